Source: an optimization exercise on an open RTL-to-GDS flow (aim: small area and a short achievable clock period). Production flows keep margins and buffers that such runs may drop. Only simulation tests tie the RTL to the original design; equivalence was not proved. Order is by start time. A run may have started before the one above it ended, and the first run may already hold edits. Some runs may be left out. An edit can pass the tests and still lose a function that they never use. Power is estimated from default activity; no workload was simulated.

==> flow/design.v <==
package imem_pkg;
  typedef enum logic {
    IMEM_LOAD = 1'b0,
    IMEM_RUN  = 1'b1
  } imem_state_e;
  localparam int IMEM_ADDR_W = 8;
  localparam int IMEM_DATA_W = 16;
  localparam int IMEM_DEPTH  = 256;
  function automatic logic even_par(input logic [63:0] d);
    return (^d);
  endfunction
endpackage
module imem_ram #(
  parameter int ADDR_W = 8,
  parameter int WIDTH  = 16,
  parameter int DEPTH  = 256
) (
  input  logic              clk,
  input  logic              rst_n,
  input  logic              i_we,
  input  logic [ADDR_W-1:0] i_waddr,
  input  logic [WIDTH-1:0]  i_wdata,
  input  logic              i_re,
  input  logic [ADDR_W-1:0] i_raddr,
  output logic [WIDTH-1:0]  o_rdata
);
  logic [WIDTH-1:0] r_mem [DEPTH];
  logic [WIDTH-1:0] r_rdata;
  always_ff @(posedge clk) begin
    if (i_we) r_mem[i_waddr] <= i_wdata;
  end
  always_ff @(posedge clk or negedge rst_n) begin
    if (!rst_n)    r_rdata <= '0;
    else if (i_re) r_rdata <= r_mem[i_raddr];
  end
  assign o_rdata = r_rdata;
endmodule
module imem_boot #(
  parameter int ADDR_W = imem_pkg::IMEM_ADDR_W,
  parameter int DATA_W = imem_pkg::IMEM_DATA_W,
  parameter int DEPTH  = imem_pkg::IMEM_DEPTH
) (
  input  logic              clk,
  input  logic              rst_n,
  input  logic              ld_valid,
  input  logic [DATA_W-1:0] ld_data,
  input  logic              ld_last,
  output logic              ld_ready,
  input  logic              reload,
  output logic              boot_done,
  output logic [ADDR_W:0]   ld_count,
  input  logic              fetch_en,
  input  logic [ADDR_W-1:0] fetch_addr,
  output logic [DATA_W-1:0] fetch_data,
  output logic              fetch_valid,
  output logic              parity_err
);
  localparam int IW = (DEPTH > 1) ? $clog2(DEPTH) : 1;
  localparam int MW = DATA_W;
  localparam logic [ADDR_W-1:0] LAST_PTR = ADDR_W'(DEPTH - 1);
  localparam logic [ADDR_W:0]   DEPTH_V  = (ADDR_W + 1)'(DEPTH);
  imem_pkg::imem_state_e       r_state;
  logic [ADDR_W-1:0] r_ptr;
  logic [ADDR_W:0]   r_cnt;
  logic              r_ld_ready;
  logic              r_boot_done;
  logic              r_vld;
  logic              r_oor;
  logic              w_accept;
  logic              w_in_range;
  logic              w_fetch;
  logic              w_re;
  logic [MW-1:0]     w_wdata;
  logic [MW-1:0]     w_rdata;
  assign w_accept   = (r_state == imem_pkg::IMEM_LOAD) && ld_valid;
  assign w_in_range = {1'b0, fetch_addr} < DEPTH_V;
  assign w_fetch    = (r_state == imem_pkg::IMEM_RUN) && fetch_en && !reload;
  assign w_re       = w_fetch && w_in_range;
  always_ff @(posedge clk or negedge rst_n) begin
    if (!rst_n) begin
      r_state     <= imem_pkg::IMEM_LOAD;
      r_ptr       <= '0;
      r_cnt       <= '0;
      r_ld_ready  <= 1'b1;
      r_boot_done <= 1'b0;
      r_vld       <= 1'b0;
      r_oor       <= 1'b0;
    end else begin
      case (r_state)
        imem_pkg::IMEM_LOAD: begin
          r_vld <= 1'b0;
          if (ld_valid) begin
            r_ptr <= r_ptr + 1'b1;
            r_cnt <= r_cnt + 1'b1;
            if (ld_last || (r_ptr == LAST_PTR)) begin
              r_state     <= imem_pkg::IMEM_RUN;
              r_ld_ready  <= 1'b0;
              r_boot_done <= 1'b1;
            end
          end
        end
        imem_pkg::IMEM_RUN: begin
          r_vld <= w_fetch;
          if (w_fetch) r_oor <= !w_in_range;
          if (reload) begin
            r_state     <= imem_pkg::IMEM_LOAD;
            r_ptr       <= '0;
            r_cnt       <= '0;
            r_ld_ready  <= 1'b1;
            r_boot_done <= 1'b0;
          end
        end
        default: r_state <= imem_pkg::IMEM_LOAD;
      endcase
    end
  end
  assign w_wdata    = ld_data;
  assign parity_err = 1'b0;
  imem_ram #(
    .ADDR_W (IW),
    .WIDTH  (MW),
    .DEPTH  (DEPTH)
  ) u_ram (
    .clk     (clk),
    .rst_n   (rst_n),
    .i_we    (w_accept),
    .i_waddr (r_ptr[IW-1:0]),
    .i_wdata (w_wdata),
    .i_re    (w_re),
    .i_raddr (fetch_addr[IW-1:0]),
    .o_rdata (w_rdata)
  );
  assign ld_ready    = r_ld_ready;
  assign boot_done   = r_boot_done;
  assign ld_count    = r_cnt;
  assign fetch_valid = r_vld;
  assign fetch_data  = r_oor ? '0 : w_rdata[DATA_W-1:0];
endmodule
==> flow/run.sh <==
#!/bin/bash
# synth_recipe.tcl (not shown) runs the flow's synth.tcl, then flattens the netlist and writes it again
# the make line also repeats each setting of config.mk as NAME=value (left out here)
make -C /OpenROAD-flow-scripts/flow DESIGN_CONFIG=/design/flow/config.mk WORK_HOME=/design/flow/orfs CLKGATE_MAP_FILE= SYNTH_SCRIPT=/design/flow/synth_recipe.tcl finish
==> flow/config.mk <==
export PLATFORM = sky130hd
export DESIGN_NAME = imem_boot
export DESIGN_NICKNAME = imem_boot
export VERILOG_FILES = /design/flow/design.v
export SDC_FILE = /design/flow/constraint.sdc
export NUM_CORES = 4
export LEC_CHECK = 0
export CAP_MARGIN = 20
export CORE_MARGIN = 2
export CORE_UTILIZATION = 40
export SLEW_MARGIN = 20
==> flow/constraint.sdc <==
create_clock -name core_clock -period 4.5 [get_ports {clk}]
set_input_delay 0.9000 -clock core_clock [delete_from_list [all_inputs] [get_ports {clk}]]
set_output_delay 0.9000 -clock core_clock [all_outputs]
set_load 0.01 [all_outputs]
==> out/results.txt, run 1 <==
Status - timing/DRC/antenna clean
Setup crit start kind - primary input
Vias per cell - 5.868
Setup Fix Bufs, Post-CTS - 0
Metal2 WL - 209.9 mm
Starting Density - 40.10%
Full die area - 404600 um^2
Final Non-Filler Cells - 13920
Met1 Routed Length - 180.8 mm
First-pass GRT wire length - 623.3 mm
Crit-path max FO - 38
Top post-synthesis cells by area - edfxtp_1 (77%), mux4_2 (10%), mux2i_1 (3.6%), mux4_1 (0.74%), o22ai_1 (0.72%)
Critical Path RT - 5400 ps
Sw frac - 22.02%
TritonCTS Buffers - 418
Switch Pwr - 0.01794 W
1st-iter DRT viols - 10640
Yosys warning total - 2
Final ANT Viol Nets - 0
Final Max Slew Viols - 0
F_max - 0.2360 GHz
Worst skew pair latency - 990 ps
Count of different cell masters after synthesis - 79
Share of the synthesized area in the top cell type - 76.96%
Router iterations before antenna repair - 7
Cts repair resizes - 0
RSZ-0062 raised after global routing - no
Mapped cell area - 159800 um^2
Vias in the first global route - 80710
Worst hold path type - in -> async
Routed wire length - 444.8 mm
Clock slew at reported path FFs - 70 ps
DP HPWL - 278.2 mm
Met3 routed WL - 37.67 mm
DR vias - 81680
Slew @ Worst Pin - 1303 ps
Share of layout cells above drive strength 1 - 25.22%
Fill count - 32710
Rel. slew slack - 12.96%
Largest net degree at the start of global routing - 137
GR Overflow Total - 0
Syn nets - 7560
Final hold viol count - 0
Die width - 636.1 um
Crit path buffers/inverters - 3
Post-synth ARST share - 0.8952%
Area grow syn2layout - 15.23%
Max Clock Skew - 58.94 ps
Synthesized instance count - 7525
CTS Sinks - 4133
Gp weighted congestion - 0.9003
Register bit total from synthesis - 4133
Crit path DAT - 5130 ps
VDD IR max - 352.1 uV
Crit path max-delay cell type - a2111oi_0
Root Driver - clkbuf_16
Top Ports - 59
Placed Cells - 13130
Logic pwr share - 5.5%
Residual DRC - 0
Most numerous cell in the Yosys netlist - edfxtp_1
Critical path's largest stage delay - 950 ps
Final worst path period need - 4237 ps
Multi-input gate area - 32810 um^2
EDFF count, synth - 4096
Initial antenna violation count - 30
Total track usage - 21.51%
Sequential Power Share - 52.5%
Max-cap violations - 0
Synth cell count leaders - edfxtp_1 (4096), mux4_2 (721), mux2i_1 (582), nor2_1 (303), nand2_1 (210)
Hold buffers post-CTS - 0
Mean post-synth cell area - 21.24 um^2
Final cycle utilization of the critical path - 94.16%
Rows - 232
Crit. End Element - flop
Highest metal used - met5
Wire length per cell - 31.96 um
Clk buf depth - 4
Seq. cell area - 123900 um^2
H-tree depth - 5
Setup Crit Path Kind - in -> reg
CP top delay family - compound AO/OA/AOI/OAI gates
Clk pwr share - 42.0%
Buffers added on ports - 57
Final Instance Area - 184200 um^2
CTS tree - built
CP Cell Sequence - buf_16 > buf_12 > buf_4 > mux4_2 > nand2_1 > a21oi_1 > o22ai_1 > a2111oi_0 > nand4_1 > nand3_1
Power Internal - 0.06351 W
Final nets - 8324
Placed Area - 170500 um^2
Die Span Y - 636.1 um
Final setup fails - 0
Leak Pwr - 59.30 nW
Pwr Density - 442.3 nW/um^2
Commonest register cell after synthesis - edfxtp_1
Core Area - 398600 um^2
Largest area contributor in the netlist - edfxtp_1
Sequential area share after synthesis - 77.54%
[final timing paths]
path | start | to | slack, ps | depth (start not counted)
max | fetch_addr[0] | u_ram.r_rdata[8] | 260 | 10
min reg2reg | r_cnt[8] | r_cnt[8] | 520 | 1
min | rst_n | r_cnt[2] | 80 | 1
min in group core_clock | ld_data[11] | u_ram.r_mem[102][11] | 290 | 1
max in group asynchronous | rst_n | u_ram.r_rdata[14] | 3330 | 2
max reg2reg | r_state | u_ram.r_rdata[8] | 400 | 8
[worst reg2reg max path, stage by stage (launching register included)]
cell and delay, ps:
dfrtp_1 430, nand3b_1 540, inv_1 480, nand2_1 120, buf_4 240, buf_4 190, a2111oi_0 970, nand4_1 750
nand3_1 310
[final cells by class]
cell class                      count  area share [%]
Antenna cell                       10         0.01359
Clock buffer                      502           5.945
Clock inverter                    274           1.388
Inverter                            7         0.01834
Multi-Input combinational cell   2937           17.81
Sequential cell                  4133           67.29
Tap cell                         5265           3.577
Timing Repair Buffer              792           3.953
[metrics by stage]
stage,setup TNS (ps),setup slack [ps],hold slack (ps),utilization (%),power [W]
after floorplan,0,1328,464.5,-,0.04554
after global placement,-2224,-497.7,461.0,42.77,0.04794
after detailed placement,-1342,-423.2,512.0,42.78,0.04802
after CTS,0,624.7,29.92,46.17,0.08193
after global routing,0,462.6,94.31,46.20,0.08358
final,0,262.9,82.47,46.21,0.08145
[layout by cell type, fill, tap and decap left out, types with 52 or more instances in the layout]
cell type and count:
o21ai_0 107, nor2_2 52, nand3_1 53, a2111oi_0 56
clkinv_1 99, o221ai_1 96, o22ai_1 183, nor2_1 248
clkbuf_1 70, a211oi_1 54, edfxtp_1 4096, a22oi_1 76
mux4_2 721, nand2_1 209, a21oi_1 92, mux2i_1 582
clkinv_2 84, buf_12 79, buf_4 651, clkbuf_16 421
[kinds of logic after synthesis]
family / synth area share (%)
buf+inv: 2.108
simple gates: 2.030
flops: 77.54
compound gates: 3.713
fa+ha+maj: 0.03914
xor+xnor: 0.005481
mux: 14.57
other cells: 0.002346
[power groups by stage]
stage          logic (W)  registers, W  clock network, W
3_5_place_dp     0.00446        0.0436                 0
2_1_floorplan    0.00213        0.0434                 0
6_report         0.00448        0.0427            0.0342
4_1_cts          0.00447        0.0427            0.0347
3_3_place_gp     0.00440        0.0435                 0
5_1_grt          0.00466        0.0427            0.0362
[routing by layer]
| layer | vias up | track usage (%) |
|---|---|---|
| met5 | - | 0 |
| met4 | 6 | 7.337 |
| met3 | 627 | 3.538 |
| met2 | 3940 | 34.03 |
| met1 | 43840 | 30.39 |
| li1 | 33270 | - |
[state kept, by name, summed over array words and instances (netlist names)]
signal and cells:
r_ptr 8, r_vld 1, u_ram.r_rdata 16, r_cnt 9, r_state 1, r_boot_done 1, r_ld_ready 1, u_ram.r_mem 4096
==> run 2, diff against run 1 <==
==> flow/design.v (replaced) <==
package imem_pkg;
  typedef enum logic {
    IMEM_LOAD = 1'b0,
    IMEM_RUN  = 1'b1
  } imem_state_e;
  localparam int IMEM_ADDR_W = 8;
  localparam int IMEM_DATA_W = 16;
  localparam int IMEM_DEPTH  = 256;
  function automatic logic even_par(input logic [63:0] d);
    return (^d);
  endfunction
endpackage
module imem_ram #(
  parameter int WIDTH = 16,
  parameter int DEPTH = 256
) (
  input  logic             clk,
  input  logic [DEPTH-1:0] i_we,
  input  logic [DEPTH-1:0] i_hold,
  input  logic [WIDTH-1:0] i_wdata,
  input  logic [DEPTH-1:0] i_wl,
  output logic [WIDTH-1:0] o_rdata
);
  localparam int N1 = DEPTH / 3;                
  localparam int R1 = DEPTH - 3 * N1;           
  localparam int T1 = N1 + (R1 > 0 ? 1 : 0);    
  localparam int N2 = T1 / 4;
  localparam int R2 = T1 - 4 * N2;
  localparam int T2 = N2 + (R2 > 0 ? 1 : 0);    
  localparam int N3 = T2 / 4;
  localparam int R3 = T2 - 4 * N3;
  localparam int T3 = N3 + (R3 > 0 ? 1 : 0);    
  logic [DEPTH*WIDTH-1:0] w_mem;
  for (genvar w = 0; w < DEPTH; w++) begin : g_word
    for (genvar b = 0; b < WIDTH; b++) begin : g_bit
      imem_bit u_bit (
        .clk    (clk),
        .i_we   (i_we[w]),
        .i_hold (i_hold[w]),
        .i_d    (i_wdata[b]),
        .o_q    (w_mem[w*WIDTH + b])
      );
    end
  end
  for (genvar b = 0; b < WIDTH; b++) begin : g_rd
    logic [DEPTH-1:0] w_col;
    logic [T1-1:0]    w_l1;
    logic [T2-1:0]    w_l2;
    logic [T3-1:0]    w_l3;
    for (genvar w = 0; w < DEPTH; w++) begin : g_col
      assign w_col[w] = w_mem[w*WIDTH + b];
    end
    for (genvar k = 0; k < N1; k++) begin : g_l1
      imem_aoi222 u_g (.i_a(w_col[3*k +: 3]), .i_s(i_wl[3*k +: 3]), .o_n(w_l1[k]));
    end
    if (R1 == 1) begin : g_l1r
      imem_nand2 u_g (.i_a(w_col[DEPTH-1]), .i_b(i_wl[DEPTH-1]), .o_n(w_l1[N1]));
    end else if (R1 == 2) begin : g_l1r
      imem_aoi22 u_g (.i_a(w_col[DEPTH-2 +: 2]), .i_s(i_wl[DEPTH-2 +: 2]), .o_n(w_l1[N1]));
    end
    for (genvar k = 0; k < N2; k++) begin : g_l2
      imem_nand #(.N(4)) u_g (.i_a(w_l1[4*k +: 4]), .o_y(w_l2[k]));
    end
    if (R2 > 0) begin : g_l2r
      imem_nand #(.N(R2)) u_g (.i_a(w_l1[4*N2 +: R2]), .o_y(w_l2[N2]));
    end
    for (genvar k = 0; k < N3; k++) begin : g_l3
      imem_nor #(.N(4)) u_g (.i_a(w_l2[4*k +: 4]), .o_y(w_l3[k]));
    end
    if (R3 > 0) begin : g_l3r
      imem_nor #(.N(R3)) u_g (.i_a(w_l2[4*N3 +: R3]), .o_y(w_l3[N3]));
    end
    imem_nand #(.N(T3)) u_l4 (.i_a(w_l3), .o_y(o_rdata[b]));
  end
endmodule
module imem_bit (
  input  logic clk,
  input  logic i_we,
  input  logic i_hold,
  input  logic i_d,
  output logic o_q
);
  logic r_q;
  always_ff @(posedge clk) begin
    r_q <= (i_d & i_we) | (r_q & i_hold);
  end
  assign o_q = r_q;
endmodule
module imem_aoi222 (
  input  logic [2:0] i_a,
  input  logic [2:0] i_s,
  output logic       o_n
);
  assign o_n = !(|(i_a & i_s));
endmodule
module imem_aoi22 (
  input  logic [1:0] i_a,
  input  logic [1:0] i_s,
  output logic       o_n
);
  assign o_n = !(|(i_a & i_s));
endmodule
module imem_nand2 (
  input  logic i_a,
  input  logic i_b,
  output logic o_n
);
  assign o_n = !(i_a & i_b);
endmodule
module imem_nand #(
  parameter int N = 4
) (
  input  logic [N-1:0] i_a,
  output logic         o_y
);
  assign o_y = !(&i_a);
endmodule
module imem_nor #(
  parameter int N = 4
) (
  input  logic [N-1:0] i_a,
  output logic         o_y
);
  assign o_y = !(|i_a);
endmodule
module imem_boot #(
  parameter int ADDR_W = imem_pkg::IMEM_ADDR_W,
  parameter int DATA_W = imem_pkg::IMEM_DATA_W,
  parameter int DEPTH  = imem_pkg::IMEM_DEPTH
) (
  input  logic              clk,
  input  logic              rst_n,
  input  logic              ld_valid,
  input  logic [DATA_W-1:0] ld_data,
  input  logic              ld_last,
  output logic              ld_ready,
  input  logic              reload,
  output logic              boot_done,
  output logic [ADDR_W:0]   ld_count,
  input  logic              fetch_en,
  input  logic [ADDR_W-1:0] fetch_addr,
  output logic [DATA_W-1:0] fetch_data,
  output logic              fetch_valid,
  output logic              parity_err
);
  localparam int LO_W = ADDR_W / 2;
  localparam int HI_W = ADDR_W - LO_W;
  logic              r_run;        
  logic              r_ld_ready;   
  logic [ADDR_W:0]   r_cnt;
  logic              r_vld;
  logic [DATA_W-1:0] r_rdata;
  logic              w_accept;
  logic [DEPTH-1:0]  w_we;
  logic [DEPTH-1:0]  w_hold;
  logic [(1<<LO_W)-1:0] w_pa;
  logic [(1<<HI_W)-1:0] w_pb;
  logic [DEPTH-1:0]  w_wl;
  logic [DATA_W-1:0] w_rdata;
  assign w_accept = !r_run && ld_valid;
  for (genvar w = 0; w < DEPTH; w++) begin : g_we
    assign w_we[w]   = w_accept && (r_cnt[ADDR_W-1:0] == ADDR_W'(w));
    assign w_hold[w] = !(r_ld_ready && ld_valid && (r_cnt[ADDR_W-1:0] == ADDR_W'(w)));
  end
  for (genvar a = 0; a < (1 << LO_W); a++) begin : g_pa
    assign w_pa[a] = (fetch_addr[LO_W-1:0] == LO_W'(a));
  end
  for (genvar a = 0; a < (1 << HI_W); a++) begin : g_pb
    assign w_pb[a] = (fetch_addr[ADDR_W-1:LO_W] == HI_W'(a));
  end
  for (genvar w = 0; w < DEPTH; w++) begin : g_wl
    assign w_wl[w] = w_pa[w % (1 << LO_W)] && w_pb[w / (1 << LO_W)];
  end
  always_ff @(posedge clk or negedge rst_n) begin
    if (!rst_n) begin
      r_run      <= 1'b0;
      r_ld_ready <= 1'b1;
      r_cnt      <= '0;
      r_vld      <= 1'b0;
    end else if (!r_run) begin
      r_vld <= 1'b0;
      if (ld_valid) begin
        r_cnt <= r_cnt + 1'b1;
        if (ld_last || (&r_cnt[ADDR_W-1:0])) begin
          r_run      <= 1'b1;
          r_ld_ready <= 1'b0;
        end
      end
    end else begin
      r_vld <= fetch_en && !reload;
      if (reload) begin
        r_run      <= 1'b0;
        r_ld_ready <= 1'b1;
        r_cnt      <= '0;
      end
    end
  end
  always_ff @(posedge clk) begin
    r_rdata <= w_rdata;
  end
  imem_ram #(
    .WIDTH (DATA_W),
    .DEPTH (DEPTH)
  ) u_ram (
    .clk     (clk),
    .i_we    (w_we),
    .i_hold  (w_hold),
    .i_wdata (ld_data),
    .i_wl    (w_wl),
    .o_rdata (w_rdata)
  );
  assign ld_ready    = r_ld_ready;
  assign boot_done   = r_run;
  assign ld_count    = r_cnt;
  assign fetch_valid = r_vld;
  assign fetch_data  = r_rdata;
  assign parity_err  = 1'b0;
endmodule
--- a/flow/config.mk
+++ b/flow/config.mk
@@ -7,5 +7,9 @@
 export LEC_CHECK = 0
 export CAP_MARGIN = 20
 export CORE_MARGIN = 2
-export CORE_UTILIZATION = 40
+export CORE_UTILIZATION = 60
+export CTS_CLUSTER_DIAMETER = 100
+export CTS_CLUSTER_SIZE = 30
+export SETUP_SLACK_MARGIN = 2.1
 export SLEW_MARGIN = 20
+export SYNTH_HIERARCHICAL = 1
==> out/results.txt, run 2 <==
Setup crit start kind - primary input
Pwr Density - 372.4 nW/um^2
Final design utilization - 70.03%
Total power - 0.06058 W
Top post-synthesis cells by area - dfxtp_1 (59%), a22o_1 (26%), a222oi_1 (9.7%), nand4_1 (1.5%), nor2_1 (1.5%)
Crit. End Element - flop
CP top delay family - simple AND/OR/NAND/NOR gates
Share of the synthesized area in the top cell type - 58.75%
TritonCTS Buffers - 157
Final setup fails - 0
Mean post-synth cell area - 12.58 um^2
Rel. slew slack - 23.45%
Status - timing/DRC/antenna clean
Max Clock Skew - 43.23 ps
Area grow syn2layout - 16.11%
Hold buffers post-CTS - 0
EDFF count, synth - 0
VDD IR max - 451.1 uV
Root Driver - clkbuf_16
Slew @ Worst Pin - 1148 ps
Buffers added on ports - 57
Register-to-Register Path Depth - 6
Starting Density - 60.32%
DP HPWL - 360.7 mm
RSZ-0062 raised after global routing - yes
Synthesized instance count - 11140
Initial antenna violation count - 12
Wire length per cell - 38.33 um
Final ANT Viol Nets - 0
Reg-to-Reg End - r_rdata[6]
Critical path's largest stage delay - 800 ps
Clock slew at reported path FFs - 110 ps
Final worst path period need - 3492 ps
Biggest register - u_ram.g_word.g_bit.u_bit.r_q
H-tree depth - 4
Vias per cell - 8.238
Setup Crit Path Kind - in -> reg
F_max - 0.2864 GHz
Commonest register cell after synthesis - dfxtp_1
CTS Sinks - 4124
Synth cell count leaders - dfxtp_1 (4112), a22o_1 (4096), a222oi_1 (1360), nor2_1 (545), nand4_1 (343)
Largest net degree at the start of global routing - 101
Routed wire length - 589.0 mm
Count of different cell masters after synthesis - 48
Die width - 487.3 um
Leak Pwr - 61.60 nW
Top flop regs - u_ram.g_word.g_bit.u_bit.r_q (4096), r_rdata (16), r_cnt (9)
Crit path buffers/inverters - 4
Fin Hold WS - 439.3 ps
Reg-to-reg startpoint - u_ram.g_word[138].g_bit[6].u_bit.r_q
Setup slack, reg-to-reg - 1410 ps
Core Area - 232300 um^2
DR vias - 126600
Total track usage - 47.00%
Crit path max-delay cell type - a222oi_1
First-pass GRT wire length - 836.3 mm
Most frequent cells in the layout - dfxtp_1 (4103), a22o_1 (4096), a222oi_1 (1360), buf_4 (828), nand4_1 (343)
Largest area contributor in the netlist - dfxtp_1
Gp weighted congestion - 1.002
Router iterations before antenna repair - 16
Rows - 177
Post-synth ARST share - 0.2910%
Register bit total from synthesis - 4124
Top Ports - 59
Worst hold path type - in -> async
CTS tree - built
Sequential area share after synthesis - 58.96%
1st-iter DRT viols - 30880
Crit-path max FO - 5
Yosys warning total - 8
CP Cell Sequence - buf_6 > nor2_2 > nand3_4 > buf_12 > buf_12 > nor2_4 > a222oi_1 > nand4_1 > nor4_4 > buf_4 > and4_4 > nand3_2
Final Max Slew Viols - 0
GR Overflow Total - 0
Worst skew pair latency - 890 ps
Critical Path RT - 5270 ps
Final nets - 12330
Residual DRC - 0
Share of layout cells above drive strength 1 - 17.05%
Syn nets - 11170
Commonest non-fill, non-tap cell in the layout - dfxtp_1
Final hold viol count - 0
Vias in the first global route - 115200
Most numerous cell in the Yosys netlist - dfxtp_1
Mapped cell area - 140100 um^2
Full die area - 237400 um^2
Crit path DAT - 4260 ps
Clk buf depth - 3
CP dominant cell by count - buf_12
Max-cap violations - 0
Die Span Y - 487.3 um
Max FFs per register - 4096
Final cycle utilization of the critical path - 77.60%
[run 2: changes by cell type in the layout (fill, tap and decap cells not counted), moves of 177 or more]
cell,previous run,this run
dfxtp_1,0,4103
a22o_1,32,4096
clkbuf_16,421,162
mux4_2,721,0
nand4_1,29,343
a222oi_1,0,1360
mux2i_1,582,1
o22ai_1,183,1
edfxtp_1,4096,0
buf_4,651,828
nor2_4,3,239
[run 2: routing by layer]
metal / up-vias / share of wire, % / track usage, %
met2: 11430 / 41 / 65.03
met5: - / 0.035 / 0.6124
li1: 50690 / - / -
met1: 62540 / 36 / 63.17
met3: 1925 / 15 / 13.91
met4: 20 / 7.8 / 31.45
[run 2: Yosys stat by module (local to each module, per instance), a selection]
module	flip-flops and latches	cells inside	times used	cell area, um^2
imem_aoi222	0	1	1360	10.01
imem_bit	1	2	4096	28.78
imem_boot	28	1089	1	5136
imem_nand2	0	1	16	3.754
[run 2: final cells by class]
| cell class | count | area, um^2 |
|---|---|---|
| diodes | 6 | 15.01 |
| clock buffers | 167 | 4051 |
| clock inverters | 17 | 210.2 |
| fillers | 16360 | 69620 |
| inverters | 3 | 11.26 |
| multi-input cells | 6900 | 61000 |
| flip-flops and latches | 4124 | 82650 |
| well taps | 3043 | 3807 |
| repair buffers | 1108 | 10950 |
[run 2: power breakdown]
part	internal (W)	switching, W	leakage, nW
combinational	0.00149	0.00275	26.2
sequential	0.0376	0.000693	33.3
clock	0.00669	0.0113	2.09
[run 2: metrics by stage]
| stage | cells | setup TNS, ps | setup slack [ps] | area [um^2] |
|---|---|---|---|---|
| 6_report | 15370 | 0 | 1008 | 162700 |
| 5_1_grt | 15360 | 0 | 1258 | 162700 |
| 4_1_cts | 15260 | 0 | 1323 | 159300 |
| 3_5_place_dp | 14910 | -8860 | -998.5 | 151900 |
| 3_3_place_gp | 14900 | -9473 | -1022 | 151700 |
| 2_1_floorplan | 11140 | 0 | 1856 | 140900 |
[run 2: cells by family after synthesis]
group | count (synthesis) | synth area share, %
flops | 4124 | 58.96
fa+ha+maj | 4 | 0.03572
simple gates | 1419 | 5.203
xor+xnor | 2 | 0.01250
mux | 2 | 0.01518
other cells | 1 | 0.002676
compound gates | 5469 | 35.38
buf+inv | 116 | 0.3857
[run 2: what timing repair did]
action | CTS | global route
gates cloned | 10 | 1
resized for setup | 444 | 600
setup endpoints to repair | 4141 | 3957
setup buffers | 152 | 102
pin swaps | 173 | 102
[run 2: worst max path at each step]
stage / endpoint / slack, ps / cells past startpoint / from
6_report: r_rdata[6] / 1010 / 12 / fetch_addr[0]
3_5_place_dp: r_rdata[6] / -1000 / 12 / fetch_addr[2]
5_1_grt: r_rdata[6] / 1260 / 12 / fetch_addr[0]
4_1_cts: r_rdata[6] / 1320 / 12 / fetch_addr[3]
2_1_floorplan: r_rdata[0] / 1860 / 8 / fetch_addr[5]
3_3_place_gp: r_rdata[6] / -1020 / 12 / fetch_addr[2]
==> run 3, diff against run 2 <==
==> flow/design.v (replaced) <==
package imem_pkg;
  typedef enum logic {
    IMEM_LOAD = 1'b0,
    IMEM_RUN  = 1'b1
  } imem_state_e;
  localparam int IMEM_ADDR_W = 8;
  localparam int IMEM_DATA_W = 16;
  localparam int IMEM_DEPTH  = 256;
  function automatic logic even_par(input logic [63:0] d);
    return (^d);
  endfunction
endpackage
module imem_ram #(
  parameter int WIDTH = 16
) (
  input  logic                clk,
  input  logic [255:0]        i_we,
  input  logic [255:0]        i_hold,
  input  logic [WIDTH-1:0]    i_wdata_n,
  input  logic [15:0]         i_lo_n,
  input  logic [15:0]         i_hi,
  output logic [WIDTH-1:0]    o_rdata
);
  logic [256*WIDTH-1:0] w_mem_n;
  for (genvar w = 0; w < 256; w++) begin : g_word
    for (genvar b = 0; b < WIDTH; b++) begin : g_bit
      imem_bit u_bit (
        .clk    (clk),
        .i_we   (i_we[w]),
        .i_hold (i_hold[w]),
        .i_d    (i_wdata_n[b]),
        .o_q    (w_mem_n[w*WIDTH + b])
      );
    end
  end
  for (genvar b = 0; b < WIDTH; b++) begin : g_rd
    logic [15:0] w_gn;      
    logic [3:0]  w_l5;
    logic [1:0]  w_l6;
    for (genvar g = 0; g < 16; g++) begin : g_grp
      logic [15:0] w_col_n;
      logic [7:0]  w_l1;    
      logic [3:0]  w_l2;    
      logic        w_l3;    
      for (genvar l = 0; l < 16; l++) begin : g_col
        assign w_col_n[l] = w_mem_n[(g*16 + l)*WIDTH + b];
      end
      for (genvar k = 0; k < 8; k++) begin : g_l1
        imem_oai22 u_g (.i_a(w_col_n[2*k +: 2]), .i_s(i_lo_n[2*k +: 2]), .o_y(w_l1[k]));
      end
      for (genvar k = 0; k < 4; k++) begin : g_l2
        imem_nor #(.N(2)) u_g (.i_a(w_l1[2*k +: 2]), .o_y(w_l2[k]));
      end
      imem_nand #(.N(4)) u_l3 (.i_a(w_l2), .o_y(w_l3));
      imem_nand #(.N(2)) u_l4 (.i_a({i_hi[g], w_l3}), .o_y(w_gn[g]));
    end
    for (genvar k = 0; k < 4; k++) begin : g_l5
      imem_nand #(.N(4)) u_g (.i_a(w_gn[4*k +: 4]), .o_y(w_l5[k]));
    end
    for (genvar k = 0; k < 2; k++) begin : g_l6
      imem_nor #(.N(2)) u_g (.i_a(w_l5[2*k +: 2]), .o_y(w_l6[k]));
    end
    imem_nand #(.N(2)) u_l7 (.i_a(w_l6), .o_y(o_rdata[b]));
  end
endmodule
module imem_bit (
  input  logic clk,
  input  logic i_we,
  input  logic i_hold,
  input  logic i_d,
  output logic o_q
);
  logic r_q;
  always_ff @(posedge clk) begin
    r_q <= (i_d & i_we) | (r_q & i_hold);
  end
  assign o_q = r_q;
endmodule
module imem_oai22 (
  input  logic [1:0] i_a,
  input  logic [1:0] i_s,
  output logic       o_y
);
  assign o_y = !((i_a[0] | i_s[0]) & (i_a[1] | i_s[1]));
endmodule
module imem_nand #(
  parameter int N = 4
) (
  input  logic [N-1:0] i_a,
  output logic         o_y
);
  assign o_y = !(&i_a);
endmodule
module imem_nor #(
  parameter int N = 4
) (
  input  logic [N-1:0] i_a,
  output logic         o_y
);
  assign o_y = !(|i_a);
endmodule
module imem_boot #(
  parameter int ADDR_W = imem_pkg::IMEM_ADDR_W,
  parameter int DATA_W = imem_pkg::IMEM_DATA_W,
  parameter int DEPTH  = imem_pkg::IMEM_DEPTH
) (
  input  logic              clk,
  input  logic              rst_n,
  input  logic              ld_valid,
  input  logic [DATA_W-1:0] ld_data,
  input  logic              ld_last,
  output logic              ld_ready,
  input  logic              reload,
  output logic              boot_done,
  output logic [ADDR_W:0]   ld_count,
  input  logic              fetch_en,
  input  logic [ADDR_W-1:0] fetch_addr,
  output logic [DATA_W-1:0] fetch_data,
  output logic              fetch_valid,
  output logic              parity_err
);
  localparam int LO_W = ADDR_W / 2;
  localparam int HI_W = ADDR_W - LO_W;
  logic              r_run;        
  logic              r_ld_ready;   
  logic [ADDR_W:0]   r_cnt;
  logic              r_vld;
  logic [DATA_W-1:0] r_rdata;
  logic              w_accept;
  logic [DEPTH-1:0]  w_we;
  logic [DEPTH-1:0]  w_hold;
  logic [(1<<LO_W)-1:0] w_pa;
  logic [(1<<HI_W)-1:0] w_pb;
  logic [DATA_W-1:0] w_rdata;
  assign w_accept = !r_run && ld_valid;
  for (genvar w = 0; w < DEPTH; w++) begin : g_we
    assign w_we[w]   = w_accept && (r_cnt[ADDR_W-1:0] == ADDR_W'(w));
    assign w_hold[w] = !(r_ld_ready && ld_valid && (r_cnt[ADDR_W-1:0] == ADDR_W'(w)));
  end
  for (genvar a = 0; a < (1 << LO_W); a++) begin : g_pa
    assign w_pa[a] = (fetch_addr[LO_W-1:0] != LO_W'(a));    
  end
  for (genvar a = 0; a < (1 << HI_W); a++) begin : g_pb
    assign w_pb[a] = (fetch_addr[ADDR_W-1:LO_W] == HI_W'(a));
  end
  always_ff @(posedge clk or negedge rst_n) begin
    if (!rst_n) begin
      r_run      <= 1'b0;
      r_ld_ready <= 1'b1;
      r_cnt      <= '0;
      r_vld      <= 1'b0;
    end else if (!r_run) begin
      r_vld <= 1'b0;
      if (ld_valid) begin
        r_cnt <= r_cnt + 1'b1;
        if (ld_last || (&r_cnt[ADDR_W-1:0])) begin
          r_run      <= 1'b1;
          r_ld_ready <= 1'b0;
        end
      end
    end else begin
      r_vld <= fetch_en && !reload;
      if (reload) begin
        r_run      <= 1'b0;
        r_ld_ready <= 1'b1;
        r_cnt      <= '0;
      end
    end
  end
  always_ff @(posedge clk) begin
    r_rdata <= w_rdata;
  end
  imem_ram #(
    .WIDTH (DATA_W)
  ) u_ram (
    .clk     (clk),
    .i_we    (w_we),
    .i_hold  (w_hold),
    .i_wdata_n (~ld_data),
    .i_lo_n  (w_pa),
    .i_hi    (w_pb),
    .o_rdata (w_rdata)
  );
  assign ld_ready    = r_ld_ready;
  assign boot_done   = r_run;
  assign ld_count    = r_cnt;
  assign fetch_valid = r_vld;
  assign fetch_data  = r_rdata;
  assign parity_err  = 1'b0;
endmodule
--- a/flow/config.mk
+++ b/flow/config.mk
@@ -7,9 +7,9 @@
 export LEC_CHECK = 0
 export CAP_MARGIN = 20
 export CORE_MARGIN = 2
-export CORE_UTILIZATION = 60
+export CORE_UTILIZATION = 50
 export CTS_CLUSTER_DIAMETER = 100
 export CTS_CLUSTER_SIZE = 30
-export SETUP_SLACK_MARGIN = 2.1
+export SETUP_SLACK_MARGIN = 2.0
 export SLEW_MARGIN = 20
 export SYNTH_HIERARCHICAL = 1
==> out/results.txt, run 3 <==
Router iterations before antenna repair - 7
Biggest register - u_ram.g_word.g_bit.u_bit.r_q
Setup crit start kind - primary input
Register-to-Register Path Depth - 7
Final cycle utilization of the critical path - 70.34%
Share of layout cells above drive strength 1 - 13.13%
First-pass GRT wire length - 906.5 mm
Syn nets - 12740
Final Instance Area - 165500 um^2
Crit-path max FO - 6
Total power - 0.06584 W
Max FFs per register - 4096
Switch Pwr - 0.01837 W
Routed wire length - 648.1 mm
VDD IR max - 393.4 uV
Crit. End Element - flop
Post-synth ARST share - 0.2910%
Setup Crit Path Kind - in -> reg
Gp weighted congestion - 0.9695
Leak Pwr - 66.75 nW
Clk pwr share - 28.0%
Vias in the first global route - 121200
Met1 Routed Length - 254.2 mm
DP HPWL - 388.3 mm
Post-synthesis simple-gate area fraction - 6.894%
Metal2 WL - 264.3 mm
DR vias - 131500
Largest net degree at the start of global routing - 133
GR Overflow Total - 0
CTS tree - built
Multi-input gate area - 61020 um^2
Synth cell count leaders - dfxtp_1 (4112), a22o_1 (4096), o22ai_1 (2049), nor2_1 (1326), nand2_1 (565)
Hold buffers post-CTS - 0
Root Driver - clkbuf_16
Starting Density - 50.27%
Most numerous cell in the Yosys netlist - dfxtp_1
CTS Sinks - 4124
Logic pwr share - 13.2%
Core Area - 282000 um^2
Placed Cells - 17190
Yosys warning total - 8
Final Max Slew Viols - 0
Top Ports - 59
Multiplexer share of the synthesized area - 0.01412%
F_max - 0.3159 GHz
Highest metal used - met5
Compound-cell area share of the yosys netlist - 34.42%
Count of different cell masters after synthesis - 49
Largest area contributor in the netlist - dfxtp_1
Rel. slew slack - 5.247%
Critical Path RT - 5330 ps
Post-synthesis xor/xnor area fraction - 0.006178%
Sequential Power Share - 58.7%
Fin Hold WS - 318.0 ps
Fill count - 23540
Buffers added on ports - 57
H-tree depth - 4
Worst hold path type - in -> async
Area grow syn2layout - 16.77%
Vias per cell - 7.461
Max-cap violations - 0
EDFF count, synth - 0
Max Clock Skew - 43.53 ps
Most frequent cells in the layout - dfxtp_1 (4098), a22o_1 (4096), o22ai_1 (2032), nor2_1 (1156), buf_4 (690)
Seq. cell area - 82690 um^2
Mapped cell area - 141800 um^2
Total track usage - 42.65%
Setup TNS - 0 ps
Synthesized-area fraction occupied by adder cells - 0.03530%
Rows - 195
Commonest register cell after synthesis - dfxtp_1
Crit path DAT - 4000 ps
Share of the synthesized area in the top cell type - 58.06%
Met3 routed WL - 85.89 mm
Final ANT Viol Nets - 0
Final hold viol count - 0
Sequential area share after synthesis - 58.28%
Mean post-synth cell area - 11.16 um^2
Die width - 536.5 um
Worst skew pair latency - 940 ps
Initial antenna violation count - 24
TritonCTS Buffers - 160
Top post-synthesis cells by area - dfxtp_1 (58%), a22o_1 (25%), o22ai_1 (9.0%), nor2_1 (3.5%), nand2_1 (1.5%)
1st-iter DRT viols - 21420
Status - timing/DRC/antenna clean
Final Non-Filler Cells - 17630
Residual DRC - 0
Final setup fails - 0
Top flop regs - u_ram.g_word.g_bit.u_bit.r_q (4096), r_rdata (16), r_cnt (9)
Commonest non-fill, non-tap cell in the layout - dfxtp_1
Full die area - 287800 um^2
Sw frac - 27.90%
Die Span Y - 536.5 um
Final nets - 13890
Main combinational cell family by area after synthesis - compound AO/OA/AOI/OAI gates
Clk buf depth - 4
Clock slew at reported path FFs - 120 ps
Wire length per cell - 36.76 um
Final worst path period need - 3165 ps
Placed Area - 154300 um^2
Synthesized instance count - 12710
Power Internal - 0.04747 W
RSZ-0062 raised after global routing - yes
Slew @ Worst Pin - 1421 ps
Pwr Density - 397.7 nW/um^2
Register bit total from synthesis - 4124
run 3: worst paths after layout:
path	from	endpoint	slack (ps)
worst max-delay path	fetch_addr[1]	r_rdata[3]	1330
worst min-delay path	rst_n	r_cnt[5]	320
worst max register to register	u_ram.g_word[202].g_bit[3].u_bit.r_q	r_rdata[3]	1760
worst min register to register	u_ram.g_word[1].g_bit[1].u_bit.r_q	u_ram.g_word[1].g_bit[1].u_bit.r_q	490
max in group asynchronous	rst_n	r_cnt[4]	3750
min in group core_clock	u_ram.g_word[1].g_bit[1].u_bit.r_q	u_ram.g_word[1].g_bit[1].u_bit.r_q	490
run 3: what timing repair did:
| item | CTS | global route |
|---|---|---|
| cloned | 52 | 12 |
| resized for setup | 833 | 220 |
| endpoints found under the setup margin | 4141 | 2349 |
| setup buffers | 149 | 35 |
| pin swaps | 162 | 97 |
run 3: layer usage:
layer  track usage, %  up-vias
li1                 -    53880
met1            57.80    66320
met2            59.88     9743
met3            13.03     1592
met4            24.58       18
met5                0        -
run 3: worst max-delay path, stage by stage:
cell	delay [ps]
buf_8	110
buf_8	140
nand4_1	140
buf_12	150
buf_16	130
buf_8	120
buf_16	130
o22ai_2	80
nor2_2	160
nand4_1	320
nand2_1	210
nand4_1	750
nor2_4	530
nand2_1	100
run 3: final cells by class:
cell class / count / share of cell area [%]
Antenna cell: 15 / 0.02267
Clock buffer: 168 / 2.488
Clock inverter: 10 / 0.08238
Inverter: 19 / 0.07936
Multi-Input combinational cell: 8472 / 36.86
Sequential cell: 4124 / 49.95
Tap cell: 3743 / 2.829
Timing Repair Buffer: 1081 / 7.687
run 3: cells by family (layout without fill, tap and decap cells):
| group | after synthesis | after routing |
|---|---|---|
| AOI/OAI and AO/OA | 6160 | 6160 |
| and+or+nand+nor | 2304 | 2304 |
| muxes | 2 | 2 |
| DFF | 4124 | 4124 |
| buffers and inverters | 110 | 1278 |
| other | 1 | 16 |
| xor gates and xnor gates | 1 | 1 |
| adders and majority gates | 4 | 4 |
run 3: power groups by stage:
| stage | clock network, W | logic, W | registers, W |
|---|---|---|---|
| after floorplan | 0 | 0.00340 | 0.0392 |
| after CTS | 0.0184 | 0.00800 | 0.0386 |
| after global routing | 0.0196 | 0.00869 | 0.0388 |
| after detailed placement | 0 | 0.00724 | 0.0394 |
| final | 0.0185 | 0.00872 | 0.0387 |
| after global placement | 0 | 0.00719 | 0.0394 |
run 3: Yosys stat by module, one instance, submodules excluded, excerpt:
module	copies in the design	cells	flops+latches
imem_boot	1	818	28
imem_bit	4096	2	1
imem_oai22	2048	1	0
run 3: through the flow:
step	setup slack, ps	utilization [%]
detailed placement	-692.4	54.70
global placement	-713.7	54.68
CTS	1686	58.13
global route	1421	58.68
floorplan	-3454	-
finish	1335	58.69
==> run 4, diff against run 3 <==
--- a/flow/design.v
+++ b/flow/design.v
@@ -19,7 +19,7 @@
   input  logic [WIDTH-1:0]    i_wdata_n,
   input  logic [15:0]         i_lo_n,
   input  logic [15:0]         i_hi,
-  output logic [WIDTH-1:0]    o_rdata
+  output logic [4*WIDTH-1:0]  o_rdata_q
 );
   logic [256*WIDTH-1:0] w_mem_n;
   for (genvar w = 0; w < 256; w++) begin : g_word
@@ -35,8 +35,6 @@
   end
   for (genvar b = 0; b < WIDTH; b++) begin : g_rd
     logic [15:0] w_gn;      
-    logic [3:0]  w_l5;
-    logic [1:0]  w_l6;
     for (genvar g = 0; g < 16; g++) begin : g_grp
       logic [15:0] w_col_n;
       logic [7:0]  w_l1;    
@@ -55,12 +53,8 @@
       imem_nand #(.N(2)) u_l4 (.i_a({i_hi[g], w_l3}), .o_y(w_gn[g]));
     end
     for (genvar k = 0; k < 4; k++) begin : g_l5
-      imem_nand #(.N(4)) u_g (.i_a(w_gn[4*k +: 4]), .o_y(w_l5[k]));
+      imem_nand #(.N(4)) u_g (.i_a(w_gn[4*k +: 4]), .o_y(o_rdata_q[k*WIDTH + b]));
     end
-    for (genvar k = 0; k < 2; k++) begin : g_l6
-      imem_nor #(.N(2)) u_g (.i_a(w_l5[2*k +: 2]), .o_y(w_l6[k]));
-    end
-    imem_nand #(.N(2)) u_l7 (.i_a(w_l6), .o_y(o_rdata[b]));
   end
 endmodule
 module imem_bit (
@@ -125,13 +119,13 @@
   logic              r_ld_ready;   
   logic [ADDR_W:0]   r_cnt;
   logic              r_vld;
-  logic [DATA_W-1:0] r_rdata;
+  logic [4*DATA_W-1:0] r_rdata_q;    
   logic              w_accept;
   logic [DEPTH-1:0]  w_we;
   logic [DEPTH-1:0]  w_hold;
   logic [(1<<LO_W)-1:0] w_pa;
   logic [(1<<HI_W)-1:0] w_pb;
-  logic [DATA_W-1:0] w_rdata;
+  logic [4*DATA_W-1:0] w_rdata_q;
   assign w_accept = !r_run && ld_valid;
   for (genvar w = 0; w < DEPTH; w++) begin : g_we
     assign w_we[w]   = w_accept && (r_cnt[ADDR_W-1:0] == ADDR_W'(w));
@@ -168,7 +162,7 @@
     end
   end
   always_ff @(posedge clk) begin
-    r_rdata <= w_rdata;
+    r_rdata_q <= w_rdata_q;
   end
   imem_ram #(
     .WIDTH (DATA_W)
@@ -179,12 +173,17 @@
     .i_wdata_n (~ld_data),
     .i_lo_n  (w_pa),
     .i_hi    (w_pb),
-    .o_rdata (w_rdata)
+    .o_rdata_q (w_rdata_q)
   );
   assign ld_ready    = r_ld_ready;
   assign boot_done   = r_run;
   assign ld_count    = r_cnt;
   assign fetch_valid = r_vld;
-  assign fetch_data  = r_rdata;
+  for (genvar b = 0; b < DATA_W; b++) begin : g_out
+    logic [1:0] w_n;
+    imem_nor #(.N(2)) u_lo (.i_a({r_rdata_q[b],            r_rdata_q[DATA_W + b]}),   .o_y(w_n[0]));
+    imem_nor #(.N(2)) u_hi (.i_a({r_rdata_q[2*DATA_W + b], r_rdata_q[3*DATA_W + b]}), .o_y(w_n[1]));
+    imem_nand #(.N(2)) u_or (.i_a(w_n), .o_y(fetch_data[b]));
+  end
   assign parity_err  = 1'b0;
 endmodule
--- a/flow/config.mk
+++ b/flow/config.mk
@@ -9,7 +9,7 @@
 export CORE_MARGIN = 2
 export CORE_UTILIZATION = 50
 export CTS_CLUSTER_DIAMETER = 100
-export CTS_CLUSTER_SIZE = 30
-export SETUP_SLACK_MARGIN = 2.0
+export CTS_CLUSTER_SIZE = 25
+export SETUP_SLACK_MARGIN = 1.8
 export SLEW_MARGIN = 20
 export SYNTH_HIERARCHICAL = 1
==> out/results.txt, run 4 <==
CTS Sinks - 4172
Synthesized-area fraction occupied by adder cells - 0.03508%
1st-iter DRT viols - 19390
Mean post-synth cell area - 11.19 um^2
Leak Pwr - 64.68 nW
TritonCTS Buffers - 190
Max-cap violations - 0
Syn nets - 12790
Share of layout cells above drive strength 1 - 10.55%
Top Ports - 59
Routed wire length - 615.5 mm
Hold buffers post-CTS - 0
Placed Cells - 17250
Top post-synthesis cells by area - dfxtp_1 (58%), a22o_1 (25%), o22ai_1 (9.0%), nor2_1 (3.5%), nand2_1 (1.5%)
Top flop regs - u_ram.g_word.g_bit.u_bit.r_q (4096), r_rdata_q (64), r_cnt (9)
Residual DRC - 0
Post-synthesis xor/xnor area fraction - 0.006138%
Final setup fails - 0
Crit-path max FO - 15
Mapped cell area - 142700 um^2
CP Cell Sequence - buf_4 > buf_4 > nor2b_1 > nand2_1 > buf_4 > nor2_1 > buf_4 > a22o_1
Synth cell count leaders - dfxtp_1 (4160), a22o_1 (4096), o22ai_1 (2048), nor2_1 (1333), nand2_1 (564)
Commonest non-fill, non-tap cell in the layout - dfxtp_1
Final nets - 13770
Most frequent cells in the layout - dfxtp_1 (4113), a22o_1 (4096), o22ai_1 (2048), nor2_1 (1264), buf_4 (664)
CP dominant cell by count - buf_4
Slew @ Worst Pin - 1220 ps
Core Area - 284500 um^2
H-tree depth - 4
GR Overflow Total - 0
Multiplexer share of the synthesized area - 0.01403%
Reg-to-Reg End - u_ram.g_word[232].g_bit[5].u_bit.r_q
Setup Crit Path Kind - reg -> reg
Count of different cell masters after synthesis - 42
Router iterations before antenna repair - 8
Clk buf depth - 4
Share of the synthesized area in the top cell type - 58.37%
Gp weighted congestion - 0.9774
Status - timing/DRC/antenna clean
EDFF count, synth - 0
Synthesized instance count - 12750
Crit. End Element - flop
Final ANT Viol Nets - 0
Vias in the first global route - 120400
Critical Path RT - 5370 ps
First-pass GRT wire length - 877.7 mm
Fill count - 24080
Sequential area share after synthesis - 58.58%
Root Driver - clkbuf_16
Post-synth ARST share - 0.2876%
VDD IR max - 460.5 uV
Worst skew pair latency - 940 ps
Final Non-Filler Cells - 17530
Rows - 196
Final hold viol count - 0
DR vias - 129400
Initial antenna violation count - 23
Vias per cell - 7.385
Buffers added on ports - 57
Largest area contributor in the netlist - dfxtp_1
Post-synthesis simple-gate area fraction - 6.843%
Commonest register cell after synthesis - dfxtp_1
Crit path max-delay cell type - nor2b_1
RSZ-0062 raised after global routing - yes
Final worst path period need - 2860 ps
Setup TNS - 0 ps
Register-to-Register Path Depth - 8
Compound-cell area share of the yosys netlist - 34.19%
Biggest register - u_ram.g_word.g_bit.u_bit.r_q
Clock slew at reported path FFs - 100 ps
Die width - 538.2 um
Critical path's largest stage delay - 630 ps
Max FFs per register - 4096
Yosys warning total - 8
Final Max Slew Viols - 0
Setup crit start kind - flop
Setup slack, reg-to-reg - 1640 ps
Max Clock Skew - 43.76 ps
Wire length per cell - 35.11 um
Full die area - 289700 um^2
CTS tree - built
Crit path DAT - 3730 ps
Worst hold path type - in -> async
Rel. slew slack - 18.65%
Largest net degree at the start of global routing - 142
Main combinational cell family by area after synthesis - compound AO/OA/AOI/OAI gates
Reg-to-reg startpoint - r_cnt[5]
Register bit total from synthesis - 4172
Total track usage - 40.28%
Die Span Y - 538.2 um
Starting Density - 50.16%
Area grow syn2layout - 13.73%
DP HPWL - 386.2 mm
Most numerous cell in the Yosys netlist - dfxtp_1
Pwr Density - 409.3 nW/um^2
F_max - 0.3496 GHz
Final cycle utilization of the critical path - 63.56%
==> run 4: changes by cell type after synthesis, sizes merged, moves of 6 or more <==
| cell | delta |
|---|---|
| dfxtp | +48 |
| and2 | -12 |
| nand3b | +7 |
| buf | +8 |
| nor3 | +11 |
| clkbuf | -14 |
| nor2b | +6 |
| or2 | +7 |
==> run 4: stage by stage <==
step                      hold WS (ps)  util (%)  total power, W  setup WS (ps)  area [um^2]
after global routing             388.4     57.03         0.06788           1695       162200
after floorplan                  443.2         -         0.04307          -3367       142700
after detailed placement         455.1     54.52         0.04665          247.7       155100
after CTS                        333.4     56.86         0.06605           1676       161800
final                            356.3     57.05         0.06642           1640       162300
after global placement           456.0     54.49         0.04654          296.0       155000
==> run 4: per-module statistics from Yosys (local to each module, per instance), excerpt <==
module      cells inside  flip-flops and latches  cell area (um^2)
imem_boot            866                      76              5012
imem_bit               2                       1             28.78
imem_oai22             1                       0             6.256
==> run 4: routing by layer <==
| layer | part of all wire, % | track usage [%] | vias up | wire length [um] |
|---|---|---|---|---|
| li1 | - | - | 53680 | - |
| met1 | 40 | 55.06 | 65210 | 244400 |
| met2 | 42 | 57.60 | 9090 | 257700 |
| met3 | 12 | 9.959 | 1447 | 73510 |
| met4 | 6.5 | 23.48 | 14 | 39740 |
| met5 | 0.016 | 0 | - | 99 |
==> run 4: repair_timing <==
item / CTS / global route
setup endpoints to repair: 4016 / 1605
cloned: 7 / 0
pin swaps: 43 / 12
gates resized for setup: 471 / 115
setup buffers: 41 / 10
hold endpoints to repair: 0 / 0
==> run 4: kinds of logic after synthesis <==
logic type / after synthesis
buffers and inverters: 104
AOI/OAI and AO/OA: 6157
other: 1
and+or+nand+nor: 2313
muxes: 2
xor gates and xnor gates: 1
DFF: 4172
adders and majority gates: 4
==> run 4: final cells by class <==
class,instances,area [um^2],share of cell area (%)
Antenna cell,16,40.04,0.02467
Timing Repair Buffer,873,8543,5.265
Multi-Input combinational cell,8478,60100,37.03
Inverter,19,131.4,0.08096
Sequential cell,4172,83740,51.60
Clock inverter,4,62.56,0.03855
Tap cell,3762,4707,2.901
Clock buffer,203,4962,3.058
==> run 4: worst max-delay path, delay by kind of cell (launching register included) <==
| kind | cells | cell delay [ps] |
|---|---|---|
| AND/OR/NAND/NOR | 3 | 1180 |
| buffers and inverters | 4 | 1020 |
| flip-flops | 1 | 390 |
| AO/OA/AOI/OAI | 1 | 190 |
==> run 4: worst max-delay path by stage <==
stage,startpoint,to,slack [ps],cells after the start
after global placement,fetch_addr[3],r_rdata_q[54],300,10
after global routing,r_cnt[4],u_ram.g_word[142].g_bit[10].u_bit.r_q,1700,7
after detailed placement,fetch_addr[3],r_rdata_q[54],250,10
after floorplan,fetch_addr[3],r_rdata_q[0],-3370,6
after CTS,r_cnt[1],u_ram.g_word[4].g_bit[2].u_bit.r_q,1680,7
final,r_cnt[5],u_ram.g_word[232].g_bit[5].u_bit.r_q,1640,8
==> run 4: where the power goes <==
group,switching [W],total (W),internal (W)
Sequential,0.000961,0.0393,0.0383
Clock,0.0120,0.0199,0.00791
Combinational,0.00488,0.00727,0.00239
Total,0.0178,0.0664,0.0486
==> run 5, diff against run 4 <==
==> flow/flow/run.sh (new file) <==
#!/bin/bash
# The standard layout, with the port buffers placed as sky130_fd_sc_hd__buf_4 instead of the
# buffer cell that buffer_ports picks by default (a slow delay buffer).
set -euo pipefail
bash standard.sh "BUFFER_PORTS_ARGS=-buffer_cell sky130_fd_sc_hd__buf_4" finish > standard.log 2>&1
==> flow/standard.sh (new file) <==
#!/bin/bash
# synth_recipe.tcl (not shown) runs the flow's synth.tcl, then flattens the netlist and writes it again
# the make line also repeats each setting of config.mk as NAME=value (left out here)
make -C /OpenROAD-flow-scripts/flow DESIGN_CONFIG=/design/flow/config.mk WORK_HOME=/design/flow/orfs CLKGATE_MAP_FILE= SYNTH_SCRIPT=/design/flow/synth_recipe.tcl "${@:-finish}"
--- a/flow/config.mk
+++ b/flow/config.mk
@@ -10,6 +10,6 @@
 export CORE_UTILIZATION = 50
 export CTS_CLUSTER_DIAMETER = 100
 export CTS_CLUSTER_SIZE = 25
-export SETUP_SLACK_MARGIN = 1.8
+export SETUP_SLACK_MARGIN = 1.9
 export SLEW_MARGIN = 20
 export SYNTH_HIERARCHICAL = 1
removed: flow/run.sh
==> out/results.txt, run 5 <==
Worst Hold Depth - 2
Pwr Density - 411.1 nW/um^2
Biggest register - u_ram.g_word.g_bit.u_bit.r_q
CP top delay family - simple AND/OR/NAND/NOR gates
GR met2 Demand/Resource - 56.92%
Crit. End Element - flop
Commonest non-fill, non-tap cell in the layout - dfxtp_1
Vias in the first global route - 119800
Final worst path period need - 2889 ps
Syn nets - 12790
Sequential area share after synthesis - 58.58%
Root Driver - clkbuf_16
Die width - 538.2 um
Final Max Slew Viols - 0
Router iterations before antenna repair - 6
F_max - 0.3461 GHz
1st-iter DRT viols - 19610
Max Clock Skew - 46.96 ps
Placed Cells - 17170
Residual DRC - 0
Crit path buffers/inverters - 5
Area grow syn2layout - 13.60%
Register bit total from synthesis - 4172
Commonest register cell after synthesis - dfxtp_1
GR Overflow Total - 0
Max-cap violations - 0
TritonCTS Buffers - 189
Setup crit start kind - primary input
Clk buf depth - 4
CTS tree - built
Critical Path RT - 5320 ps
Critical path's largest stage delay - 470 ps
Top Ports - 59
Setup Crit Path Kind - in -> reg
CTS Sinks - 4172
Setup TNS - 0 ps
CP Cell Sequence - buf_4 > nor2_4 > buf_12 > buf_4 > nand2_8 > buf_12 > buf_6 > o22ai_1 > nor2_1 > nand4_1 > nand2_2 > nand4_1
Rel. slew slack - 16.11%
Wire length per cell - 35.51 um
VDD IR max - 373.6 uV
Routed wire length - 620.9 mm
Max FFs per register - 4096
Synthesized instance count - 12750
Synth cell count leaders - dfxtp_1 (4160), a22o_1 (4096), o22ai_1 (2048), nor2_1 (1333), nand2_1 (564)
Final setup fails - 0
Hold path start - reload
DR vias - 129100
Gp weighted congestion - 0.9718
Status - timing/DRC/antenna clean
Count of different cell masters after synthesis - 42
Yosys warning total - 8
Top flop regs - u_ram.g_word.g_bit.u_bit.r_q (4096), r_rdata_q (64), r_cnt (9)
Top Usage Layer GRT - met2
Met1 Usage GRT - 55.37%
Met3 usage - 10.74%
Final Non-Filler Cells - 17490
Crit-path max FO - 35
Full die area - 289700 um^2
Core Area - 284500 um^2
Initial antenna violation count - 24
RSZ-0062 raised after global routing - yes
Fin Hold WS - 111.5 ps
Top post-synthesis cells by area - dfxtp_1 (58%), a22o_1 (25%), o22ai_1 (9.0%), nor2_1 (3.5%), nand2_1 (1.5%)
WHS Endpoint - r_vld
Die Span Y - 538.2 um
Rows - 196
Total power - 0.06664 W
Worst skew pair latency - 960 ps
Crit path DAT - 3710 ps
Leak Pwr - 64.16 nW
Largest net degree at the start of global routing - 131
Setup slack, reg-to-reg - 1830 ps
EDFF count, synth - 0
Most numerous cell in the Yosys netlist - dfxtp_1
Reg-to-Reg End - u_ram.g_word[156].g_bit[5].u_bit.r_q
Final hold viol count - 0
Total track usage - 40.40%
Slew @ Worst Pin - 1258 ps
Clock slew at reported path FFs - 110 ps
Starting Density - 50.16%
Register-to-Register Path Depth - 7
Final cycle utilization of the critical path - 64.21%
Share of layout cells above drive strength 1 - 11.21%
Final ANT Viol Nets - 0
Vias per cell - 7.382
Share of the synthesized area in the top cell type - 58.37%
Largest area contributor in the netlist - dfxtp_1
Mean post-synth cell area - 11.19 um^2
Most frequent cells in the layout - dfxtp_1 (4113), a22o_1 (4096), o22ai_1 (2048), nor2_1 (1219), buf_4 (664)
Final nets - 13730
Reg-to-reg startpoint - r_cnt[1]
H-tree depth - 4
Crit path max-delay cell type - nand4_1
DP HPWL - 387.4 mm
Post-synth ARST share - 0.2876%
Mapped cell area - 142700 um^2
Buffers added on ports - 57
Worst hold path type - in -> reg
First-pass GRT wire length - 879.1 mm
run 5: cell counts after synthesis:
Identical to the previous run, type by type.
run 5: cells by family (layout without fill, tap and decap cells):
group / after synthesis / count (layout) / synth area share (%)
AOI/OAI and AO/OA: 6157 / 6157 / 34.19
DFF: 4172 / 4172 / 58.58
and+or+nand+nor: 2313 / 2320 / 6.843
buffers and inverters: 104 / 1051 / 0.3359
adders and majority gates: 4 / 4 / 0.03508
muxes: 2 / 2 / 0.01403
other: 1 / 17 / 0.002628
xor gates and xnor gates: 1 / 1 / 0.006139
run 5: through the flow:
stage               setup slack, ps  instance area, um^2  util (%)
floorplan                     -3367               142700         -
global route                   1784               162100     56.97
finish                         1611               162100     56.98
global placement              482.5               154100     54.18
CTS                            1737               161200     56.67
detailed placement            469.7               154200     54.20
run 5: per-module statistics from Yosys (local to each module, per instance), excerpt:
module,copies in the design,flops+latches
imem_boot,1,76
imem_oai22,2048,0
imem_bit,4096,1
run 5: worst reg2reg max path, stage by stage (launching register included):
cell and delay (ps):
dfrtp_1 470, inv_1 170, ha_2 290, nand2_1 180, nor2_4 240, buf_6 440
nand2_2 440, a22o_1 320
run 5: layout make-up:
type / instances / area [um^2]
fillers: 24070 / 122400
flip-flops and latches: 4172 / 83750
multi-input cells: 8485 / 60510
repair buffers: 830 / 7986
clock buffers: 200 / 4941
well taps: 3762 / 4707
inverters: 19 / 131.4
diodes: 16 / 40.04
clock inverters: 2 / 31.28
run 5: power by group:
part	total [W]	internal [W]	leakage (nW)	switching, W
clock network	0.0198	0.00787	2.45	0.0120
logic	0.00754	0.00244	28.0	0.00510
registers	0.0393	0.0383	33.7	0.000973
run 5: per-layer routing:
layer	part of all wire, %	wire length [um]
met1	40	246300
met2	41	255600
met3	12	76740
met4	6.8	42210
met5	0.010	64
run 5: timing repair:
| item | 4_1_cts | 5_1_grt |
|---|---|---|
| resized for setup | 475 | 137 |
| setup buffers | 62 | 24 |
| hold endpoints to repair | 12 | 0 |
| setup endpoints to repair | 4119 | 1753 |
| pin swaps | 37 | 32 |
| hold buffers | 1 | 0 |
| gates cloned | 2 | 8 |
run 5: worst max path at each step:
stage,from,end,depth (start not counted)
after floorplan,fetch_addr[3],r_rdata_q[0],6
after global placement,fetch_addr[3],r_rdata_q[56],11
after detailed placement,fetch_addr[3],r_rdata_q[56],11
after CTS,r_rdata_q[28],fetch_data[12],3
after global routing,r_rdata_q[28],fetch_data[12],3
final,fetch_addr[1],r_rdata_q[56],12
==> run 6, diff against run 5 <==
--- a/flow/design.v
+++ b/flow/design.v
@@ -19,7 +19,7 @@
   input  logic [WIDTH-1:0]    i_wdata_n,
   input  logic [15:0]         i_lo_n,
   input  logic [15:0]         i_hi,
-  output logic [4*WIDTH-1:0]  o_rdata_q
+  output logic [2*WIDTH-1:0]  o_rdata_hn
 );
   logic [256*WIDTH-1:0] w_mem_n;
   for (genvar w = 0; w < 256; w++) begin : g_word
@@ -35,6 +35,7 @@
   end
   for (genvar b = 0; b < WIDTH; b++) begin : g_rd
     logic [15:0] w_gn;      
+    logic [3:0]  w_l5;
     for (genvar g = 0; g < 16; g++) begin : g_grp
       logic [15:0] w_col_n;
       logic [7:0]  w_l1;    
@@ -53,7 +54,10 @@
       imem_nand #(.N(2)) u_l4 (.i_a({i_hi[g], w_l3}), .o_y(w_gn[g]));
     end
     for (genvar k = 0; k < 4; k++) begin : g_l5
-      imem_nand #(.N(4)) u_g (.i_a(w_gn[4*k +: 4]), .o_y(o_rdata_q[k*WIDTH + b]));
+      imem_nand #(.N(4)) u_g (.i_a(w_gn[4*k +: 4]), .o_y(w_l5[k]));
+    end
+    for (genvar k = 0; k < 2; k++) begin : g_l6
+      imem_nor #(.N(2)) u_g (.i_a(w_l5[2*k +: 2]), .o_y(o_rdata_hn[k*WIDTH + b]));
     end
   end
 endmodule
@@ -119,13 +123,13 @@
   logic              r_ld_ready;   
   logic [ADDR_W:0]   r_cnt;
   logic              r_vld;
-  logic [4*DATA_W-1:0] r_rdata_q;    
+  logic [2*DATA_W-1:0] r_rdata_hn;   
   logic              w_accept;
   logic [DEPTH-1:0]  w_we;
   logic [DEPTH-1:0]  w_hold;
   logic [(1<<LO_W)-1:0] w_pa;
   logic [(1<<HI_W)-1:0] w_pb;
-  logic [4*DATA_W-1:0] w_rdata_q;
+  logic [2*DATA_W-1:0] w_rdata_hn;
   assign w_accept = !r_run && ld_valid;
   for (genvar w = 0; w < DEPTH; w++) begin : g_we
     assign w_we[w]   = w_accept && (r_cnt[ADDR_W-1:0] == ADDR_W'(w));
@@ -162,7 +166,7 @@
     end
   end
   always_ff @(posedge clk) begin
-    r_rdata_q <= w_rdata_q;
+    r_rdata_hn <= w_rdata_hn;
   end
   imem_ram #(
     .WIDTH (DATA_W)
@@ -173,17 +177,14 @@
     .i_wdata_n (~ld_data),
     .i_lo_n  (w_pa),
     .i_hi    (w_pb),
-    .o_rdata_q (w_rdata_q)
+    .o_rdata_hn (w_rdata_hn)
   );
   assign ld_ready    = r_ld_ready;
   assign boot_done   = r_run;
   assign ld_count    = r_cnt;
   assign fetch_valid = r_vld;
   for (genvar b = 0; b < DATA_W; b++) begin : g_out
-    logic [1:0] w_n;
-    imem_nor #(.N(2)) u_lo (.i_a({r_rdata_q[b],            r_rdata_q[DATA_W + b]}),   .o_y(w_n[0]));
-    imem_nor #(.N(2)) u_hi (.i_a({r_rdata_q[2*DATA_W + b], r_rdata_q[3*DATA_W + b]}), .o_y(w_n[1]));
-    imem_nand #(.N(2)) u_or (.i_a(w_n), .o_y(fetch_data[b]));
+    imem_nand #(.N(2)) u_or (.i_a({r_rdata_hn[DATA_W + b], r_rdata_hn[b]}), .o_y(fetch_data[b]));
   end
   assign parity_err  = 1'b0;
 endmodule
--- a/flow/config.mk
+++ b/flow/config.mk
@@ -10,6 +10,6 @@
 export CORE_UTILIZATION = 50
 export CTS_CLUSTER_DIAMETER = 100
 export CTS_CLUSTER_SIZE = 25
-export SETUP_SLACK_MARGIN = 1.9
+export SETUP_SLACK_MARGIN = 2.0
 export SLEW_MARGIN = 20
 export SYNTH_HIERARCHICAL = 1
==> out/results.txt, run 6 <==
Share of layout cells above drive strength 1 - 14.05%
Mapped cell area - 142100 um^2
Crit. End Element - flop
Commonest non-fill, non-tap cell in the layout - dfxtp_1
Final ANT Viol Nets - 0
Final worst path period need - 2843 ps
Sequential Power Share - 58.8%
F_max - 0.3518 GHz
Crit-path max FO - 9
Residual DRC - 0
Final hold viol count - 0
Mean post-synth cell area - 11.17 um^2
CTS tree - built
Critical Path Stages - 11
Status - timing/DRC/antenna clean
Full die area - 288600 um^2
DR vias - 132600
Synthesized instance count - 12720
Most frequent cells in the layout - dfxtp_1 (4103), a22o_1 (4096), o22ai_1 (2016), nor2_1 (1134), buf_4 (750)
End of the critical path - r_rdata_hn[30]
Setup crit start kind - primary input
Reg-to-reg startpoint - r_cnt[6]
Largest area contributor in the netlist - dfxtp_1
Max Clock Skew - 34.54 ps
Vias in the first global route - 122000
Power Internal - 0.04817 W
Fill count - 23090
Setup slack, reg-to-reg - 1910 ps
Slew @ Worst Pin - 1410 ps
TritonCTS Buffers - 187
Starting Density - 50.31%
Clock slew at reported path FFs - 100 ps
DP HPWL - 383.8 mm
CP Cell Sequence - buf_12 > nor2b_4 > nand2_8 > buf_16 > bufbuf_16 > o22ai_1 > nor2_1 > nand4_1 > nand2_1 > nand4_1 > nor2_1
Reg-to-Reg End - u_ram.g_word[43].g_bit[4].u_bit.r_q
Root Driver - clkbuf_16
EDFF count, synth - 0
Buffers added on ports - 57
First-pass GRT wire length - 925.8 mm
Largest net degree at the start of global routing - 150
Leak Pwr - 68.64 nW
Critical path's largest stage delay - 590 ps
Rel. slew slack - 6.002%
Sw frac - 26.64%
Max FFs per register - 4096
Setup TNS - 0 ps
Rows - 195
Crit path max-delay cell type - nand4_1
Place WS - 113.2 ps
Worst skew pair latency - 950 ps
Router iterations before antenna repair - 9
Final setup fails - 0
Area grow syn2layout - 18.52%
Top flop regs - u_ram.g_word.g_bit.u_bit.r_q (4096), r_rdata_hn (32), r_cnt (9)
1st-iter DRT viols - 21200
VDD IR max - 322.1 uV
Worst hold path type - in -> reg
RSZ-0062 raised after global routing - yes
GR Overflow Total - 0
CTS Sinks - 4140
Biggest register - u_ram.g_word.g_bit.u_bit.r_q
Final nets - 14030
Post-synth ARST share - 0.2899%
Top post-synthesis cells by area - dfxtp_1 (58%), a22o_1 (25%), o22ai_1 (9.0%), nor2_1 (3.5%), nand2_1 (1.5%)
Worst setup startpoint - fetch_addr[2]
Clk pwr share - 30.0%
Pwr Density - 389.8 nW/um^2
Logic pwr share - 11.2%
Share of the synthesized area in the top cell type - 58.14%
Setup Crit Path Kind - in -> reg
Die Span Y - 537.2 um
Clk buf depth - 4
Gp weighted congestion - 0.9997
Final cycle utilization of the critical path - 63.17%
Total track usage - 43.57%
Final Max Slew Viols - 0
Most numerous cell in the Yosys netlist - dfxtp_1
Critical Path RT - 5350 ps
Core Area - 282500 um^2
Crit path DAT - 3690 ps
Top Ports - 59
CP top delay family - simple AND/OR/NAND/NOR gates
Routed wire length - 659.7 mm
Register bit total from synthesis - 4140
Final Instance Area - 168500 um^2
Switch Pwr - 0.01749 W
Yosys warning total - 8
Die width - 537.2 um
Placed Area - 154200 um^2
Count of different cell masters after synthesis - 47
Wire length per cell - 37.13 um
Synth cell count leaders - dfxtp_1 (4128), a22o_1 (4096), o22ai_1 (2049), nor2_1 (1327), nand2_1 (568)
Commonest register cell after synthesis - dfxtp_1
H-tree depth - 4
Sequential area share after synthesis - 58.35%
Max-cap violations - 0
Vias per cell - 7.465
Syn nets - 12760
Crit path buffers/inverters - 3
Post-route setup slack - 1657 ps
Initial antenna violation count - 29
Register-to-Register Path Depth - 6
==> run 6: changes by cell type after synthesis, moves of 6 or more <==
cell,delta
nor2_1,-6
dfxtp_1,-32
nand3b_1,-7
nor2_2,+21
clkbuf_1,-11
nor3_1,-9
or2_2,-6
==> run 6: metal layers <==
layer  vias to the layer above  GRT usage, %  wire [um]
met5                         -             0        180
met4                        14         27.58      48700
met3                      1810         13.05      86410
met2                     10150         61.14     270100
met1                     66380         58.27     254300
li1                      54270             -          -
==> run 6: cell type report <==
type | instances | area [um^2] | share of cell area, %
flip-flops and latches | 4140 | 83050 | 49.30
multi-input cells | 8491 | 61710 | 36.63
repair buffers | 1158 | 13940 | 8.274
clock buffers | 200 | 4898 | 2.908
well taps | 3743 | 4683 | 2.780
inverters | 19 | 131.4 | 0.07798
diodes | 14 | 35.03 | 0.02080
clock inverters | 2 | 20.02 | 0.01188
==> run 6: worst min-delay path by stage <==
stage                                               start  depth (start not counted)                                     to
detailed placement  u_ram.g_word[105].g_bit[14].u_bit.r_q                          1  u_ram.g_word[105].g_bit[14].u_bit.r_q
floorplan            u_ram.g_word[101].g_bit[0].u_bit.r_q                          1   u_ram.g_word[101].g_bit[0].u_bit.r_q
global placement    u_ram.g_word[237].g_bit[14].u_bit.r_q                          1  u_ram.g_word[237].g_bit[14].u_bit.r_q
global route                                       reload                          2                                  r_vld
CTS                                                reload                          2                                  r_vld
finish                                             reload                          2                                  r_vld
==> run 6: logic make-up after synthesis <==
logic type      Yosys count  share of synthesized area (%)
compound gates         6157                          34.31
flops                  4140                          58.35
simple gates           2316                          6.923
buf+inv                  99                         0.3451
fa+ha+maj                 4                        0.03521
mux                       3                        0.02376
other cells               1                       0.002638
xor+xnor                  1                       0.006163
==> run 6: repair_timing <==
item,4_1_cts,5_1_grt
setup buffers,218,42
pin swaps,163,145
resized for setup,762,348
setup endpoints to repair,4139,3302
cloned,87,8
hold endpoints to repair,12,0
hold buffers,1,0
==> run 6: per-module statistics from Yosys, one instance, submodules excluded, excerpt <==
module / flip-flops and latches / cell area (um^2)
imem_boot: 44 / 4471
imem_oai22: 0 / 6.256
imem_bit: 1 / 28.78
==> run 6: power groups by stage <==
stage | clock network, W | registers [W] | logic (W)
after floorplan | 0 | 0.0391 | 0.00317
after global placement | 0 | 0.0394 | 0.00593
after detailed placement | 0 | 0.0394 | 0.00598
after CTS | 0.0197 | 0.0386 | 0.00681
after global routing | 0.0209 | 0.0387 | 0.00739
final | 0.0197 | 0.0386 | 0.00732
==> run 6: per-stage QoR <==
stage / total power (W) / utilization, % / std cells / hold WS, ps
after floorplan: 0.04228 / - / 12720 / 443.2
after global placement: 0.04530 / 54.55 / 17190 / 455.6
after detailed placement: 0.04539 / 54.57 / 17200 / 455.0
after CTS: 0.06511 / 58.97 / 17700 / 96.51
after global routing: 0.06704 / 59.62 / 17760 / 165.8
final: 0.06567 / 59.63 / 17770 / 144.7
==> run 7, diff against run 6 <==
--- a/flow/design.v
+++ b/flow/design.v
@@ -17,9 +17,9 @@
   input  logic [255:0]        i_we,
   input  logic [255:0]        i_hold,
   input  logic [WIDTH-1:0]    i_wdata_n,
-  input  logic [15:0]         i_lo_n,
+  input  logic [63:0]         i_lo_n,    
   input  logic [15:0]         i_hi,
-  output logic [2*WIDTH-1:0]  o_rdata_hn
+  output logic [4*WIDTH-1:0]  o_rdata_q
 );
   logic [256*WIDTH-1:0] w_mem_n;
   for (genvar w = 0; w < 256; w++) begin : g_word
@@ -35,7 +35,6 @@
   end
   for (genvar b = 0; b < WIDTH; b++) begin : g_rd
     logic [15:0] w_gn;      
-    logic [3:0]  w_l5;
     for (genvar g = 0; g < 16; g++) begin : g_grp
       logic [15:0] w_col_n;
       logic [7:0]  w_l1;    
@@ -45,7 +44,7 @@
         assign w_col_n[l] = w_mem_n[(g*16 + l)*WIDTH + b];
       end
       for (genvar k = 0; k < 8; k++) begin : g_l1
-        imem_oai22 u_g (.i_a(w_col_n[2*k +: 2]), .i_s(i_lo_n[2*k +: 2]), .o_y(w_l1[k]));
+        imem_oai22 u_g (.i_a(w_col_n[2*k +: 2]), .i_s(i_lo_n[16*(b/4) + 2*k +: 2]), .o_y(w_l1[k]));
       end
       for (genvar k = 0; k < 4; k++) begin : g_l2
         imem_nor #(.N(2)) u_g (.i_a(w_l1[2*k +: 2]), .o_y(w_l2[k]));
@@ -54,10 +53,7 @@
       imem_nand #(.N(2)) u_l4 (.i_a({i_hi[g], w_l3}), .o_y(w_gn[g]));
     end
     for (genvar k = 0; k < 4; k++) begin : g_l5
-      imem_nand #(.N(4)) u_g (.i_a(w_gn[4*k +: 4]), .o_y(w_l5[k]));
-    end
-    for (genvar k = 0; k < 2; k++) begin : g_l6
-      imem_nor #(.N(2)) u_g (.i_a(w_l5[2*k +: 2]), .o_y(o_rdata_hn[k*WIDTH + b]));
+      imem_nand #(.N(4)) u_g (.i_a(w_gn[4*k +: 4]), .o_y(o_rdata_q[k*WIDTH + b]));
     end
   end
 endmodule
@@ -73,6 +69,25 @@
     r_q <= (i_d & i_we) | (r_q & i_hold);
   end
   assign o_q = r_q;
+endmodule
+module imem_dec4 (
+  input  logic [3:0]  i_a,
+  output logic [15:0] o_n
+);
+  logic [3:0] w_p0, w_p1;
+  imem_pre2 u_p0 (.i_a(i_a[1:0]), .o_y(w_p0));
+  imem_pre2 u_p1 (.i_a(i_a[3:2]), .o_y(w_p1));
+  for (genvar k = 0; k < 16; k++) begin : g_k
+    imem_nand #(.N(2)) u_g (.i_a({w_p1[k/4], w_p0[k%4]}), .o_y(o_n[k]));
+  end
+endmodule
+module imem_pre2 (
+  input  logic [1:0] i_a,
+  output logic [3:0] o_y
+);
+  for (genvar k = 0; k < 4; k++) begin : g_k
+    assign o_y[k] = (i_a == 2'(k));
+  end
 endmodule
 module imem_oai22 (
   input  logic [1:0] i_a,
@@ -123,20 +138,20 @@
   logic              r_ld_ready;   
   logic [ADDR_W:0]   r_cnt;
   logic              r_vld;
-  logic [2*DATA_W-1:0] r_rdata_hn;   
+  logic [4*DATA_W-1:0] r_rdata_q;    
   logic              w_accept;
   logic [DEPTH-1:0]  w_we;
   logic [DEPTH-1:0]  w_hold;
-  logic [(1<<LO_W)-1:0] w_pa;
+  logic [4*(1<<LO_W)-1:0] w_pa;    
   logic [(1<<HI_W)-1:0] w_pb;
-  logic [2*DATA_W-1:0] w_rdata_hn;
+  logic [4*DATA_W-1:0] w_rdata_q;
   assign w_accept = !r_run && ld_valid;
   for (genvar w = 0; w < DEPTH; w++) begin : g_we
     assign w_we[w]   = w_accept && (r_cnt[ADDR_W-1:0] == ADDR_W'(w));
     assign w_hold[w] = !(r_ld_ready && ld_valid && (r_cnt[ADDR_W-1:0] == ADDR_W'(w)));
   end
-  for (genvar a = 0; a < (1 << LO_W); a++) begin : g_pa
-    assign w_pa[a] = (fetch_addr[LO_W-1:0] != LO_W'(a));    
+  for (genvar c = 0; c < 4; c++) begin : g_pa
+    imem_dec4 u_dec (.i_a(fetch_addr[LO_W-1:0]), .o_n(w_pa[c*(1<<LO_W) +: (1<<LO_W)]));
   end
   for (genvar a = 0; a < (1 << HI_W); a++) begin : g_pb
     assign w_pb[a] = (fetch_addr[ADDR_W-1:LO_W] == HI_W'(a));
@@ -166,7 +181,7 @@
     end
   end
   always_ff @(posedge clk) begin
-    r_rdata_hn <= w_rdata_hn;
+    r_rdata_q <= w_rdata_q;
   end
   imem_ram #(
     .WIDTH (DATA_W)
@@ -177,14 +192,17 @@
     .i_wdata_n (~ld_data),
     .i_lo_n  (w_pa),
     .i_hi    (w_pb),
-    .o_rdata_hn (w_rdata_hn)
+    .o_rdata_q (w_rdata_q)
   );
   assign ld_ready    = r_ld_ready;
   assign boot_done   = r_run;
   assign ld_count    = r_cnt;
   assign fetch_valid = r_vld;
   for (genvar b = 0; b < DATA_W; b++) begin : g_out
-    imem_nand #(.N(2)) u_or (.i_a({r_rdata_hn[DATA_W + b], r_rdata_hn[b]}), .o_y(fetch_data[b]));
+    logic [1:0] w_n;
+    imem_nor #(.N(2)) u_lo (.i_a({r_rdata_q[b],            r_rdata_q[DATA_W + b]}),   .o_y(w_n[0]));
+    imem_nor #(.N(2)) u_hi (.i_a({r_rdata_q[2*DATA_W + b], r_rdata_q[3*DATA_W + b]}), .o_y(w_n[1]));
+    imem_nand #(.N(2)) u_or (.i_a(w_n), .o_y(fetch_data[b]));
   end
   assign parity_err  = 1'b0;
 endmodule
--- a/flow/config.mk
+++ b/flow/config.mk
@@ -10,6 +10,6 @@
 export CORE_UTILIZATION = 50
 export CTS_CLUSTER_DIAMETER = 100
 export CTS_CLUSTER_SIZE = 25
-export SETUP_SLACK_MARGIN = 2.0
+export SETUP_SLACK_MARGIN = 1.9
 export SLEW_MARGIN = 20
 export SYNTH_HIERARCHICAL = 1
==> out/results.txt, run 7 <==
Setup Crit Path Kind - in -> reg
Commonest non-fill, non-tap cell in the layout - dfxtp_1
Final nets - 13810
Full die area - 290400 um^2
Crit-path max FO - 22
Root Driver - clkbuf_16
Post-synth ARST share - 0.2876%
Placed Area - 154500 um^2
Vias per cell - 7.701
CTS tree - built
Final Instance Area - 164000 um^2
Router iterations before antenna repair - 10
Largest net degree at the start of global routing - 143
Worst hold path type - in -> reg
Status - timing/DRC/antenna clean
Total track usage - 46.28%
CTS Sinks - 4172
Rel. slew slack - 20.13%
Register bit total from synthesis - 4172
Gp weighted congestion - 1.023
Pwr Density - 407.8 nW/um^2
Clock slew at reported path FFs - 100 ps
Clk pwr share - 29.8%
Top flop regs - u_ram.g_word.g_bit.u_bit.r_q (4096), r_rdata_q (64), r_cnt (9)
Final design utilization - 57.54%
Final setup fails - 0
H-tree depth - 4
TritonCTS Buffers - 189
Most frequent cells in the layout - dfxtp_1 (4111), a22o_1 (4096), o22ai_1 (2048), nor2_1 (1203), buf_4 (623)
RSZ-0062 raised after global routing - yes
Mapped cell area - 143100 um^2
Fill count - 23890
Final worst path period need - 2994 ps
Die width - 538.9 um
DP HPWL - 451.6 mm
DR vias - 135400
Max-cap violations - 0
Seq. cell area - 83750 um^2
Final hold viol count - 0
Area grow syn2layout - 14.62%
Largest area contributor in the netlist - dfxtp_1
Total power - 0.06687 W
Top Ports - 59
Share of layout cells above drive strength 1 - 12.01%
Wire length per cell - 40.82 um
Routed wire length - 717.5 mm
Max Clock Skew - 37.81 ps
Switch Pwr - 0.01832 W
Multi-input gate area - 62490 um^2
Share of the synthesized area in the top cell type - 58.21%
Clk buf depth - 4
Buffers added on ports - 57
Worst skew pair latency - 960 ps
Slew @ Worst Pin - 1198 ps
Most numerous cell in the Yosys netlist - dfxtp_1
Sequential Power Share - 58.8%
F_max - 0.3340 GHz
Sequential area share after synthesis - 58.42%
Max FFs per register - 4096
Die Span Y - 538.9 um
Top post-synthesis cells by area - dfxtp_1 (58%), a22o_1 (25%), o22ai_1 (9.0%), nor2_1 (3.6%), nand2_1 (1.6%)
Count of different cell masters after synthesis - 41
Logic pwr share - 11.3%
GR Overflow Total - 0
Commonest register cell after synthesis - dfxtp_1
Post-route setup slack - 1506 ps
Yosys warning total - 8
Vias in the first global route - 123200
Crit path DAT - 3730 ps
Initial antenna violation count - 47
Setup TNS - 0 ps
Final ANT Viol Nets - 0
Biggest register - u_ram.g_word.g_bit.u_bit.r_q
Crit. End Element - flop
Final cycle utilization of the critical path - 66.54%
First-pass GRT wire length - 972.1 mm
Setup crit start kind - primary input
Synthesized instance count - 12840
1st-iter DRT viols - 24760
Sw frac - 27.39%
Critical Path RT - 5240 ps
Place WS - 542.4 ps
Mean post-synth cell area - 11.14 um^2
Core Area - 285000 um^2
Power Internal - 0.04855 W
Rows - 196
Leak Pwr - 65.07 nW
EDFF count, synth - 0
Final Max Slew Viols - 0
Starting Density - 50.20%
Synth cell count leaders - dfxtp_1 (4160), a22o_1 (4096), o22ai_1 (2048), nor2_1 (1355), nand2_1 (616)
VDD IR max - 388.0 uV
Residual DRC - 0
Syn nets - 12880
[run 7: cells by family (layout without fill, tap and decap cells)]
group | Yosys count | count (layout) | synth area share [%]
compound gates | 6158 | 6158 | 34.10
flops | 4172 | 4172 | 58.42
simple gates | 2401 | 2418 | 7.106
buf+inv | 104 | 1034 | 0.3245
fa+ha+maj | 4 | 4 | 0.03499
other cells | 1 | 30 | 0.002621
mux | 1 | 1 | 0.006997
[run 7: critical path, stage by stage]
cell and delay (ps):
buf_4 210, and2b_2 390, nand2_8 370, buf_16 330, o22ai_1 170, nor2_1 190
nand4_1 430, nand2_1 350, nand4_1 320
[run 7: final timing paths]
kind,slack (ps),depth (start not counted),startpoint,endpoint
max,1510,9,fetch_addr[2],r_rdata_q[27]
min,110,2,reload,r_vld
max reg2reg,1820,11,r_cnt[0],u_ram.g_word[74].g_bit[6].u_bit.r_q
min reg2reg,480,1,u_ram.g_word[33].g_bit[4].u_bit.r_q,u_ram.g_word[33].g_bit[4].u_bit.r_q
max in group asynchronous,3950,2,rst_n,r_ld_ready
min in group asynchronous,310,2,rst_n,r_cnt[4]
[run 7: power by group through the flow]
stage          Sequential [W]  Combinational (W)  Clock, W
6_report               0.0393            0.00757    0.0200
5_1_grt                0.0394            0.00756    0.0211
4_1_cts                0.0393            0.00692    0.0198
3_5_place_dp           0.0401            0.00653         0
3_3_place_gp           0.0400            0.00644         0
2_1_floorplan          0.0397            0.00329         0
[run 7: what timing repair did]
action                                  in CTS  in global routing
endpoints found under the setup margin    4180               1591
pin swaps                                   46                 37
resized for setup                          655                171
hold buffers                                 1                  0
endpoints found under the hold margin       12                  0
setup buffers                               54                 52
cloned                                       3                 15
[run 7: layout make-up]
cell class	instances	share of cell area, %
antenna	29	0.04426
clock buffer	198	2.976
clock inverter	7	0.04121
inverter	23	0.08928
multi-input combinational	8582	38.11
sequential	4172	51.07
tap	3762	2.871
timing repair buffer	806	4.794
[run 7: per-module statistics from Yosys, one instance, submodules excluded, a selection]
module,copies in the design,flip-flops and latches,cells
imem_oai22,2048,0,1
imem_pre2,8,0,4
imem_bit,4096,1,2
imem_boot,1,76,857
[run 7: per-layer routing]
| layer | part of all wire, % | vias to the layer above | GRT usage, % |
|---|---|---|---|
| met5 | 0.016 | - | 0 |
| li1 | - | 53900 | - |
| met2 | 40 | 11850 | 63.04 |
| met1 | 37 | 67400 | 60.57 |
| met3 | 15 | 2206 | 15.12 |
| met4 | 9.0 | 16 | 34.71 |
[run 7: metrics by stage]
step	hold WS, ps	instances
after floorplan	443.2	12840
after global placement	455.9	17220
after detailed placement	455.2	17220
after CTS	79.54	17480
after global routing	109.6	17560
final	114.1	17580
==> run 8, diff against run 7 <==
--- a/flow/design.v
+++ b/flow/design.v
@@ -17,7 +17,7 @@
   input  logic [255:0]        i_we,
   input  logic [255:0]        i_hold,
   input  logic [WIDTH-1:0]    i_wdata_n,
-  input  logic [63:0]         i_lo_n,    
+  input  logic [15:0]         i_lo_n,
   input  logic [15:0]         i_hi,
   output logic [4*WIDTH-1:0]  o_rdata_q
 );
@@ -44,7 +44,7 @@
         assign w_col_n[l] = w_mem_n[(g*16 + l)*WIDTH + b];
       end
       for (genvar k = 0; k < 8; k++) begin : g_l1
-        imem_oai22 u_g (.i_a(w_col_n[2*k +: 2]), .i_s(i_lo_n[16*(b/4) + 2*k +: 2]), .o_y(w_l1[k]));
+        imem_oai22 u_g (.i_a(w_col_n[2*k +: 2]), .i_s(i_lo_n[2*k +: 2]), .o_y(w_l1[k]));
       end
       for (genvar k = 0; k < 4; k++) begin : g_l2
         imem_nor #(.N(2)) u_g (.i_a(w_l1[2*k +: 2]), .o_y(w_l2[k]));
@@ -69,25 +69,6 @@
     r_q <= (i_d & i_we) | (r_q & i_hold);
   end
   assign o_q = r_q;
-endmodule
-module imem_dec4 (
-  input  logic [3:0]  i_a,
-  output logic [15:0] o_n
-);
-  logic [3:0] w_p0, w_p1;
-  imem_pre2 u_p0 (.i_a(i_a[1:0]), .o_y(w_p0));
-  imem_pre2 u_p1 (.i_a(i_a[3:2]), .o_y(w_p1));
-  for (genvar k = 0; k < 16; k++) begin : g_k
-    imem_nand #(.N(2)) u_g (.i_a({w_p1[k/4], w_p0[k%4]}), .o_y(o_n[k]));
-  end
-endmodule
-module imem_pre2 (
-  input  logic [1:0] i_a,
-  output logic [3:0] o_y
-);
-  for (genvar k = 0; k < 4; k++) begin : g_k
-    assign o_y[k] = (i_a == 2'(k));
-  end
 endmodule
 module imem_oai22 (
   input  logic [1:0] i_a,
@@ -142,7 +123,7 @@
   logic              w_accept;
   logic [DEPTH-1:0]  w_we;
   logic [DEPTH-1:0]  w_hold;
-  logic [4*(1<<LO_W)-1:0] w_pa;    
+  logic [(1<<LO_W)-1:0] w_pa;
   logic [(1<<HI_W)-1:0] w_pb;
   logic [4*DATA_W-1:0] w_rdata_q;
   assign w_accept = !r_run && ld_valid;
@@ -150,8 +131,8 @@
     assign w_we[w]   = w_accept && (r_cnt[ADDR_W-1:0] == ADDR_W'(w));
     assign w_hold[w] = !(r_ld_ready && ld_valid && (r_cnt[ADDR_W-1:0] == ADDR_W'(w)));
   end
-  for (genvar c = 0; c < 4; c++) begin : g_pa
-    imem_dec4 u_dec (.i_a(fetch_addr[LO_W-1:0]), .o_n(w_pa[c*(1<<LO_W) +: (1<<LO_W)]));
+  for (genvar a = 0; a < (1 << LO_W); a++) begin : g_pa
+    assign w_pa[a] = (fetch_addr[LO_W-1:0] != LO_W'(a));    
   end
   for (genvar a = 0; a < (1 << HI_W); a++) begin : g_pb
     assign w_pb[a] = (fetch_addr[ADDR_W-1:LO_W] == HI_W'(a));
==> flow/run.sh (new file) <==
#!/bin/bash
# synth_recipe.tcl (not shown) runs the flow's synth.tcl, then flattens the netlist and writes it again
# the make line also repeats each setting of config.mk as NAME=value (left out here)
make -C /OpenROAD-flow-scripts/flow DESIGN_CONFIG=/design/flow/config.mk WORK_HOME=/design/flow/orfs CLKGATE_MAP_FILE= SYNTH_SCRIPT=/design/flow/synth_recipe.tcl finish
--- a/flow/config.mk
+++ b/flow/config.mk
@@ -7,9 +7,9 @@
 export LEC_CHECK = 0
 export CAP_MARGIN = 20
 export CORE_MARGIN = 2
-export CORE_UTILIZATION = 50
+export CORE_UTILIZATION = 62
 export CTS_CLUSTER_DIAMETER = 100
 export CTS_CLUSTER_SIZE = 25
-export SETUP_SLACK_MARGIN = 1.9
+export SETUP_SLACK_MARGIN = 1.8
 export SLEW_MARGIN = 20
 export SYNTH_HIERARCHICAL = 1
removed: flow/flow/run.sh
removed: flow/standard.sh
==> out/results.txt, run 8 <==
DR vias - 131500
Share of layout cells above drive strength 1 - 10.19%
Final hold viol count - 0
CTS tree - built
Register-to-Register Path Depth - 7
CP top delay family - simple AND/OR/NAND/NOR gates
Crit. End Element - flop
VDD IR max - 447.1 uV
Mean post-synth cell area - 11.19 um^2
Synthesized instance count - 12750
Place WS - 307.8 ps
Final nets - 13710
Starting Density - 62.18%
Sequential Power Share - 59.8%
Router iterations before antenna repair - 9
TritonCTS Buffers - 184
Final cycle utilization of the critical path - 64.13%
Most numerous cell in the Yosys netlist - dfxtp_1
F_max - 0.3465 GHz
Leak Pwr - 64.01 nW
Sequential area share after synthesis - 58.58%
Routed wire length - 588.7 mm
Full die area - 234000 um^2
1st-iter DRT viols - 22520
Crit path DAT - 3640 ps
Yosys warning total - 8
Pwr Density - 407.7 nW/um^2
Core Area - 229500 um^2
Reg-to-reg startpoint - r_cnt[0]
Setup crit start kind - primary input
CP Cell Sequence - clkdlybuf4s15_2 > nor2_1 > buf_4 > nand2_4 > buf_12 > o22ai_1 > nor2_1 > nand4_1 > nand2_2 > nand4_1
Top flop regs - u_ram.g_word.g_bit.u_bit.r_q (4096), r_rdata_q (64), r_cnt (9)
Top post-synthesis cells by area - dfxtp_1 (58%), a22o_1 (25%), o22ai_1 (9.0%), nor2_1 (3.5%), nand2_1 (1.5%)
Vias in the first global route - 120000
Synth cell count leaders - dfxtp_1 (4160), a22o_1 (4096), o22ai_1 (2048), nor2_1 (1333), nand2_1 (564)
Max FFs per register - 4096
Reg-to-Reg End - u_ram.g_word[39].g_bit[1].u_bit.r_q
Clock slew at reported path FFs - 100 ps
Clk buf depth - 3
Die width - 483.7 um
Crit path max-delay cell type - nand2_4
First-pass GRT wire length - 841.1 mm
Final worst path period need - 2886 ps
Initial antenna violation count - 21
Rows - 176
Final Max Slew Viols - 0
GR Overflow Total - 0
Fin Hold WS - 375.9 ps
Switch Pwr - 0.01738 W
Critical Path Stages - 10
Syn nets - 12790
Vias per cell - 7.853
Die Span Y - 483.7 um
Clk pwr share - 29.2%
Register bit total from synthesis - 4172
CTS Sinks - 4172
Setup Crit Path Kind - in -> reg
H-tree depth - 4
Total track usage - 47.45%
Power Internal - 0.04824 W
Post-route setup slack - 1614 ps
Status - timing/DRC/antenna clean
Hold buffers post-CTS - 0
Critical path's largest stage delay - 360 ps
Mapped cell area - 142700 um^2
Final ANT Viol Nets - 0
Final setup fails - 0
Biggest register - u_ram.g_word.g_bit.u_bit.r_q
Crit-path max FO - 64
Max Clock Skew - 31.66 ps
RSZ-0062 raised after global routing - yes
Largest net degree at the start of global routing - 157
Commonest register cell after synthesis - dfxtp_1
Most frequent cells in the layout - dfxtp_1 (4126), a22o_1 (4096), o22ai_1 (2048), nor2_1 (1281), buf_4 (587)
Max-cap violations - 0
Largest area contributor in the netlist - dfxtp_1
DP HPWL - 360.8 mm
Gp weighted congestion - 1.005
Buffers added on ports - 57
Crit path buffers/inverters - 3
Post-synth ARST share - 0.2876%
Root Driver - clkbuf_16
Logic pwr share - 10.9%
Slew @ Worst Pin - 1249 ps
Top Ports - 59
EDFF count, synth - 0
Share of the synthesized area in the top cell type - 58.37%
Worst skew pair latency - 890 ps
Worst hold path type - in -> async
Setup slack, reg-to-reg - 1670 ps
Rel. slew slack - 16.72%
Sw frac - 26.49%
Count of different cell masters after synthesis - 42
Critical Path RT - 5250 ps
Setup TNS - 0 ps
Commonest non-fill, non-tap cell in the layout - dfxtp_1
Residual DRC - 0
Wire length per cell - 35.17 um
Area grow syn2layout - 12.81%
-- run 8: worst max-delay path by stage --
stage                       start                                  end
finish              fetch_addr[1]                        r_rdata_q[30]
global route             ld_valid  u_ram.g_word[39].g_bit[1].u_bit.r_q
CTS                 r_rdata_q[28]                       fetch_data[12]
detailed placement  fetch_addr[3]                        r_rdata_q[35]
global placement    fetch_addr[3]                        r_rdata_q[35]
floorplan           fetch_addr[3]                         r_rdata_q[0]
-- run 8: cell type report --
class	count	area, um^2
clock buffer	193	4745
clock inverter	9	101.3
tap	3026	3786
inverter	19	131.4
antenna	22	55.05
fill	16900	68500
timing repair buffer	820	8528
sequential	4172	83720
multi-input combinational	8479	59890
-- run 8: cell families (layout without fill, tap and decap cells) --
logic type	after synthesis	count (layout)	share of synthesized area (%)
AOI/OAI and AO/OA	6157	6157	34.19
xor gates and xnor gates	1	1	0.006139
adders and majority gates	4	4	0.03508
buffers and inverters	104	1041	0.3359
DFF	4172	4172	58.58
muxes	2	2	0.01403
other	1	23	0.002628
and+or+nand+nor	2313	2314	6.843
-- run 8: per-stage QoR --
step / utilization [%] / total power, W / cell area, um^2 / instances
after global placement: 66.97 / 0.04625 / 153700 / 16420
after global routing: 70.13 / 0.06685 / 160900 / 16720
after CTS: 69.74 / 0.06490 / 160000 / 16680
final: 70.15 / 0.06563 / 161000 / 16740
after detailed placement: 66.97 / 0.04640 / 153700 / 16420
after floorplan: - / 0.04307 / 142700 / 12750
-- run 8: modules after synthesis (local to each module, per instance), a selection --
| module | times used | area, um^2 |
|---|---|---|
| imem_oai22 | 2048 | 6.256 |
| imem_bit | 4096 | 28.78 |
| imem_boot | 1 | 5012 |
-- run 8: power by group through the flow --
stage               clock network (W)  logic [W]  registers, W
floorplan                           0    0.00342        0.0397
global placement                    0    0.00626        0.0400
detailed placement                  0    0.00638        0.0400
CTS                            0.0191    0.00666        0.0392
global route                   0.0203    0.00717        0.0394
finish                         0.0192    0.00716        0.0393
-- run 8: metal layers --
metal	wire, um	up-vias	share of wire [%]	GRT usage, %
li1	-	53560	-	-
met1	216100	64580	37	63.14
met2	239500	11320	41	65.69
met3	85880	1983	15	14.64
met4	47130	10	8.0	32.76
met5	85	-	0.014	0
-- run 8: what timing repair did --
item                                    4_1_cts  5_1_grt
endpoints found under the setup margin     3856     1684
cloned                                        5        6
setup buffers                                52       30
gates resized for setup                     382      128
pin swaps                                    25       18
==> run 9, diff against run 8 <==
--- a/flow/design.v
+++ b/flow/design.v
@@ -17,9 +17,8 @@
   input  logic [255:0]        i_we,
   input  logic [255:0]        i_hold,
   input  logic [WIDTH-1:0]    i_wdata_n,
-  input  logic [15:0]         i_lo_n,
-  input  logic [15:0]         i_hi,
-  output logic [4*WIDTH-1:0]  o_rdata_q
+  input  logic [255:0]        i_wl_n,
+  output logic [2*WIDTH-1:0]  o_rdata_h
 );
   logic [256*WIDTH-1:0] w_mem_n;
   for (genvar w = 0; w < 256; w++) begin : g_word
@@ -34,26 +33,28 @@
     end
   end
   for (genvar b = 0; b < WIDTH; b++) begin : g_rd
-    logic [15:0] w_gn;      
-    for (genvar g = 0; g < 16; g++) begin : g_grp
-      logic [15:0] w_col_n;
-      logic [7:0]  w_l1;    
-      logic [3:0]  w_l2;    
-      logic        w_l3;    
-      for (genvar l = 0; l < 16; l++) begin : g_col
-        assign w_col_n[l] = w_mem_n[(g*16 + l)*WIDTH + b];
-      end
-      for (genvar k = 0; k < 8; k++) begin : g_l1
-        imem_oai22 u_g (.i_a(w_col_n[2*k +: 2]), .i_s(i_lo_n[2*k +: 2]), .o_y(w_l1[k]));
-      end
-      for (genvar k = 0; k < 4; k++) begin : g_l2
-        imem_nor #(.N(2)) u_g (.i_a(w_l1[2*k +: 2]), .o_y(w_l2[k]));
-      end
-      imem_nand #(.N(4)) u_l3 (.i_a(w_l2), .o_y(w_l3));
-      imem_nand #(.N(2)) u_l4 (.i_a({i_hi[g], w_l3}), .o_y(w_gn[g]));
+    logic [255:0] w_col_n;
+    logic [127:0] w_l1;     
+    logic [63:0]  w_l2;     
+    logic [15:0]  w_l3;     
+    logic [7:0]   w_l4;     
+    for (genvar w = 0; w < 256; w++) begin : g_col
+      assign w_col_n[w] = w_mem_n[w*WIDTH + b];
     end
-    for (genvar k = 0; k < 4; k++) begin : g_l5
-      imem_nand #(.N(4)) u_g (.i_a(w_gn[4*k +: 4]), .o_y(o_rdata_q[k*WIDTH + b]));
+    for (genvar k = 0; k < 128; k++) begin : g_l1
+      imem_oai22 u_g (.i_a(w_col_n[2*k +: 2]), .i_s(i_wl_n[2*k +: 2]), .o_y(w_l1[k]));
+    end
+    for (genvar k = 0; k < 64; k++) begin : g_l2
+      imem_nor #(.N(2)) u_g (.i_a(w_l1[2*k +: 2]), .o_y(w_l2[k]));
+    end
+    for (genvar k = 0; k < 16; k++) begin : g_l3
+      imem_nand #(.N(4)) u_g (.i_a(w_l2[4*k +: 4]), .o_y(w_l3[k]));
+    end
+    for (genvar k = 0; k < 8; k++) begin : g_l4
+      imem_nor #(.N(2)) u_g (.i_a(w_l3[2*k +: 2]), .o_y(w_l4[k]));
+    end
+    for (genvar k = 0; k < 2; k++) begin : g_l5
+      imem_nand #(.N(4)) u_g (.i_a(w_l4[4*k +: 4]), .o_y(o_rdata_h[k*WIDTH + b]));
     end
   end
 endmodule
@@ -93,6 +94,12 @@
 );
   assign o_y = !(|i_a);
 endmodule
+module imem_or2 (
+  input  logic [1:0] i_a,
+  output logic       o_y
+);
+  assign o_y = |i_a;
+endmodule
 module imem_boot #(
   parameter int ADDR_W = imem_pkg::IMEM_ADDR_W,
   parameter int DATA_W = imem_pkg::IMEM_DATA_W,
@@ -119,23 +126,27 @@
   logic              r_ld_ready;   
   logic [ADDR_W:0]   r_cnt;
   logic              r_vld;
-  logic [4*DATA_W-1:0] r_rdata_q;    
+  logic [2*DATA_W-1:0] r_rdata_h;    
   logic              w_accept;
   logic [DEPTH-1:0]  w_we;
   logic [DEPTH-1:0]  w_hold;
   logic [(1<<LO_W)-1:0] w_pa;
   logic [(1<<HI_W)-1:0] w_pb;
-  logic [4*DATA_W-1:0] w_rdata_q;
+  logic [DEPTH-1:0]  w_wl_n;
+  logic [2*DATA_W-1:0] w_rdata_h;
   assign w_accept = !r_run && ld_valid;
   for (genvar w = 0; w < DEPTH; w++) begin : g_we
     assign w_we[w]   = w_accept && (r_cnt[ADDR_W-1:0] == ADDR_W'(w));
     assign w_hold[w] = !(r_ld_ready && ld_valid && (r_cnt[ADDR_W-1:0] == ADDR_W'(w)));
   end
   for (genvar a = 0; a < (1 << LO_W); a++) begin : g_pa
-    assign w_pa[a] = (fetch_addr[LO_W-1:0] != LO_W'(a));    
+    assign w_pa[a] = (fetch_addr[LO_W-1:0] == LO_W'(a));
   end
   for (genvar a = 0; a < (1 << HI_W); a++) begin : g_pb
     assign w_pb[a] = (fetch_addr[ADDR_W-1:LO_W] == HI_W'(a));
+  end
+  for (genvar w = 0; w < DEPTH; w++) begin : g_wl
+    imem_nand #(.N(2)) u_wl (.i_a({w_pb[w / (1 << LO_W)], w_pa[w % (1 << LO_W)]}), .o_y(w_wl_n[w]));
   end
   always_ff @(posedge clk or negedge rst_n) begin
     if (!rst_n) begin
@@ -162,7 +173,7 @@
     end
   end
   always_ff @(posedge clk) begin
-    r_rdata_q <= w_rdata_q;
+    r_rdata_h <= w_rdata_h;
   end
   imem_ram #(
     .WIDTH (DATA_W)
@@ -171,19 +182,15 @@
     .i_we    (w_we),
     .i_hold  (w_hold),
     .i_wdata_n (~ld_data),
-    .i_lo_n  (w_pa),
-    .i_hi    (w_pb),
-    .o_rdata_q (w_rdata_q)
+    .i_wl_n  (w_wl_n),
+    .o_rdata_h (w_rdata_h)
   );
   assign ld_ready    = r_ld_ready;
   assign boot_done   = r_run;
   assign ld_count    = r_cnt;
   assign fetch_valid = r_vld;
   for (genvar b = 0; b < DATA_W; b++) begin : g_out
-    logic [1:0] w_n;
-    imem_nor #(.N(2)) u_lo (.i_a({r_rdata_q[b],            r_rdata_q[DATA_W + b]}),   .o_y(w_n[0]));
-    imem_nor #(.N(2)) u_hi (.i_a({r_rdata_q[2*DATA_W + b], r_rdata_q[3*DATA_W + b]}), .o_y(w_n[1]));
-    imem_nand #(.N(2)) u_or (.i_a(w_n), .o_y(fetch_data[b]));
+    imem_or2 u_or (.i_a({r_rdata_h[DATA_W + b], r_rdata_h[b]}), .o_y(fetch_data[b]));
   end
   assign parity_err  = 1'b0;
 endmodule
==> flow/flow/run.sh (new file) <==
#!/bin/bash
# The standard layout, with the port buffers placed as sky130_fd_sc_hd__buf_4 instead of the
# buffer cell that buffer_ports picks by default (a slow delay buffer).
set -euo pipefail
bash standard.sh "BUFFER_PORTS_ARGS=-buffer_cell sky130_fd_sc_hd__buf_4" finish > standard.log 2>&1
==> flow/standard.sh (new file) <==
#!/bin/bash
# synth_recipe.tcl (not shown) runs the flow's synth.tcl, then flattens the netlist and writes it again
# the make line also repeats each setting of config.mk as NAME=value (left out here)
make -C /OpenROAD-flow-scripts/flow DESIGN_CONFIG=/design/flow/config.mk WORK_HOME=/design/flow/orfs CLKGATE_MAP_FILE= SYNTH_SCRIPT=/design/flow/synth_recipe.tcl "${@:-finish}"
--- a/flow/config.mk
+++ b/flow/config.mk
@@ -7,7 +7,7 @@
 export LEC_CHECK = 0
 export CAP_MARGIN = 20
 export CORE_MARGIN = 2
-export CORE_UTILIZATION = 62
+export CORE_UTILIZATION = 50
 export CTS_CLUSTER_DIAMETER = 100
 export CTS_CLUSTER_SIZE = 25
 export SETUP_SLACK_MARGIN = 1.8
removed: flow/run.sh
==> out/results.txt, run 9 <==
Status - timing/DRC/antenna clean
Register-to-Register Path Depth - 6
Sequential area share after synthesis - 58.24%
Rel. slew slack - 16.84%
Setup crit start kind - primary input
Share of the synthesized area in the top cell type - 58.03%
Commonest register cell after synthesis - dfxtp_1
Register bit total from synthesis - 4140
Synthesized instance count - 12790
Wire length per cell - 35.63 um
EDFF count, synth - 0
Final nets - 13610
Max-cap violations - 0
Mapped cell area - 142400 um^2
Yosys warning total - 8
Most frequent cells in the layout - dfxtp_1 (4106), a22o_1 (4096), o22ai_1 (2046), nor2_1 (1293), buf_4 (544)
Max FFs per register - 4096
Largest area contributor in the netlist - dfxtp_1
Die Span Y - 537.7 um
Final worst path period need - 2817 ps
Setup TNS - 0 ps
Gp weighted congestion - 0.9628
DR vias - 127800
Final Instance Area - 160000 um^2
Syn nets - 12820
Router iterations before antenna repair - 8
Final hold viol count - 0
Crit. End Element - flop
Multi-input gate area - 60670 um^2
Pwr Density - 388.1 nW/um^2
Hold path start - reload
Count of different cell masters after synthesis - 42
Worst Hold Depth - 2
Reg-to-Reg End - u_ram.g_word[55].g_bit[1].u_bit.r_q
Fin Hold WS - 145.9 ps
Synth cell count leaders - dfxtp_1 (4128), a22o_1 (4096), o22ai_1 (2048), nor2_1 (1408), nand2_1 (545)
Largest net degree at the start of global routing - 143
Setup Crit Path Kind - in -> reg
Worst hold path type - in -> reg
Final ANT Viol Nets - 0
Rows - 195
Leak Pwr - 63.41 nW
CTS Sinks - 4140
Total track usage - 40.85%
Vias in the first global route - 118500
Place WS - -26.47 ps
Root Driver - clkbuf_16
Crit-path max FO - 16
Final setup fails - 0
Final Max Slew Viols - 0
Top post-synthesis cells by area - dfxtp_1 (58%), a22o_1 (25%), o22ai_1 (9.0%), nor2_1 (3.7%), nand2_1 (1.4%)
Fill count - 24010
Routed wire length - 618.4 mm
Seq. cell area - 83030 um^2
1st-iter DRT viols - 19460
Placed Area - 152500 um^2
Slew @ Worst Pin - 1247 ps
Critical Path RT - 5310 ps
Die width - 537.7 um
Buffers added on ports - 57
Clk buf depth - 4
Starting Density - 50.36%
Core Area - 282800 um^2
GR Overflow Total - 0
Top flop regs - u_ram.g_word.g_bit.u_bit.r_q (4096), r_rdata_h (32), r_cnt (9)
F_max - 0.3550 GHz
VDD IR max - 324.8 uV
Initial antenna violation count - 37
TritonCTS Buffers - 187
Vias per cell - 7.364
Final cycle utilization of the critical path - 62.60%
First-pass GRT wire length - 876.1 mm
Worst skew pair latency - 950 ps
Clock slew at reported path FFs - 110 ps
Setup slack, reg-to-reg - 1700 ps
Post-route setup slack - 1683 ps
Mean post-synth cell area - 11.14 um^2
Top Ports - 59
Area grow syn2layout - 12.33%
WHS Endpoint - r_cnt[2]
Share of layout cells above drive strength 1 - 10.64%
Crit path DAT - 3620 ps
CTS tree - built
H-tree depth - 4
Residual DRC - 0
Max Clock Skew - 41.87 ps
RSZ-0062 raised after global routing - yes
Most numerous cell in the Yosys netlist - dfxtp_1
Biggest register - u_ram.g_word.g_bit.u_bit.r_q
Post-synth ARST share - 0.2899%
Full die area - 289100 um^2
Reg-to-reg startpoint - r_cnt[6]
Commonest non-fill, non-tap cell in the layout - dfxtp_1
Final design utilization - 56.57%
DP HPWL - 393.9 mm
[run 9: cell types whose count changed after synthesis, moves of 10 or more]
cell      change
nand2_1      -19
nor2_1       +75
buf_4        +10
nor2_2       +43
nand4_1      -26
or2_1        +15
dfxtp_1      -32
clkbuf_1     -16
[run 9: timing repair]
action / in CTS / in global routing
hold endpoints to repair: 11 / 0
pin swaps: 40 / 31
hold buffers: 1 / 0
resized for setup: 404 / 190
setup buffers: 51 / 8
setup endpoints to repair: 4076 / 1062
[run 9: where the power goes]
group	total, W	leakage [nW]	switching [W]	internal [W]
Clock	0.0195	2.39	0.0119	0.00769
Combinational	0.00425	27.6	0.00294	0.00131
Sequential	0.0383	33.4	0.000769	0.0375
[run 9: stage by stage]
stage,power (W),std cells
2_1_floorplan,0.04039,12790
3_3_place_gp,0.04279,17070
3_5_place_dp,0.04287,17070
4_1_cts,0.06190,17320
5_1_grt,0.06343,17330
6_report,0.06209,17360
[run 9: cell families (layout without fill, tap and decap cells)]
logic type	after synthesis	after routing	synth area share (%)
xor gates and xnor gates	1	1	0.006151
and+or+nand+nor	2386	2386	7.077
AOI/OAI and AO/OA	6148	6148	34.21
adders and majority gates	4	4	0.03514
buffers and inverters	104	902	0.3971
DFF	4140	4140	58.24
other	1	26	0.002633
muxes	5	5	0.03514
[run 9: worst max-delay path by stage]
stage	start	endpoint	slack, ps	depth (start not counted)
2_1_floorplan	ld_data[0]	u_ram.g_word[0].g_bit[0].u_bit.r_q	590	2
3_3_place_gp	fetch_addr[1]	r_rdata_h[26]	-160	10
3_5_place_dp	fetch_addr[2]	r_rdata_h[30]	-30	11
4_1_cts	r_rdata_h[30]	fetch_data[14]	1740	2
5_1_grt	r_cnt[1]	u_ram.g_word[53].g_bit[15].u_bit.r_q	1720	7
6_report	fetch_addr[3]	r_rdata_h[1]	1680	10
[run 9: layout make-up]
cell class / instances / area share, %
antenna: 25 / 0.03911
clock buffer: 198 / 3.017
clock inverter: 3 / 0.02268
inverter: 20 / 0.08447
multi-input combinational: 8545 / 37.92
sequential: 4140 / 51.90
tap: 3743 / 2.928
timing repair buffer: 681 / 4.081
[run 9: critical path, cell delays in order]
cell,delay (ps)
buf_4,190
nand2b_2,270
nor2_4,170
buf_12,210
nand2_2,340
o22ai_1,160
nor2_1,290
nand4_1,310
nor2_2,540
nand4_1,140
[run 9: per-layer routing]
layer | track usage (%) | up-vias | part of all wire, % | routed length [um]
met2 | 57.38 | 8882 | 41 | 255200
li1 | - | 53340 | - | -
met4 | 23.15 | 22 | 6.3 | 38700
met3 | 10.13 | 1412 | 12 | 72630
met5 | 0 | - | 0.022 | 139
met1 | 56.98 | 64150 | 41 | 251700
[run 9: Yosys stat by module (local to each module, per instance), a selection]
module	cell area, um^2	flops+latches
imem_oai22	6.256	0
imem_or2	6.256	0
imem_boot	4542	44
imem_bit	28.78	1
==> run 10, diff against run 9 <==
==> flow/design.v: back to that of run 4 <==
--- a/flow/config.mk
+++ b/flow/config.mk
@@ -7,7 +7,7 @@
 export LEC_CHECK = 0
 export CAP_MARGIN = 20
 export CORE_MARGIN = 2
-export CORE_UTILIZATION = 50
+export CORE_UTILIZATION = 60
 export CTS_CLUSTER_DIAMETER = 100
 export CTS_CLUSTER_SIZE = 25
 export SETUP_SLACK_MARGIN = 1.8
==> out/results.txt, run 10 <==
Status - timing/DRC/antenna clean
Pwr Density - 411.1 nW/um^2
Sequential area share after synthesis - 58.58%
Count of different cell masters after synthesis - 42
Mean post-synth cell area - 11.19 um^2
Worst hold path type - in -> reg
VDD IR max - 504.2 uV
Wire length per cell - 34.99 um
RSZ-0062 raised after global routing - yes
Hold path start - reload
Share of layout cells above drive strength 1 - 9.424%
Biggest register - u_ram.g_word.g_bit.u_bit.r_q
Die Span Y - 491.7 um
GR Overflow Total - 0
Most frequent cells in the layout - dfxtp_1 (4123), a22o_1 (4096), o22ai_1 (2048), nor2_1 (1266), buf_4 (572)
Max-cap violations - 0
Crit path DAT - 3660 ps
F_max - 0.3479 GHz
Clk buf depth - 3
Root Driver - clkbuf_16
Die width - 491.7 um
Rel. slew slack - 17.74%
Core Area - 237200 um^2
Max FFs per register - 4096
Post-route setup slack - 1626 ps
Initial antenna violation count - 20
CTS tree - built
Reg-to-reg startpoint - r_cnt[1]
Syn nets - 12790
1st-iter DRT viols - 20580
Residual DRC - 0
Yosys warning total - 8
Buffers added on ports - 57
Starting Density - 60.16%
Mapped cell area - 142700 um^2
Setup crit start kind - flop
Place WS - 583.2 ps
Final setup fails - 0
Setup slack, reg-to-reg - 1630 ps
Routed wire length - 587.2 mm
Full die area - 241700 um^2
Critical Path RT - 5290 ps
Final nets - 13610
H-tree depth - 4
Commonest register cell after synthesis - dfxtp_1
EDFF count, synth - 0
Worst skew pair latency - 910 ps
Vias in the first global route - 119400
Worst Hold Depth - 2
CTS Sinks - 4172
Crit. End Element - flop
Register-to-Register Path Depth - 7
Final Max Slew Viols - 0
Final design utilization - 67.34%
Slew @ Worst Pin - 1234 ps
Final worst path period need - 2874 ps
Share of the synthesized area in the top cell type - 58.37%
Vias per cell - 7.771
Reg-to-Reg End - u_ram.g_word[104].g_bit[14].u_bit.r_q
TritonCTS Buffers - 184
Total track usage - 46.11%
Synthesized instance count - 12750
Router iterations before antenna repair - 7
Post-synth ARST share - 0.2876%
Leak Pwr - 63.37 nW
Setup Crit Path Kind - reg -> reg
DR vias - 130400
Top Ports - 59
Synth cell count leaders - dfxtp_1 (4160), a22o_1 (4096), o22ai_1 (2048), nor2_1 (1333), nand2_1 (564)
Final ANT Viol Nets - 0
Gp weighted congestion - 0.9849
WHS Endpoint - r_vld
Rows - 179
Max Clock Skew - 32.38 ps
Crit-path max FO - 16
Commonest non-fill, non-tap cell in the layout - dfxtp_1
Top post-synthesis cells by area - dfxtp_1 (58%), a22o_1 (25%), o22ai_1 (9.0%), nor2_1 (3.5%), nand2_1 (1.5%)
Clock slew at reported path FFs - 110 ps
Register bit total from synthesis - 4172
Fill count - 18000
Final cycle utilization of the critical path - 63.87%
Top flop regs - u_ram.g_word.g_bit.u_bit.r_q (4096), r_rdata_q (64), r_cnt (9)
Area grow syn2layout - 11.94%
DP HPWL - 362.9 mm
Largest net degree at the start of global routing - 153
First-pass GRT wire length - 842.2 mm
Largest area contributor in the netlist - dfxtp_1
Most numerous cell in the Yosys netlist - dfxtp_1
Final hold viol count - 0
==> run 10: changes by cell type after synthesis, sizes merged, moves of 5 or more <==
cell,before,now
nand2,545,565
dfxtp,4128,4160
nand3b,1,8
or2,16,7
nor2,1452,1333
clkbuf,8,24
nand4,297,323
buf,76,61
nor2b,7,12
nand2b,18,12
==> run 10: area by class of cell <==
type / count / area (um^2) / area share [%]
flip-flops and latches: 4172 / 83710 / 52.41
clock buffers: 196 / 4735 / 2.964
repair buffers: 717 / 7086 / 4.436
multi-input cells: 8480 / 59930 / 37.52
clock inverters: 9 / 101.3 / 0.06345
inverters: 19 / 131.4 / 0.08225
well taps: 3167 / 3963 / 2.481
diodes: 25 / 62.56 / 0.03917
==> run 10: layer usage <==
layer	share of wire, %	up-vias	track usage, %
met4	8.0	14	31.42
li1	-	53340	-
met1	37	64560	61.62
met5	0.045	-	0.2381
met3	14	1890	14.30
met2	41	10640	63.56
==> run 10: cells by family after synthesis <==
family	synth area share, %
flops	58.58
simple gates	6.843
xor+xnor	0.006139
fa+ha+maj	0.03508
other cells	0.002628
mux	0.01403
buf+inv	0.3359
compound gates	34.19
==> run 10: metrics by stage <==
step	hold slack, ps	cell area (um^2)	TNS [ps]	std cells	total power (W)
after CTS	158.6	158900	0	16740	0.06497
after global placement	456.0	152800	0	16480	0.04623
after floorplan	443.2	142700	-214660	12750	0.04307
after global routing	174.3	159700	0	16770	0.06693
after detailed placement	455.2	152800	0	16490	0.04637
final	170.7	159700	0	16790	0.06566
==> run 10: power by group <==
group          switching [W]  internal [W]  leakage, nW  total (W)
Sequential           0.00101        0.0383         33.7     0.0393
Combinational        0.00478       0.00237         27.3    0.00715
Clock                 0.0117       0.00754         2.37     0.0192
Total                 0.0175        0.0482         63.4     0.0657
==> run 10: worst max-delay path by stage <==
| stage | startpoint | to | slack, ps | cells after the start |
|---|---|---|---|---|
| floorplan | fetch_addr[3] | r_rdata_q[0] | -3370 | 6 |
| detailed placement | fetch_addr[2] | r_rdata_q[36] | 580 | 10 |
| CTS | r_rdata_q[36] | fetch_data[4] | 1590 | 3 |
| global placement | fetch_addr[5] | r_rdata_q[31] | 430 | 5 |
| finish | r_cnt[1] | u_ram.g_word[104].g_bit[14].u_bit.r_q | 1630 | 7 |
| global route | r_cnt[1] | u_ram.g_word[104].g_bit[14].u_bit.r_q | 1640 | 7 |
==> run 10: Yosys stat by module, one instance, submodules excluded, a selection <==
module	cells	area, um^2	times used
imem_boot	866	5012	1
imem_bit	2	28.78	4096
imem_oai22	1	6.256	2048
==> run 10: critical path, cell delays in order, from the launching register on <==
cell and delay, ps:
dfrtp_1 500, inv_1 150, ha_1 270, nand2_1 210
nor2_4 340, buf_12 380, nand2_1 510, a22o_1 340
==> run 10: timing repair <==
action | 4_1_cts | 5_1_grt
endpoints found under the setup margin | 3992 | 2716
hold buffers | 1 | 0
gates cloned | 1 | 2
endpoints found under the hold margin | 11 | 0
setup buffers | 48 | 13
gates resized for setup | 230 | 162
pin swaps | 15 | 10
==> run 11, diff against run 10 <==
--- a/flow/design.v
+++ b/flow/design.v
@@ -17,9 +17,8 @@
   input  logic [255:0]        i_we,
   input  logic [255:0]        i_hold,
   input  logic [WIDTH-1:0]    i_wdata_n,
-  input  logic [15:0]         i_lo_n,
-  input  logic [15:0]         i_hi,
-  output logic [4*WIDTH-1:0]  o_rdata_q
+  input  logic [511:0]        i_wl_n,
+  output logic [2*WIDTH-1:0]  o_rdata_h
 );
   logic [256*WIDTH-1:0] w_mem_n;
   for (genvar w = 0; w < 256; w++) begin : g_word
@@ -34,26 +33,28 @@
     end
   end
   for (genvar b = 0; b < WIDTH; b++) begin : g_rd
-    logic [15:0] w_gn;      
-    for (genvar g = 0; g < 16; g++) begin : g_grp
-      logic [15:0] w_col_n;
-      logic [7:0]  w_l1;    
-      logic [3:0]  w_l2;    
-      logic        w_l3;    
-      for (genvar l = 0; l < 16; l++) begin : g_col
-        assign w_col_n[l] = w_mem_n[(g*16 + l)*WIDTH + b];
-      end
-      for (genvar k = 0; k < 8; k++) begin : g_l1
-        imem_oai22 u_g (.i_a(w_col_n[2*k +: 2]), .i_s(i_lo_n[2*k +: 2]), .o_y(w_l1[k]));
-      end
-      for (genvar k = 0; k < 4; k++) begin : g_l2
-        imem_nor #(.N(2)) u_g (.i_a(w_l1[2*k +: 2]), .o_y(w_l2[k]));
-      end
-      imem_nand #(.N(4)) u_l3 (.i_a(w_l2), .o_y(w_l3));
-      imem_nand #(.N(2)) u_l4 (.i_a({i_hi[g], w_l3}), .o_y(w_gn[g]));
+    logic [255:0] w_col_n;
+    logic [127:0] w_l1;     
+    logic [63:0]  w_l2;     
+    logic [15:0]  w_l3;     
+    logic [7:0]   w_l4;     
+    for (genvar w = 0; w < 256; w++) begin : g_col
+      assign w_col_n[w] = w_mem_n[w*WIDTH + b];
     end
-    for (genvar k = 0; k < 4; k++) begin : g_l5
-      imem_nand #(.N(4)) u_g (.i_a(w_gn[4*k +: 4]), .o_y(o_rdata_q[k*WIDTH + b]));
+    for (genvar k = 0; k < 128; k++) begin : g_l1
+      imem_oai22 u_g (.i_a(w_col_n[2*k +: 2]), .i_s(i_wl_n[256*(b/8) + 2*k +: 2]), .o_y(w_l1[k]));
+    end
+    for (genvar k = 0; k < 64; k++) begin : g_l2
+      imem_nor #(.N(2)) u_g (.i_a(w_l1[2*k +: 2]), .o_y(w_l2[k]));
+    end
+    for (genvar k = 0; k < 16; k++) begin : g_l3
+      imem_nand #(.N(4)) u_g (.i_a(w_l2[4*k +: 4]), .o_y(w_l3[k]));
+    end
+    for (genvar k = 0; k < 8; k++) begin : g_l4
+      imem_nor #(.N(2)) u_g (.i_a(w_l3[2*k +: 2]), .o_y(w_l4[k]));
+    end
+    for (genvar k = 0; k < 2; k++) begin : g_l5
+      imem_nand #(.N(4)) u_g (.i_a(w_l4[4*k +: 4]), .o_y(o_rdata_h[k*WIDTH + b]));
     end
   end
 endmodule
@@ -93,6 +94,12 @@
 );
   assign o_y = !(|i_a);
 endmodule
+module imem_or2 (
+  input  logic [1:0] i_a,
+  output logic       o_y
+);
+  assign o_y = |i_a;
+endmodule
 module imem_boot #(
   parameter int ADDR_W = imem_pkg::IMEM_ADDR_W,
   parameter int DATA_W = imem_pkg::IMEM_DATA_W,
@@ -119,23 +126,30 @@
   logic              r_ld_ready;   
   logic [ADDR_W:0]   r_cnt;
   logic              r_vld;
-  logic [4*DATA_W-1:0] r_rdata_q;    
+  logic [2*DATA_W-1:0] r_rdata_h;    
   logic              w_accept;
   logic [DEPTH-1:0]  w_we;
   logic [DEPTH-1:0]  w_hold;
   logic [(1<<LO_W)-1:0] w_pa;
   logic [(1<<HI_W)-1:0] w_pb;
-  logic [4*DATA_W-1:0] w_rdata_q;
+  logic [2*DEPTH-1:0] w_wl_n;    
+  logic [2*DATA_W-1:0] w_rdata_h;
   assign w_accept = !r_run && ld_valid;
   for (genvar w = 0; w < DEPTH; w++) begin : g_we
     assign w_we[w]   = w_accept && (r_cnt[ADDR_W-1:0] == ADDR_W'(w));
     assign w_hold[w] = !(r_ld_ready && ld_valid && (r_cnt[ADDR_W-1:0] == ADDR_W'(w)));
   end
   for (genvar a = 0; a < (1 << LO_W); a++) begin : g_pa
-    assign w_pa[a] = (fetch_addr[LO_W-1:0] != LO_W'(a));    
+    assign w_pa[a] = (fetch_addr[LO_W-1:0] == LO_W'(a));
   end
   for (genvar a = 0; a < (1 << HI_W); a++) begin : g_pb
     assign w_pb[a] = (fetch_addr[ADDR_W-1:LO_W] == HI_W'(a));
+  end
+  for (genvar c = 0; c < 2; c++) begin : g_wlc
+    for (genvar w = 0; w < DEPTH; w++) begin : g_wl
+      imem_nand #(.N(2)) u_wl (.i_a({w_pb[w / (1 << LO_W)], w_pa[w % (1 << LO_W)]}),
+                               .o_y(w_wl_n[c*DEPTH + w]));
+    end
   end
   always_ff @(posedge clk or negedge rst_n) begin
     if (!rst_n) begin
@@ -162,7 +176,7 @@
     end
   end
   always_ff @(posedge clk) begin
-    r_rdata_q <= w_rdata_q;
+    r_rdata_h <= w_rdata_h;
   end
   imem_ram #(
     .WIDTH (DATA_W)
@@ -171,19 +185,15 @@
     .i_we    (w_we),
     .i_hold  (w_hold),
     .i_wdata_n (~ld_data),
-    .i_lo_n  (w_pa),
-    .i_hi    (w_pb),
-    .o_rdata_q (w_rdata_q)
+    .i_wl_n  (w_wl_n),
+    .o_rdata_h (w_rdata_h)
   );
   assign ld_ready    = r_ld_ready;
   assign boot_done   = r_run;
   assign ld_count    = r_cnt;
   assign fetch_valid = r_vld;
   for (genvar b = 0; b < DATA_W; b++) begin : g_out
-    logic [1:0] w_n;
-    imem_nor #(.N(2)) u_lo (.i_a({r_rdata_q[b],            r_rdata_q[DATA_W + b]}),   .o_y(w_n[0]));
-    imem_nor #(.N(2)) u_hi (.i_a({r_rdata_q[2*DATA_W + b], r_rdata_q[3*DATA_W + b]}), .o_y(w_n[1]));
-    imem_nand #(.N(2)) u_or (.i_a(w_n), .o_y(fetch_data[b]));
+    imem_or2 u_or (.i_a({r_rdata_h[DATA_W + b], r_rdata_h[b]}), .o_y(fetch_data[b]));
   end
   assign parity_err  = 1'b0;
 endmodule
--- a/flow/config.mk
+++ b/flow/config.mk
@@ -7,7 +7,7 @@
 export LEC_CHECK = 0
 export CAP_MARGIN = 20
 export CORE_MARGIN = 2
-export CORE_UTILIZATION = 60
+export CORE_UTILIZATION = 50
 export CTS_CLUSTER_DIAMETER = 100
 export CTS_CLUSTER_SIZE = 25
 export SETUP_SLACK_MARGIN = 1.8
==> out/results.txt, run 11 <==
Status - timing/DRC/antenna clean
Final nets - 13750
Register bit total from synthesis - 4140
Full die area - 291000 um^2
Top flop regs - u_ram.g_word.g_bit.u_bit.r_q (4096), r_rdata_h (32), r_cnt (9)
Post-synth ARST share - 0.2899%
Final cycle utilization of the critical path - 63.86%
Final hold viol count - 0
Final ANT Viol Nets - 0
Vias in the first global route - 118800
Leak Pwr - 62.59 nW
Core Area - 285200 um^2
Syn nets - 13080
Total track usage - 40.60%
Setup slack, reg-to-reg - 1630 ps
VDD IR max - 349.8 uV
Die Span Y - 539.5 um
Clock slew at reported path FFs - 110 ps
Starting Density - 50.27%
Top Ports - 59
Sequential area share after synthesis - 57.85%
Slew @ Worst Pin - 1236 ps
Wire length per cell - 35.48 um
Most frequent cells in the layout - dfxtp_1 (4110), a22o_1 (4096), o22ai_1 (2046), nor2_1 (1242), nand2_1 (624)
Vias per cell - 7.370
Root Driver - clkbuf_16
Commonest register cell after synthesis - dfxtp_1
Setup crit start kind - flop
Clk buf depth - 4
Buffers added on ports - 57
Setup Crit Path Kind - reg -> reg
Final worst path period need - 2874 ps
CTS tree - built
Final Max Slew Viols - 0
Gp weighted congestion - 0.9639
Residual DRC - 0
Share of the synthesized area in the top cell type - 57.64%
First-pass GRT wire length - 880.3 mm
Commonest non-fill, non-tap cell in the layout - dfxtp_1
Mapped cell area - 143400 um^2
Routed wire length - 621.7 mm
H-tree depth - 4
Rel. slew slack - 17.63%
RSZ-0062 raised after global routing - yes
Yosys warning total - 8
Mean post-synth cell area - 10.99 um^2
Synth cell count leaders - dfxtp_1 (4128), a22o_1 (4096), o22ai_1 (2048), nor2_1 (1408), nand2_1 (801)
Area grow syn2layout - 11.53%
Initial antenna violation count - 41
Largest area contributor in the netlist - dfxtp_1
GR Overflow Total - 0
Critical Path RT - 5320 ps
CTS Sinks - 4140
Rows - 196
Final design utilization - 56.07%
Top post-synthesis cells by area - dfxtp_1 (58%), a22o_1 (25%), o22ai_1 (8.9%), nor2_1 (3.7%), nand2_1 (2.1%)
Pwr Density - 389.2 nW/um^2
Count of different cell masters after synthesis - 42
Worst hold path type - in -> reg
Crit-path max FO - 16
DR vias - 129100
EDFF count, synth - 0
Max FFs per register - 4096
Biggest register - u_ram.g_word.g_bit.u_bit.r_q
Share of layout cells above drive strength 1 - 9.111%
Final setup fails - 0
Largest net degree at the start of global routing - 141
TritonCTS Buffers - 187
Crit. End Element - flop
F_max - 0.3480 GHz
Router iterations before antenna repair - 8
Setup TNS - 0 ps
Max Clock Skew - 41.39 ps
Die width - 539.5 um
Worst skew pair latency - 940 ps
Synthesized instance count - 13050
1st-iter DRT viols - 19680
Crit path DAT - 3700 ps
Max-cap violations - 0
Most numerous cell in the Yosys netlist - dfxtp_1
DP HPWL - 402.0 mm
## run 11: worst max-delay path: stages (launching register included)
cell     delay (ps)
dfrtp_1         490
inv_1           110
ha_1            260
nand3_2         260
nor2_4          230
buf_4           330
buf_4           270
nand2_1         430
a22o_1          350
## run 11: metrics by stage
stage | worst slack (ps) | instance area, um^2 | instances | total power, W | hold WS, ps
final | 1626 | 159900 | 17520 | 0.06224 | 161.6
after global routing | 1633 | 159800 | 17490 | 0.06362 | 160.5
after CTS | 1616 | 159100 | 17480 | 0.06202 | 113.0
after detailed placement | 155.5 | 152700 | 17230 | 0.04293 | 455.2
after global placement | 6.627 | 152500 | 17220 | 0.04285 | 456.0
after floorplan | 593.9 | 143400 | 13050 | 0.04042 | 443.2
## run 11: where the power goes
part           internal (W)  leakage, nW  switching (W)
sequential           0.0375         33.4       0.000716
clock               0.00778         2.41         0.0118
combinational       0.00127         26.7        0.00311
## run 11: per-module statistics from Yosys, one instance, submodules excluded, excerpt
module / cells inside / times used / area (um^2) / flip-flops and latches
imem_or2: 1 / 16 / 6.256 / 0
imem_oai22: 1 / 2048 / 6.256 / 0
imem_bit: 2 / 4096 / 28.78 / 1
imem_boot: 837 / 1 / 4542 / 44
## run 11: cells by family after synthesis
logic type,count (synthesis),share of synthesized area [%]
XOR/XNOR,1,0.006110
multiplexers,5,0.03491
other,1,0.002616
buffers and inverters,104,0.3944
AND/OR/NAND/NOR,2642,7.700
AO/OA/AOI/OAI,6148,33.98
adder cells (fa/ha/maj),4,0.03491
flip-flops,4140,57.85
## run 11: worst paths after layout
check	from	cells after the start	end
worst max-delay path	r_cnt[1]	8	u_ram.g_word[5].g_bit[4].u_bit.r_q
worst min-delay path	reload	2	r_cnt[2]
worst max register to register	r_cnt[1]	8	u_ram.g_word[5].g_bit[4].u_bit.r_q
worst min register to register	u_ram.g_word[84].g_bit[6].u_bit.r_q	1	u_ram.g_word[84].g_bit[6].u_bit.r_q
max in group asynchronous	rst_n	2	r_ld_ready
min in group asynchronous	rst_n	2	r_cnt[4]
## run 11: timing repair
action | in CTS | in global routing
gates resized for setup | 297 | 181
endpoints found under the setup margin | 3926 | 1468
hold endpoints to repair | 12 | 0
setup buffers | 48 | 8
pin swaps | 25 | 39
hold buffers | 1 | 0
## run 11: routing by layer
metal	share of wire, %	GRT usage, %	up-vias
li1	-	-	53900
met1	40	56.12	64460
met2	41	57.15	9234
met3	13	11.44	1491
met4	6.2	21.50	40
met5	0.080	0	-
## run 11: area by class of cell
type | count | area (um^2)
Timing Repair Buffer | 566 | 5460
Antenna cell | 28 | 70.07
Clock inverter | 4 | 56.30
Multi-Input combinational cell | 8801 | 61600
Tap cell | 3762 | 4707
Inverter | 20 | 135.1
Sequential cell | 4140 | 83020
Fill cell | 24350 | 125300
Clock buffer | 199 | 4852
==> run 12, diff against run 11 <==
--- a/flow/design.v
+++ b/flow/design.v
@@ -17,7 +17,7 @@
   input  logic [255:0]        i_we,
   input  logic [255:0]        i_hold,
   input  logic [WIDTH-1:0]    i_wdata_n,
-  input  logic [511:0]        i_wl_n,
+  input  logic [255:0]        i_wl_n,
   output logic [2*WIDTH-1:0]  o_rdata_h
 );
   logic [256*WIDTH-1:0] w_mem_n;
@@ -42,7 +42,7 @@
       assign w_col_n[w] = w_mem_n[w*WIDTH + b];
     end
     for (genvar k = 0; k < 128; k++) begin : g_l1
-      imem_oai22 u_g (.i_a(w_col_n[2*k +: 2]), .i_s(i_wl_n[256*(b/8) + 2*k +: 2]), .o_y(w_l1[k]));
+      imem_oai22 u_g (.i_a(w_col_n[2*k +: 2]), .i_s(i_wl_n[2*k +: 2]), .o_y(w_l1[k]));
     end
     for (genvar k = 0; k < 64; k++) begin : g_l2
       imem_nor #(.N(2)) u_g (.i_a(w_l1[2*k +: 2]), .o_y(w_l2[k]));
@@ -132,7 +132,7 @@
   logic [DEPTH-1:0]  w_hold;
   logic [(1<<LO_W)-1:0] w_pa;
   logic [(1<<HI_W)-1:0] w_pb;
-  logic [2*DEPTH-1:0] w_wl_n;    
+  logic [DEPTH-1:0]  w_wl_n;
   logic [2*DATA_W-1:0] w_rdata_h;
   assign w_accept = !r_run && ld_valid;
   for (genvar w = 0; w < DEPTH; w++) begin : g_we
@@ -145,11 +145,8 @@
   for (genvar a = 0; a < (1 << HI_W); a++) begin : g_pb
     assign w_pb[a] = (fetch_addr[ADDR_W-1:LO_W] == HI_W'(a));
   end
-  for (genvar c = 0; c < 2; c++) begin : g_wlc
-    for (genvar w = 0; w < DEPTH; w++) begin : g_wl
-      imem_nand #(.N(2)) u_wl (.i_a({w_pb[w / (1 << LO_W)], w_pa[w % (1 << LO_W)]}),
-                               .o_y(w_wl_n[c*DEPTH + w]));
-    end
+  for (genvar w = 0; w < DEPTH; w++) begin : g_wl
+    imem_nand #(.N(2)) u_wl (.i_a({w_pb[w / (1 << LO_W)], w_pa[w % (1 << LO_W)]}), .o_y(w_wl_n[w]));
   end
   always_ff @(posedge clk or negedge rst_n) begin
     if (!rst_n) begin
==> flow/config.mk (replaced) <==
export PLATFORM = sky130hd
export DESIGN_NAME = imem_boot
export DESIGN_NICKNAME = imem_boot
export VERILOG_FILES = /design/flow/design.v
export SDC_FILE = /design/flow/constraint.sdc
export NUM_CORES = 4
export LEC_CHECK = 0
export CAP_MARGIN = 10
export CORE_MARGIN = 2
export CORE_UTILIZATION = 55
export CTS_CLUSTER_DIAMETER = 100
export CTS_CLUSTER_SIZE = 25
export SETUP_SLACK_MARGIN = 1.7
export SLEW_MARGIN = 10
export SYNTH_HIERARCHICAL = 1
==> out/results.txt, run 12 <==
Vias in the first global route - 118800
Vias per cell - 7.605
Total track usage - 43.43%
Setup Crit Path Kind - in -> reg
Final ANT Viol Nets - 0
Synthesized instance count - 12790
Biggest register - u_ram.g_word.g_bit.u_bit.r_q
Final worst path period need - 2938 ps
Commonest non-fill, non-tap cell in the layout - dfxtp_1
Placed Area - 152000 um^2
Worst skew pair latency - 910 ps
Final nets - 13620
Clock slew at reported path FFs - 100 ps
Most frequent cells in the layout - dfxtp_1 (4115), a22o_1 (4096), o22ai_1 (2046), nor2_1 (1305), buf_4 (611)
Status - timing/DRC/antenna clean
Critical path's largest stage delay - 470 ps
Top post-synthesis cells by area - dfxtp_1 (58%), a22o_1 (25%), o22ai_1 (9.0%), nor2_1 (3.7%), nand2_1 (1.4%)
Buffers added on ports - 57
CP Cell Sequence - buf_4 > nand2_1 > nor2_1 > buf_4 > nand2_1 > buf_4 > o22ai_1 > nor2_1 > nand4_1 > nor2_1 > buf_4 > nand4_1
Worst hold path type - in -> reg
Rows - 186
F_max - 0.3404 GHz
Post-synth ARST share - 0.2899%
DR vias - 129500
Rel. slew slack - 12.57%
Root Driver - clkbuf_16
VDD IR max - 447.7 uV
Mean post-synth cell area - 11.14 um^2
Final Non-Filler Cells - 17030
Final cycle utilization of the critical path - 65.28%
Router iterations before antenna repair - 9
1st-iter DRT viols - 22320
Die width - 512.9 um
Residual DRC - 0
Final setup fails - 0
Share of the synthesized area in the top cell type - 58.03%
Final Max Slew Viols - 0
CTS tree - built
Syn nets - 12820
Commonest register cell after synthesis - dfxtp_1
Core Area - 257200 um^2
Largest area contributor in the netlist - dfxtp_1
Crit-path max FO - 16
Max-cap violations - 0
Clk buf depth - 3
Most numerous cell in the Yosys netlist - dfxtp_1
Starting Density - 55.38%
Setup crit start kind - primary input
Share of layout cells above drive strength 1 - 9.337%
Die Span Y - 512.9 um
Crit path max-delay cell type - nor2_1
Crit. End Element - flop
Placed Cells - 16730
Yosys warning total - 8
Mapped cell area - 142400 um^2
Critical Path RT - 5280 ps
Setup slack, reg-to-reg - 1640 ps
Gp weighted congestion - 1.028
TritonCTS Buffers - 183
Pwr Density - 388.6 nW/um^2
Slew @ Worst Pin - 1312 ps
Area grow syn2layout - 11.43%
GR Overflow Total - 0
EDFF count, synth - 0
Largest net degree at the start of global routing - 134
Top flop regs - u_ram.g_word.g_bit.u_bit.r_q (4096), r_rdata_h (32), r_cnt (9)
Register bit total from synthesis - 4140
Routed wire length - 598.5 mm
CP dominant cell by count - buf_4
H-tree depth - 4
Count of different cell masters after synthesis - 42
Initial antenna violation count - 43
Fin Hold WS - 184.3 ps
Top Ports - 59
Sequential area share after synthesis - 58.24%
Leak Pwr - 62.96 nW
Wire length per cell - 35.14 um
Final Instance Area - 158700 um^2
Final hold viol count - 0
CTS Sinks - 4140
Setup TNS - 0 ps
Place WS - -88.75 ps
Max FFs per register - 4096
Synth cell count leaders - dfxtp_1 (4128), a22o_1 (4096), o22ai_1 (2048), nor2_1 (1408), nand2_1 (545)
First-pass GRT wire length - 856.2 mm
RSZ-0062 raised after global routing - yes
Max Clock Skew - 37.13 ps
Full die area - 263000 um^2
Crit path DAT - 3720 ps
Post-route setup slack - 1562 ps
DP HPWL - 379.8 mm
-- run 12: changes by cell type in the layout (fill, tap and decap cells not counted), moves of 17 or more --
cell	previous run	this run
nand2_2	171	127
buf_4	457	611
nand2_1	624	408
nor2_2	93	75
nor2_1	1242	1305
nor2_4	117	72
diode_2	28	45
-- run 12: kinds of logic (layout without fill, tap and decap cells) --
logic type                 count (synthesis)  count (layout)  share of synthesized area (%)
xor gates and xnor gates                   1               1                       0.006151
AOI/OAI and AO/OA                       6148            6148                          34.21
muxes                                      5               5                        0.03514
other                                      1              46                       0.002633
and+or+nand+nor                         2386            2386                          7.077
DFF                                     4140            4140                          58.24
adders and majority gates                  4               4                        0.03514
buffers and inverters                    104             917                         0.3971
-- run 12: worst max-delay path, delay by kind of cell --
kind | cells | cell delay, ps
compound gates | 1 | 120
buf+inv | 4 | 880
simple gates | 7 | 1750
-- run 12: area by class of cell --
type,instances,area (um^2)
fillers,20710,98470
flip-flops and latches,4140,82970
multi-input cells,8545,60170
repair buffers,697,6220
clock buffers,192,4718
well taps,3384,4234
inverters,20,135.1
clock inverters,8,118.9
diodes,45,112.6
-- run 12: what timing repair did --
item | CTS | global route
pin swaps | 15 | 20
hold endpoints to repair | 11 | 0
setup endpoints to repair | 3945 | 2465
setup buffers | 39 | 15
hold buffers | 1 | 0
resized for setup | 207 | 135
-- run 12: modules after synthesis (local to each module, per instance), a selection --
module	flops+latches	area, um^2
imem_boot	44	4542
imem_bit	1	28.78
imem_oai22	0	6.256
imem_or2	0	6.256
-- run 12: final timing paths --
check | cells after the start | end | start
max | 12 | r_rdata_h[16] | fetch_addr[7]
min | 2 | r_cnt[2] | reload
max reg2reg | 6 | u_ram.g_word[207].g_bit[9].u_bit.r_q | r_cnt[5]
min reg2reg | 1 | u_ram.g_word[77].g_bit[10].u_bit.r_q | u_ram.g_word[77].g_bit[10].u_bit.r_q
max in group asynchronous | 2 | r_ld_ready | rst_n
min in group asynchronous | 2 | r_cnt[7] | rst_n
-- run 12: stage by stage --
stage	util [%]	power, W
after floorplan	-	0.04039
after global placement	59.10	0.04267
after detailed placement	59.10	0.04276
after CTS	61.42	0.06130
after global routing	61.68	0.06291
final	61.71	0.06167
-- run 12: metal layers --
layer  vias to the layer above  global-route usage [%]  routed length, um
met4                        28                   23.83              36780
met5                         -                       0                343
li1                      53420                       -                  -
met3                      1646                   14.27              82840
met2                      9972                   60.46             245400
met1                     64450                   59.12             233200
-- run 12: power breakdown --
part           switching (W)  internal, W  total (W)
Clock                 0.0117      0.00754     0.0193
Sequential          0.000714       0.0375     0.0382
Combinational        0.00293      0.00124    0.00417

## separate check: timing with driven ports
Ports are ideal in the flow. The routed layouts listed here were re-timed in OpenROAD. Step 1: set_driving_cell puts a clkbuf_16 on clk and a buf_2 on each other input, an assumption about the parent block. Step 2 adds t to the input delays and takes it off the output delays; t is the mean of the earliest and latest rising clock arrival at the registers after step 1. Input paths then give back, and output paths get back, about the clock's delay inside the block. Three values: ideal ports, drivers, drivers and shift; two values: the first two.
| run | shift t [ns] | slack for setup (ns) | worst hold slack (ns) |
|---|---|---|---|
| run 1 | 1.073 | 0.263 / 0.273 / -0.800 | 0.082 / -0.004 / 0.519 |
| run 2 | 0.968 | 1.008 / 1.055 / 0.087 | 0.439 / 0.364 / 0.483 |
| run 3 | 1.024 | 1.335 / 1.334 / 0.310 | 0.318 / 0.256 / 0.486 |
| run 4 | 1.030 | 1.640 / 1.640 / 0.687 | 0.356 / 0.283 / 0.482 |
| run 5 | 1.045 | 1.611 / 1.672 / 0.640 | 0.112 / 0.047 / 0.480 |
| run 6 | 1.053 | 1.657 / 1.725 / 0.672 | 0.145 / 0.055 / 0.482 |
| run 7 | 1.068 | 1.506 / 1.410 / 0.342 | 0.114 / 0.027 / 0.482 |
| run 8 | 0.997 | 1.614 / 1.665 / 0.694 | 0.376 / 0.283 / 0.479 |
| run 9 | 1.034 | 1.683 / 1.669 / 0.707 | 0.146 / 0.080 / 0.481 |
| run 10 | 1.010 | 1.626 / 1.626 / 0.729 | 0.171 / 0.104 / 0.481 |
| run 11 | 1.026 | 1.626 / 1.626 / 0.635 | 0.162 / 0.172 / 0.482 |
| run 12 | 1.011 | 1.562 / 1.516 / 0.505 | 0.184 / 0.107 / 0.483 |
Met with ideal ports but missed after step 2: setup timing in run 1. For run 7, which loses most, drivers alone change the setup slack by -0.096 ns; drivers and shift together by -1.164 ns.
